This is an optimization exercise on Yosys and OpenROAD, whose aim is a short achievable clock period and few clock cycles, not a production implementation.
Function was checked by simulation only, so behaviour that the tests miss may differ from the original.
Runs are listed by start time; runs that overlapped did not see each other's results, and the first one shown may already differ from the original design.
Not every run is shown, and edits may drop behaviour that the tests do not exercise.

**flow/run.sh**
```bash
#!/bin/bash
# synth_recipe.tcl (not shown) runs the flow's synth.tcl, then flattens the netlist and writes it again
# the make line also repeats each setting of config.mk as NAME=value (left out here)
make -C /OpenROAD-flow-scripts/flow DESIGN_CONFIG=/design/flow/config.mk WORK_HOME=/design/flow/orfs CLKGATE_MAP_FILE= SYNTH_SCRIPT=/design/flow/synth_recipe.tcl finish
```
**flow/config.mk**
```make
export PLATFORM = sky130hd
export DESIGN_NAME = cpu_top
export DESIGN_NICKNAME = cpu_top
export VERILOG_FILES = /design/flow/design.v
export SDC_FILE = /design/flow/constraint.sdc
export NUM_CORES = 4
export LEC_CHECK = 0
export CAP_MARGIN = 20
export CORE_MARGIN = 2
export CORE_UTILIZATION = 45
export PLACE_DENSITY = 0.6
export SLEW_MARGIN = 20
```
**flow/constraint.sdc**
```tcl
create_clock -name core_clock -period 6.0 [get_ports {clk}]
set_input_delay 1.2000 -clock core_clock [delete_from_list [all_inputs] [get_ports {clk}]]
set_output_delay 1.2000 -clock core_clock [all_outputs]
set_load 0.01 [all_outputs]
```
**flow/design.v**
```verilog
`timescale 1ns/1ns
package cpu_pkg;
   localparam logic [3:0] NOP  = 4'h0;
   localparam logic [3:0] ADD  = 4'h1;
   localparam logic [3:0] SUB  = 4'h2;
   localparam logic [3:0] AND  = 4'h3;
   localparam logic [3:0] OR   = 4'h4;
   localparam logic [3:0] XOR  = 4'h5;
   localparam logic [3:0] ADDI = 4'h6;
   localparam logic [3:0] LI   = 4'h7;
   localparam logic [3:0] LD   = 4'h8;
   localparam logic [3:0] ST   = 4'h9;
   localparam logic [3:0] BEQZ = 4'ha;
   localparam logic [3:0] BNEZ = 4'hb;
   localparam logic [3:0] J    = 4'hc;
   localparam logic [3:0] HALT = 4'hd;
endpackage
`timescale 1ns/1ns
module alu16 (
   input  logic [3:0]  op,
   input  logic [15:0] a,
   input  logic [15:0] b,
   input  logic [15:0] imm,
   output logic [15:0] res
);
   always_comb begin
      case (op)
         cpu_pkg::ADD:  res = a + b;
         cpu_pkg::SUB:  res = a - b;
         cpu_pkg::AND:  res = a & b;
         cpu_pkg::OR:   res = a | b;
         cpu_pkg::XOR:  res = a ^ b;
         cpu_pkg::ADDI,
         cpu_pkg::LD,
         cpu_pkg::ST:   res = a + imm;
         cpu_pkg::LI:   res = imm;
         default:       res = 16'h0000;
      endcase
   end
endmodule
`timescale 1ns/1ns
module fetch_stage #(
   parameter int IMEM_DEPTH = 256
) (
   input  logic        clk,
   input  logic        rst_n,
   input  logic        imem_we,
   input  logic [15:0] imem_addr,
   input  logic [15:0] imem_wdata,
   input  logic        stall,
   input  logic        mem_busy,
   input  logic        halted,
   input  logic        redirect,
   input  logic [15:0] redirect_pc,
   output logic        if_valid,
   output logic [15:0] if_instr,
   output logic [15:0] if_pc_inc
);
   localparam int aw = $clog2(IMEM_DEPTH);
   logic [15:0] imem [0:IMEM_DEPTH-1];
   logic [15:0] pc;
   logic [15:0] pc_seq;
   logic        advance;
   assign pc_seq = pc + 16'd1;
   assign advance = !mem_busy && !halted;
   always_ff @(posedge clk) begin
      if (imem_we) begin
         imem[imem_addr[aw-1:0]] <= imem_wdata;
      end
   end
   always_ff @(posedge clk or negedge rst_n) begin
      if (!rst_n) begin
         pc       <= 16'h0000;
         if_valid <= 1'b0;
      end else if (advance) begin
         if (redirect) begin
            pc       <= redirect_pc;
            if_valid <= 1'b0;
         end else if (!stall) begin
            pc       <= pc_seq;
            if_valid <= 1'b1;
         end
      end
   end
   always_ff @(posedge clk) begin
      if (advance && !redirect && !stall) begin
         if_instr  <= imem[pc[aw-1:0]];
         if_pc_inc <= pc_seq;
      end
   end
endmodule
`timescale 1ns/1ns
module decode_stage (
   input  logic        clk,
   input  logic        rst_n,
   input  logic        if_valid,
   input  logic [15:0] if_instr,
   input  logic [15:0] if_pc_inc,
   input  logic        redirect,
   input  logic        mem_busy,
   input  logic        wb_we,
   input  logic [2:0]  wb_rd,
   input  logic [15:0] wb_data,
   input  logic        ex_fwd_valid,
   input  logic [3:0]  ex_fwd_op,
   input  logic [2:0]  ex_fwd_rd,
   input  logic        ex_fwd_rd_we,
   input  logic [15:0] ex_fwd_result,
   output logic        id_ex_valid,
   output logic [3:0]  id_ex_op,
   output logic [2:0]  id_ex_rd,
   output logic        id_ex_rd_we,
   output logic [15:0] id_ex_opa,
   output logic [15:0] id_ex_opb,
   output logic [15:0] id_ex_imm,
   output logic [15:0] id_ex_pc_inc,
   output logic        stall
);
   logic [15:0] regs [0:7];
   logic [3:0]  op_raw;
   logic [3:0]  op_d;
   logic [2:0]  rd_idx;
   logic [2:0]  rs_idx;
   logic [2:0]  rt_idx;
   logic [2:0]  srcb_idx;
   logic        is_rtype;
   logic        uses_a;
   logic        uses_b;
   logic        writes_rd;
   logic        bubble;
   logic [15:0] imm_d;
   logic [15:0] ex_result;
   logic [15:0] opa_fwd;
   logic [15:0] opb_fwd;
   assign op_raw = if_instr[15:12];
   assign rd_idx = if_instr[11:9];
   assign rs_idx = if_instr[8:6];
   assign rt_idx = if_instr[5:3];
   always_comb begin
      is_rtype  = (op_raw == cpu_pkg::ADD) || (op_raw == cpu_pkg::SUB) ||
                  (op_raw == cpu_pkg::AND) || (op_raw == cpu_pkg::OR) ||
                  (op_raw == cpu_pkg::XOR);
      uses_a    = is_rtype || (op_raw == cpu_pkg::ADDI) || (op_raw == cpu_pkg::LD) ||
                  (op_raw == cpu_pkg::ST);
      uses_b    = is_rtype || (op_raw == cpu_pkg::ST) || (op_raw == cpu_pkg::BEQZ) ||
                  (op_raw == cpu_pkg::BNEZ);
      writes_rd = is_rtype || (op_raw == cpu_pkg::ADDI) || (op_raw == cpu_pkg::LI) ||
                  (op_raw == cpu_pkg::LD);
      srcb_idx  = is_rtype ? rt_idx : rd_idx;
      case (op_raw)
         cpu_pkg::LI: imm_d = {{7{if_instr[8]}}, if_instr[8:0]};
         cpu_pkg::J:  imm_d = {{4{if_instr[11]}}, if_instr[11:0]};
         default:     imm_d = {{10{if_instr[5]}}, if_instr[5:0]};
      endcase
   end
   alu16 fwd_alu (
      .op  (id_ex_op),
      .a   (id_ex_opa),
      .b   (id_ex_opb),
      .imm (id_ex_imm),
      .res (ex_result)
   );
   assign stall = if_valid && id_ex_valid && id_ex_op == cpu_pkg::LD &&
                  ((uses_a && rs_idx == id_ex_rd) || (uses_b && srcb_idx == id_ex_rd));
   assign bubble = stall || redirect || !if_valid;
   assign op_d   = bubble ? cpu_pkg::NOP : op_raw;
   always_comb begin
      if (id_ex_valid && id_ex_rd_we && id_ex_op != cpu_pkg::LD && id_ex_rd == rs_idx) begin
         opa_fwd = ex_result;
      end else if (ex_fwd_valid && ex_fwd_rd_we && ex_fwd_op != cpu_pkg::LD &&
                   ex_fwd_rd == rs_idx) begin
         opa_fwd = ex_fwd_result;
      end else if (wb_we && wb_rd == rs_idx) begin
         opa_fwd = wb_data;
      end else begin
         opa_fwd = regs[rs_idx];
      end
      if (id_ex_valid && id_ex_rd_we && id_ex_op != cpu_pkg::LD && id_ex_rd == srcb_idx) begin
         opb_fwd = ex_result;
      end else if (ex_fwd_valid && ex_fwd_rd_we && ex_fwd_op != cpu_pkg::LD &&
                   ex_fwd_rd == srcb_idx) begin
         opb_fwd = ex_fwd_result;
      end else if (wb_we && wb_rd == srcb_idx) begin
         opb_fwd = wb_data;
      end else begin
         opb_fwd = regs[srcb_idx];
      end
   end
   always_ff @(posedge clk) begin
      if (wb_we) begin
         regs[wb_rd] <= wb_data;
      end
   end
   always_ff @(posedge clk or negedge rst_n) begin
      if (!rst_n) begin
         id_ex_valid <= 1'b0;
         id_ex_op    <= cpu_pkg::NOP;
         id_ex_rd_we <= 1'b0;
      end else if (!mem_busy) begin
         id_ex_valid <= !bubble;
         id_ex_op    <= op_d;
         id_ex_rd_we <= writes_rd && !bubble;
      end
   end
   always_ff @(posedge clk) begin
      if (!mem_busy) begin
         id_ex_rd     <= rd_idx;
         id_ex_opa    <= opa_fwd;
         id_ex_opb    <= opb_fwd;
         id_ex_imm    <= imm_d;
         id_ex_pc_inc <= if_pc_inc;
      end
   end
endmodule
`timescale 1ns/1ns
module execute_stage (
   input  logic        clk,
   input  logic        rst_n,
   input  logic        mem_busy,
   input  logic        id_ex_valid,
   input  logic [3:0]  id_ex_op,
   input  logic [2:0]  id_ex_rd,
   input  logic        id_ex_rd_we,
   input  logic [15:0] id_ex_opa,
   input  logic [15:0] id_ex_opb,
   input  logic [15:0] id_ex_imm,
   input  logic [15:0] id_ex_pc_inc,
   output logic        ex_mem_valid,
   output logic [3:0]  ex_mem_op,
   output logic [2:0]  ex_mem_rd,
   output logic        ex_mem_rd_we,
   output logic [15:0] ex_mem_result,
   output logic [15:0] ex_mem_store_data,
   output logic        redirect,
   output logic [15:0] redirect_pc
);
   logic        taken;
   logic [15:0] alu_out;
   always_comb begin
      case (id_ex_op)
         cpu_pkg::BEQZ: taken = (id_ex_opb == 16'h0000);
         cpu_pkg::BNEZ: taken = (id_ex_opb != 16'h0000);
         cpu_pkg::J:    taken = 1'b1;
         default:       taken = 1'b0;
      endcase
   end
   assign redirect = id_ex_valid && taken;
   assign redirect_pc = id_ex_pc_inc + id_ex_imm;
   alu16 alu (
      .op  (id_ex_op),
      .a   (id_ex_opa),
      .b   (id_ex_opb),
      .imm (id_ex_imm),
      .res (alu_out)
   );
   always_ff @(posedge clk or negedge rst_n) begin
      if (!rst_n) begin
         ex_mem_valid <= 1'b0;
         ex_mem_op    <= cpu_pkg::NOP;
         ex_mem_rd_we <= 1'b0;
      end else if (!mem_busy) begin
         ex_mem_valid <= id_ex_valid && !redirect;
         ex_mem_op    <= redirect ? cpu_pkg::NOP : id_ex_op;
         ex_mem_rd_we <= id_ex_rd_we && !redirect;
      end
   end
   always_ff @(posedge clk) begin
      if (!mem_busy) begin
         ex_mem_rd         <= id_ex_rd;
         ex_mem_result     <= alu_out;
         ex_mem_store_data <= id_ex_opb;
      end
   end
endmodule
`timescale 1ns/1ns
module memory_stage (
   input  logic        clk,
   input  logic        rst_n,
   input  logic [15:0] dat_r,
   input  logic        ack,
   input  logic        ex_mem_valid,
   input  logic [3:0]  ex_mem_op,
   input  logic [2:0]  ex_mem_rd,
   input  logic        ex_mem_rd_we,
   input  logic [15:0] ex_mem_result,
   input  logic [15:0] ex_mem_store_data,
   output logic        cyc,
   output logic        stb,
   output logic        we,
   output logic [15:0] adr,
   output logic [15:0] dat_w,
   output logic        mem_busy,
   output logic        wb_we,
   output logic [2:0]  wb_rd,
   output logic [15:0] wb_data,
   output logic        halted
);
   logic is_mem;
   logic is_ld;
   logic bus_done;
   logic halt_q;
   assign is_mem   = ex_mem_valid && ((ex_mem_op == cpu_pkg::LD) || (ex_mem_op == cpu_pkg::ST));
   assign is_ld    = ex_mem_op == cpu_pkg::LD;
   assign bus_done = cyc && ack;
   assign halted = halt_q || (ex_mem_valid && ex_mem_op == cpu_pkg::HALT);
   assign mem_busy = is_mem && !halted && !bus_done;
   always_ff @(posedge clk or negedge rst_n) begin
      if (!rst_n) begin
         halt_q <= 1'b0;
      end else begin
         halt_q <= halted;
      end
   end
   always_ff @(posedge clk or negedge rst_n) begin
      if (!rst_n) begin
         cyc <= 1'b0;
      end else if (bus_done) begin
         cyc <= 1'b0;
      end else if (is_mem && !halted) begin
         cyc <= 1'b1;
      end
   end
   assign stb   = cyc;
   assign we    = ex_mem_op == cpu_pkg::ST;
   assign adr   = ex_mem_result;
   assign dat_w = ex_mem_store_data;
   assign wb_we   = ex_mem_valid && ex_mem_rd_we && !halted && (!is_ld || bus_done);
   assign wb_rd   = ex_mem_rd;
   assign wb_data = is_ld ? dat_r : ex_mem_result;
endmodule
`timescale 1ns/1ns
module cpu_top #(
   parameter int IMEM_DEPTH = 256
) (
   input  logic         clk,
   input  logic         rst_n,
   input  logic         imem_we,
   input  logic [15:0]  imem_addr,
   input  logic [15:0]  imem_wdata,
   output logic         cyc,
   output logic         stb,
   output logic         we,
   output logic [15:0]  adr,
   output logic [15:0]  dat_w,
   input  logic [15:0]  dat_r,
   input  logic         ack,
   output logic         wb_we,
   output logic [2:0]   wb_rd,
   output logic [15:0]  wb_data,
   output logic         halted
);
   logic         if_valid;
   logic [15:0]  if_instr;
   logic [15:0]  if_pc_inc;
   logic         stall;
   logic         redirect;
   logic [15:0]  redirect_pc;
   logic         mem_busy;
   logic         id_ex_valid;
   logic [3:0]   id_ex_op;
   logic [2:0]   id_ex_rd;
   logic         id_ex_rd_we;
   logic [15:0]  id_ex_opa;
   logic [15:0]  id_ex_opb;
   logic [15:0]  id_ex_imm;
   logic [15:0]  id_ex_pc_inc;
   logic         ex_mem_valid;
   logic [3:0]   ex_mem_op;
   logic [2:0]   ex_mem_rd;
   logic         ex_mem_rd_we;
   logic [15:0]  ex_mem_result;
   logic [15:0]  ex_mem_store_data;
   fetch_stage #(
      .IMEM_DEPTH (IMEM_DEPTH)
   ) fetch_stage_inst (
      .clk         (clk),
      .rst_n       (rst_n),
      .imem_we     (imem_we),
      .imem_addr   (imem_addr),
      .imem_wdata  (imem_wdata),
      .stall       (stall),
      .mem_busy    (mem_busy),
      .halted      (halted),
      .redirect    (redirect),
      .redirect_pc (redirect_pc),
      .if_valid    (if_valid),
      .if_instr    (if_instr),
      .if_pc_inc   (if_pc_inc)
   );
   decode_stage decode_stage_inst (
      .clk       (clk),
      .rst_n     (rst_n),
      .if_valid  (if_valid),
      .if_instr  (if_instr),
      .if_pc_inc (if_pc_inc),
      .redirect  (redirect),
      .mem_busy  (mem_busy),
      .wb_we     (wb_we),
      .wb_rd     (wb_rd),
      .wb_data   (wb_data),
      .ex_fwd_valid      (ex_mem_valid),
      .ex_fwd_op         (ex_mem_op),
      .ex_fwd_rd         (ex_mem_rd),
      .ex_fwd_rd_we      (ex_mem_rd_we),
      .ex_fwd_result     (ex_mem_result),
      .id_ex_valid      (id_ex_valid),
      .id_ex_op         (id_ex_op),
      .id_ex_rd         (id_ex_rd),
      .id_ex_rd_we      (id_ex_rd_we),
      .id_ex_opa        (id_ex_opa),
      .id_ex_opb        (id_ex_opb),
      .id_ex_imm        (id_ex_imm),
      .id_ex_pc_inc     (id_ex_pc_inc),
      .stall     (stall)
   );
   execute_stage execute_stage_inst (
      .clk         (clk),
      .rst_n       (rst_n),
      .mem_busy    (mem_busy),
      .id_ex_valid      (id_ex_valid),
      .id_ex_op         (id_ex_op),
      .id_ex_rd         (id_ex_rd),
      .id_ex_rd_we      (id_ex_rd_we),
      .id_ex_opa        (id_ex_opa),
      .id_ex_opb        (id_ex_opb),
      .id_ex_imm        (id_ex_imm),
      .id_ex_pc_inc     (id_ex_pc_inc),
      .ex_mem_valid      (ex_mem_valid),
      .ex_mem_op         (ex_mem_op),
      .ex_mem_rd         (ex_mem_rd),
      .ex_mem_rd_we      (ex_mem_rd_we),
      .ex_mem_result     (ex_mem_result),
      .ex_mem_store_data (ex_mem_store_data),
      .redirect    (redirect),
      .redirect_pc (redirect_pc)
   );
   memory_stage memory_stage_inst (
      .clk      (clk),
      .rst_n    (rst_n),
      .dat_r    (dat_r),
      .ack      (ack),
      .ex_mem_valid      (ex_mem_valid),
      .ex_mem_op         (ex_mem_op),
      .ex_mem_rd         (ex_mem_rd),
      .ex_mem_rd_we      (ex_mem_rd_we),
      .ex_mem_result     (ex_mem_result),
      .ex_mem_store_data (ex_mem_store_data),
      .cyc      (cyc),
      .stb      (stb),
      .we       (we),
      .adr      (adr),
      .dat_w    (dat_w),
      .mem_busy (mem_busy),
      .wb_we    (wb_we),
      .wb_rd    (wb_rd),
      .wb_data  (wb_data),
      .halted   (halted)
   );
endmodule
```
==> impl_metrics.yaml, run 1 <==
status:
  run_status: "no timing/DRC/antenna violations"
worst_hold_path:
  hp-class: "register to register"
  min_path_cells: 0
worst_setup_path:
  cp.required_ps: 4800
  cp-endpoint: "wb_data[1]"
  max_stage_delay_ps: 870
  reg2reg_depth: 14
  crit_arrival_ps: 4200
  crit_path_cell_trace: "nor3b_1 -> nor2b_2 -> mux2i_1 -> inv_1 -> clkdlybuf4s50_1"
  crit_type: "register to primary output"
  critPathLaunchType: "register"
  path_max_fanout: 14
  r2r_start: "decode_stage_inst.id_ex_op[2]"
  slowest_stage: "nor2b_2"
  regToRegEndpoint: "decode_stage_inst.id_ex_opb[14]"
  crit_start: "execute_stage_inst.ex_mem_op[1]"
  r2r_setup_slack_ps: 980
  cp-end-kind: "primary output"
synthesis:
  synth_xor_area_frac: 0.001830
  avgSynthCellArea_um2: 19.91
  synthAdderAreaFrac: 0.004588
  synthSimpleGateAreaFrac: 0.02460
  synth.distinct_cells: 74
  synth_compound_gate_area_share: 0.04457
  ys_async_sr_fraction: 0.005274
  synth_edf_count: 4338
  yosys_warnings: 5
  synth_seq_cells: 4361
  ys_dominant_reg_cell: "edfxtp_1"
  synth_comb_area_leader: "multiplexers"
  synth_area_um2: 172300
  muxShareOfSynthArea: 0.1493
  syn_nets: 8770
  synthCells: 8656
  synth_seq_area_share: 0.7592
timing:
  finalCriticalPeriod_ps: 5399
  whs_ps: 417.7
  worst_pin_slew_ps: 1180
  period_share: 0.8999
  tns_ps: 0
  rsz0062_at_grt: "false"
  max_freq_mhz: 185.2
  clock_skew_ps: 71.17
  slew_violations: 0
  relSlewSlack: 0.2088
  hold_violations: 0
  setup_violations: 0
die:
  die_w_um: 622.9
  io_pins: 108
  num_rows: 227
  start_util: 0.4515
  die-area_um2: 387900
  die_height_um: 622.9
  core_area_um2: 381700
drt:
  via_per_inst: 6.234
  dr.first_iter.drc_count: 13060
  firstDrtPassIters: 7
  ant_nets: 0
  vias: 91340
  drt_wl_total_mm: 495.9
  drt-wirelength-per-cell_um: 33.84
  drc: 0
placement:
  dp_hpwl_mm: 301.3
  dp_cells: 13820
  port_buffers: 99
  gp_congestion: 0.8928
cts:
  cts.repair.resized: 0
  cts_hold_buf: 0
  cts_tree: "built"
  cts.clk_slew.worst_paths_ps: 60
  cts_buffers: 442
  htreeDepth: 5
  cts_root_buffer: "clkbuf_16"
  cts.path.max_buffers: 4
  clock_latency_ps: 990
  postCtsSetupBuffers: 0
  cts_sinks: 4361
final_layout:
  area_growth_pct: 14.34
  final_cells: 14650
  fillers: 29940
  seq_area_um2: 130900
  fin_nets: 9339
  drive_above_1_share: 0.2330
  multi_input_area_um2: 39340
global_route:
  overflow: 0
  grt_pass1_wl_mm: 692.4
  grt_start_max_net_pins: 152
  antenna_found_initial: 32
  grt_pass1_vias: 89880
  grt_usage: 0.2518
job:
  drv_cap: 0
[worst max-delay path: cells and delay by family, from the launching register on]
family	cells	cell delay [ps]
AND/OR/NAND/NOR	2	1190
buffers and inverters	2	950
flip-flops	1	380
multiplexers	1	690
[flip-flops by register name (all words and copies together) (netlist names), 12 cells and up]
name / cells
decode_stage_inst.id_ex_imm: 12
decode_stage_inst.id_ex_opa: 16
decode_stage_inst.id_ex_opb: 16
decode_stage_inst.regs: 128
execute_stage_inst.ex_mem_result: 16
execute_stage_inst.ex_mem_store_data: 16
fetch_stage_inst.if_instr: 16
fetch_stage_inst.imem: 4096
[through the flow]
step | utilization | setup WS [ps] | instance area (µm²)
floorplan | - | 2105 | 172300
global placement | 0.4785 | 1041 | 182700
detailed placement | 0.4786 | 1035 | 182700
CTS | 0.5160 | 658.8 | 197000
global route | 0.5162 | 378.5 | 197000
finish | 0.5162 | 600.6 | 197100
[final cells by class]
class	instances	share of cell area
antenna	14	0.0001778
clock inverter	284	0.01441
tap	5038	0.03199
timing repair buffer	650	0.02973
multi-input combinational	3679	0.1996
inverter	91	0.001822
sequential	4361	0.6641
clock buffer	536	0.05813
[metal layers]
metal | vias up | share of wire | global-route usage
li1 | 37180 | - | -
met1 | 48380 | 0.40 | 0.3556
met2 | 4916 | 0.47 | 0.3925
met3 | 852 | 0.10 | 0.04973
met4 | 16 | 0.038 | 0.08882
met5 | - | 0.00037 | 0.001605
[logic make-up after synthesis]
group                      count (synthesis)
DFF                                     4361
muxes                                   1531
AOI/OAI and AO/OA                       1095
and+or+nand+nor                          955
buffers and inverters                    616
adders and majority gates                 62
xor gates and xnor gates                  36
[cells in the final DEF (no fill, tap or decap), types with 22 or more instances in the layout]
cell / instances
o22ai_1: 116
ha_1: 60
clkbuf_1: 92
nor2b_1: 45
edfxtp_1: 4338
nor2_2: 134
inv_1: 85
nand3_1: 53
mux2i_1: 678
nor2_1: 252
a22o_1: 23
o221ai_1: 124
nor3_1: 72
clkinv_1: 119
mux4_2: 830
a221oi_1: 74
and3_1: 22
clkdlybuf4s50_1: 83
a32oi_1: 41
mux2_2: 23
a21oi_1: 212
xnor2_1: 27
a22oi_1: 71
clkinv_2: 77
clkbuf_16: 444
buf_12: 50
buf_4: 497
o31ai_1: 33
a211oi_1: 78
a21o_1: 27
bufinv_16: 45
o21ai_0: 132
a31oi_1: 28
nand2_1: 246
[cells in the mapped netlist, types with 51 or more instances]
master,count,area share
mux4_2,830,0.11
inv_1,91,0.0020
a211oi_1,78,0.0034
o21ai_0,133,0.0039
nor3_1,76,0.0022
buf_2,97,0.0028
nor2b_1,51,0.0019
clkbuf_1,306,0.0067
mux2i_1,678,0.039
ha_1,60,0.0044
edfxtp_1,4338,0.76
nor2_1,395,0.0086
nand2_1,250,0.0054
a221oi_1,74,0.0038
o22ai_1,116,0.0042
buf_4,81,0.0035
nand3_1,62,0.0018
a21oi_1,212,0.0062
o221ai_1,124,0.0063
a22oi_1,71,0.0031
[worst min path at each step]
stage | startpoint | endpoint
finish | fetch_stage_inst.if_instr[2] | decode_stage_inst.id_ex_imm[2]
global route | fetch_stage_inst.if_instr[2] | decode_stage_inst.id_ex_imm[2]
floorplan | fetch_stage_inst.if_instr[0] | decode_stage_inst.id_ex_imm[0]
CTS | fetch_stage_inst.if_pc_inc[1] | decode_stage_inst.id_ex_pc_inc[1]
detailed placement | fetch_stage_inst.if_instr[2] | decode_stage_inst.id_ex_imm[2]
global placement | fetch_stage_inst.if_pc_inc[1] | decode_stage_inst.id_ex_pc_inc[1]
Testbench counts, summed over its fixed seeds: cycles 67,562.
Power of run 1 is not shown: the default activity estimate is doubtful for this run.
==> inputs of run 2 (changes only) <==
==> flow/design.v (replaced) <==
`timescale 1ns/1ns
package cpu_pkg;
   localparam logic [3:0] NOP  = 4'h0;
   localparam logic [3:0] ADD  = 4'h1;
   localparam logic [3:0] SUB  = 4'h2;
   localparam logic [3:0] AND  = 4'h3;
   localparam logic [3:0] OR   = 4'h4;
   localparam logic [3:0] XOR  = 4'h5;
   localparam logic [3:0] ADDI = 4'h6;
   localparam logic [3:0] LI   = 4'h7;
   localparam logic [3:0] LD   = 4'h8;
   localparam logic [3:0] ST   = 4'h9;
   localparam logic [3:0] BEQZ = 4'ha;
   localparam logic [3:0] BNEZ = 4'hb;
   localparam logic [3:0] J    = 4'hc;
   localparam logic [3:0] HALT = 4'hd;
endpackage
`timescale 1ns/1ns
module pfx_add #(
   parameter int W = 16
) (
   input  logic [W-1:0] a,
   input  logic [W-1:0] b,
   input  logic         cin,
   output logic [W-1:0] s
);
   localparam int L = $clog2(W + 1);
   logic [W:0] g [0:L];
   logic [W:0] p [0:L];
   logic [W-1:0] x;
   assign x = a ^ b;
   always_comb begin
      g[0][0] = cin;
      p[0][0] = 1'b0;
      for (int i = 0; i < W; i++) begin
         g[0][i + 1] = a[i] & b[i];
         p[0][i + 1] = x[i];
      end
      for (int l = 0; l < L; l++) begin
         for (int i = 0; i <= W; i++) begin
            if (i >= (1 << l)) begin
               g[l + 1][i] = g[l][i] | (p[l][i] & g[l][i - (1 << l)]);
               p[l + 1][i] = p[l][i] & p[l][i - (1 << l)];
            end else begin
               g[l + 1][i] = g[l][i];
               p[l + 1][i] = p[l][i];
            end
         end
      end
      for (int i = 0; i < W; i++) begin
         s[i] = x[i] ^ g[L][i];
      end
   end
endmodule
`timescale 1ns/1ns
`timescale 1ns/1ns
`timescale 1ns/1ns
`timescale 1ns/1ns
`timescale 1ns/1ns
module cpu_top #(
   parameter int IMEM_DEPTH = 256
) (
   input  logic         clk,
   input  logic         rst_n,
   input  logic         imem_we,
   input  logic [15:0]  imem_addr,
   input  logic [15:0]  imem_wdata,
   output logic         cyc,
   output logic         stb,
   output logic         we,
   output logic [15:0]  adr,
   output logic [15:0]  dat_w,
   input  logic [15:0]  dat_r,
   input  logic         ack,
   output logic         wb_we,
   output logic [2:0]   wb_rd,
   output logic [15:0]  wb_data,
   output logic         halted
);
   localparam int MQ_AW = 3;               
   localparam int MQ_D  = 1 << MQ_AW;
   localparam int TQ_AW = 4;               
   localparam int TQ_D  = 1 << TQ_AW;
   logic [15:0] imem [0:255];
   logic [7:0]  pc;
   logic [15:0] pc_row;
   logic [15:0] pc_col;
   logic        d_valid;
   logic [15:0] d_ir;
   logic [7:0]  d_pc;
   logic        halt_seen;
   logic        e_valid;
   logic [2:0]  e_alu;        
   logic        e_sub;
   logic        e_wr;         
   logic        e_ld;
   logic        e_st;
   logic [2:0]  e_rd;
   logic [TQ_AW-1:0] e_idx;
   logic [15:0] e_a;
   logic [15:0] e_b;
   logic [15:0] e_s;
   logic        e_fa;
   logic        e_fb;
   logic        e_fs;
   logic        w_valid;
   logic [2:0]  w_rd;
   logic [TQ_AW-1:0] w_idx;
   logic [15:0] res_q;
   logic [15:0] regs [0:7];
   logic [7:0]  rz;
   logic [7:0]  pend;
   logic [TQ_AW:0]   tq_head;
   logic [TQ_AW:0]   tq_tail;
   logic [TQ_D-1:0]  tq_rdy;
   logic [2:0]       tq_rd   [0:TQ_D-1];
   logic [15:0]      tq_data [0:TQ_D-1];
   logic [MQ_AW:0]   mq_head;
   logic [MQ_AW:0]   mq_tail;
   logic             mq_we  [0:MQ_D-1];
   logic [15:0]      mq_adr [0:MQ_D-1];
   logic [15:0]      mq_dat [0:MQ_D-1];
   logic [2:0]       mq_rd  [0:MQ_D-1];
   logic [TQ_AW-1:0] mq_idx [0:MQ_D-1];
   logic [MQ_D-1:0]  mq_live;
   logic             o_we;
   logic [15:0]      o_adr;
   logic [15:0]      o_dat;
   logic [2:0]       o_rd;
   logic [TQ_AW-1:0] o_idx;
   logic             o_live;
   logic             halted_q;
   always_ff @(posedge clk) begin
      if (imem_we) begin
         imem[imem_addr[7:0]] <= imem_wdata;
      end
   end
   logic [15:0] row_sel, col_sel;
   logic [15:0] imem_rd;
   logic [15:0] row_word [0:15];
   always_comb begin
      for (int r = 0; r < 16; r++) begin
         row_word[r] = imem[{r[3:0], pc[3:0]}];
      end
      imem_rd = 16'd0;
      for (int r = 0; r < 16; r++) begin
         imem_rd = imem_rd | ({16{row_sel[r]}} & row_word[r]);
      end
   end
   logic [3:0]  op;
   logic [2:0]  rd_i, rs_i, rt_i;
   logic        is_r, is_addi, is_li, is_ld, is_st, is_cbr, is_bnez, is_jmp, is_halt;
   logic        uses_a, uses_b, uses_s, writes, is_mem, to_e;
   logic [15:0] imm;
   logic [7:0]  br_off;
   logic [7:0]  d_target;
   logic [2:0]  alu_sel;
   assign op   = d_ir[15:12];
   assign rd_i = d_ir[11:9];
   assign rs_i = d_ir[8:6];
   assign rt_i = d_ir[5:3];
   always_comb begin
      is_r    = (op == cpu_pkg::ADD) || (op == cpu_pkg::SUB) || (op == cpu_pkg::AND) ||
                (op == cpu_pkg::OR) || (op == cpu_pkg::XOR);
      is_addi = op == cpu_pkg::ADDI;
      is_li   = op == cpu_pkg::LI;
      is_ld   = op == cpu_pkg::LD;
      is_st   = op == cpu_pkg::ST;
      is_bnez = op == cpu_pkg::BNEZ;
      is_cbr  = ((op == cpu_pkg::BEQZ) || (op == cpu_pkg::BNEZ)) && (d_ir[5:0] != 6'd0);
      is_jmp  = (op == cpu_pkg::J) && (d_ir[7:0] != 8'd0);
      is_halt = op == cpu_pkg::HALT;
      uses_a  = is_r || is_addi || is_ld || is_st;
      uses_b  = is_r;
      uses_s  = is_st || is_cbr;
      writes  = is_r || is_addi || is_li || is_ld;
      is_mem  = is_ld || is_st;
      to_e    = is_r || is_addi || is_li || is_mem;
      imm     = is_li ? {{7{d_ir[8]}}, d_ir[8:0]} : {{10{d_ir[5]}}, d_ir[5:0]};
      br_off  = (op == cpu_pkg::J) ? d_ir[7:0] : {{2{d_ir[5]}}, d_ir[5:0]};
      case (op)
         cpu_pkg::SUB: alu_sel = 3'd1;
         cpu_pkg::AND: alu_sel = 3'd2;
         cpu_pkg::OR:  alu_sel = 3'd3;
         cpu_pkg::XOR: alu_sel = 3'd4;
         default:      alu_sel = 3'd0;
      endcase
   end
   pfx_add #(.W(8)) tgt_add (.a(d_pc), .b(br_off), .cin(1'b1), .s(d_target));
   logic [7:0] pc_inc;
   pfx_add #(.W(8)) pc_add (.a(pc), .b(8'd0), .cin(1'b1), .s(pc_inc));
   logic [15:0] tgt_row, tgt_col, inc_row, inc_col;
   always_comb begin
      for (int i = 0; i < 16; i++) begin
         tgt_row[i] = d_target[7:4] == i;
         tgt_col[i] = d_target[3:0] == i;
      end
      inc_col = {pc_col[14:0], pc_col[15]};
      inc_row = pc_col[15] ? {pc_row[14:0], pc_row[15]} : pc_row;
   end
   assign row_sel = pc_row;
   assign col_sel = pc_col;
   logic e_anywr, kill_o;
   logic [MQ_D-1:0] kill_mq;
   assign e_anywr = e_valid && (e_wr || e_ld);
   assign kill_o  = e_anywr && e_rd == o_rd;
   always_comb begin
      for (int k = 0; k < MQ_D; k++) begin
         kill_mq[k] = e_anywr && e_rd == mq_rd[k];
      end
   end
   logic ret, retok;
   assign ret   = cyc && ack && !o_we;
   assign retok = ret && o_live && !kill_o;
   logic [15:0] val_a, val_b, val_s;
   always_comb begin
      if (w_valid && w_rd == rs_i)      val_a = res_q;
      else if (retok && o_rd == rs_i)   val_a = dat_r;
      else                              val_a = regs[rs_i];
      if (w_valid && w_rd == rt_i)      val_b = res_q;
      else if (retok && o_rd == rt_i)   val_b = dat_r;
      else                              val_b = regs[rt_i];
      if (w_valid && w_rd == rd_i)      val_s = res_q;
      else if (retok && o_rd == rd_i)   val_s = dat_r;
      else                              val_s = regs[rd_i];
   end
   logic e_alu_wr;
   assign e_alu_wr = e_valid && e_wr;
   logic fa, fb, fs;
   assign fa = e_alu_wr && e_rd == rs_i;
   assign fb = e_alu_wr && e_rd == rt_i;
   assign fs = e_alu_wr && e_rd == rd_i;
   logic [7:0] pend_now;
   always_comb begin
      pend_now = pend;
      if (retok) pend_now[o_rd] = 1'b0;
   end
   logic [TQ_AW:0] tq_cnt;
   logic [MQ_AW:0] mq_cnt;
   logic           tq_nf, mq_nf;
   assign tq_cnt = tq_tail - tq_head;
   assign mq_cnt = mq_tail - mq_head;
   always_ff @(posedge clk or negedge rst_n) begin
      if (!rst_n) begin
         tq_nf <= 1'b0;
         mq_nf <= 1'b0;
      end else begin
         tq_nf <= tq_cnt >= TQ_D - 3;
         mq_nf <= mq_cnt >= MQ_D - 2;
      end
   end
   logic e_zero;
   logic rd_zero;
   always_comb begin
      if (fs)                           rd_zero = e_zero;
      else if (w_valid && w_rd == rd_i) rd_zero = res_q == 16'd0;
      else if (retok && o_rd == rd_i)   rd_zero = dat_r == 16'd0;
      else                              rd_zero = rz[rd_i];
   end
   logic raw, full, stall, d_issue, d_go, redirect;
   assign raw  = (uses_a && pend_now[rs_i]) || (uses_b && pend_now[rt_i]) ||
                 (uses_s && pend_now[rd_i]);
   assign full = (is_mem && mq_nf) || (writes && tq_nf);
   assign stall    = raw || full || halt_seen;
   assign d_issue  = d_valid && !stall;
   assign d_go     = !d_valid || d_issue;
   assign redirect = is_jmp || (is_cbr && (rd_zero ^ is_bnez));
   logic [15:0] ea, eb, es, alu_out;
   assign ea = e_fa ? res_q : e_a;
   assign eb = e_fb ? res_q : e_b;
   assign es = e_fs ? res_q : e_s;
   logic [15:0] sum;
   pfx_add #(.W(16)) alu_add (.a(ea), .b(e_sub ? ~eb : eb), .cin(e_sub), .s(sum));
   always_comb begin
      case (e_alu)
         3'd1:    alu_out = sum;
         3'd2:    alu_out = ea & eb;
         3'd3:    alu_out = ea | eb;
         3'd4:    alu_out = ea ^ eb;
         default: alu_out = sum;
      endcase
   end
   logic [15:0] x_ab, o_ab;
   assign x_ab = ea ^ eb;
   assign o_ab = ea | eb;
   always_comb begin
      case (e_alu)
         3'd1, 3'd4: e_zero = x_ab == 16'd0;
         3'd2:       e_zero = (ea & eb) == 16'd0;
         3'd3:       e_zero = o_ab == 16'd0;
         default:    e_zero = !x_ab[0] && (x_ab[15:1] == o_ab[14:0]);
      endcase
   end
   logic e_mem;
   assign e_mem = e_valid && (e_ld || e_st);
   logic rv;
   assign rv = d_valid && redirect;
   always_ff @(posedge clk or negedge rst_n) begin
      if (!rst_n) begin
         pc        <= 8'd0;
         pc_row    <= 16'd1;
         pc_col    <= 16'd1;
         d_valid   <= 1'b0;
         halt_seen <= 1'b0;
      end else begin
         if (d_issue && is_halt) halt_seen <= 1'b1;
         if (d_go) begin
            pc      <= rv ? d_target : pc_inc;
            pc_row  <= rv ? tgt_row : inc_row;
            pc_col  <= rv ? tgt_col : inc_col;
            d_valid <= !rv;
         end
      end
   end
   always_ff @(posedge clk) begin
      if (d_go) begin
         d_ir <= imem_rd;
         d_pc <= pc;
      end
   end
   always_ff @(posedge clk or negedge rst_n) begin
      if (!rst_n) begin
         e_valid <= 1'b0;
      end else begin
         e_valid <= d_issue && to_e;
      end
   end
   always_ff @(posedge clk) begin
      e_alu  <= alu_sel;
      e_sub  <= op == cpu_pkg::SUB;
      e_wr   <= writes && !is_ld;
      e_ld   <= is_ld;
      e_st   <= is_st;
      e_rd   <= rd_i;
      e_idx  <= tq_tail[TQ_AW-1:0];
      e_a    <= is_li ? 16'd0 : val_a;
      e_b    <= is_r ? val_b : imm;
      e_s    <= val_s;
      e_fa   <= fa && !is_li;
      e_fb   <= fb && is_r;
      e_fs   <= fs;
   end
   always_ff @(posedge clk or negedge rst_n) begin
      if (!rst_n) begin
         w_valid <= 1'b0;
         pend    <= 8'd0;
      end else begin
         w_valid <= e_alu_wr;
         for (int r = 0; r < 8; r++) begin
            if (d_issue && writes && rd_i == r) begin
               pend[r] <= is_ld;
            end else if (retok && o_rd == r) begin
               pend[r] <= 1'b0;
            end
         end
      end
   end
   always_ff @(posedge clk) begin
      res_q <= alu_out;
      w_rd  <= e_rd;
      w_idx <= e_idx;
      if (retok) begin
         regs[o_rd] <= dat_r;
         rz[o_rd]   <= dat_r == 16'd0;
      end
      if (w_valid) begin
         regs[w_rd] <= res_q;
         rz[w_rd]   <= res_q == 16'd0;
      end
   end
   logic [TQ_AW-1:0] tq_h;
   assign tq_h = tq_head[TQ_AW-1:0];
   always_ff @(posedge clk or negedge rst_n) begin
      if (!rst_n) begin
         tq_head <= '0;
         tq_tail <= '0;
         tq_rdy  <= '0;
         wb_we   <= 1'b0;
      end else begin
         if (d_issue && writes) begin
            tq_tail <= tq_tail + 1'b1;
         end
         if (w_valid) begin
            tq_rdy[w_idx] <= 1'b1;
         end
         if (ret) begin
            tq_rdy[o_idx] <= 1'b1;
         end
         wb_we <= tq_rdy[tq_h];
         if (tq_rdy[tq_h]) begin
            tq_rdy[tq_h] <= 1'b0;
            tq_head      <= tq_head + 1'b1;
         end
      end
   end
   always_ff @(posedge clk) begin
      if (w_valid) begin
         tq_rd[w_idx]   <= w_rd;
         tq_data[w_idx] <= res_q;
      end
      if (ret) begin
         tq_rd[o_idx]   <= o_rd;
         tq_data[o_idx] <= dat_r;
      end
      wb_rd   <= tq_rd[tq_h];
      wb_data <= tq_data[tq_h];
   end
   logic mq_empty, bus_free, mq_push;
   logic [MQ_AW-1:0] mq_h, mq_t;
   assign mq_h     = mq_head[MQ_AW-1:0];
   assign mq_t     = mq_tail[MQ_AW-1:0];
   assign mq_empty = mq_head == mq_tail;
   assign bus_free = !cyc || ack;
   assign mq_push  = e_mem && !(bus_free && mq_empty);
   always_ff @(posedge clk or negedge rst_n) begin
      if (!rst_n) begin
         mq_head <= '0;
         mq_tail <= '0;
         cyc     <= 1'b0;
      end else begin
         if (mq_push) begin
            mq_tail <= mq_tail + 1'b1;
         end
         if (bus_free) begin
            cyc <= !mq_empty || e_mem;
            if (!mq_empty) begin
               mq_head <= mq_head + 1'b1;
            end
         end
      end
   end
   always_ff @(posedge clk) begin
      for (int k = 0; k < MQ_D; k++) begin
         if (mq_push && mq_t == k) begin
            mq_live[k] <= 1'b1;
         end else begin
            mq_live[k] <= mq_live[k] && !kill_mq[k];
         end
      end
      if (bus_free) begin
         if (!mq_empty) begin
            o_live <= mq_live[mq_h] && !kill_mq[mq_h];
         end else begin
            o_live <= 1'b1;
         end
      end else begin
         o_live <= o_live && !kill_o;
      end
   end
   always_ff @(posedge clk) begin
      if (mq_push) begin
         mq_we[mq_t]  <= e_st;
         mq_adr[mq_t] <= alu_out;
         mq_dat[mq_t] <= es;
         mq_rd[mq_t]  <= e_rd;
         mq_idx[mq_t] <= e_idx;
      end
      if (bus_free) begin
         if (!mq_empty) begin
            o_we  <= mq_we[mq_h];
            o_adr <= mq_adr[mq_h];
            o_dat <= mq_dat[mq_h];
            o_rd  <= mq_rd[mq_h];
            o_idx <= mq_idx[mq_h];
         end else begin
            o_we  <= e_st;
            o_adr <= alu_out;
            o_dat <= es;
            o_rd  <= e_rd;
            o_idx <= e_idx;
         end
      end
   end
   assign stb   = cyc;
   assign we    = o_we;
   assign adr   = o_adr;
   assign dat_w = o_dat;
   always_ff @(posedge clk or negedge rst_n) begin
      if (!rst_n) begin
         halted_q <= 1'b0;
      end else if (halt_seen && tq_head == tq_tail && mq_empty && !e_mem && bus_free) begin
         halted_q <= 1'b1;
      end
   end
   assign halted = halted_q;
endmodule
--- a/flow/config.mk
+++ b/flow/config.mk
@@ -10,3 +10,4 @@
 export CORE_UTILIZATION = 45
 export PLACE_DENSITY = 0.6
+export SETUP_SLACK_MARGIN = 3.2
 export SLEW_MARGIN = 20
==> impl_metrics.yaml, run 2 <==
synthesis:
  syn_nets: 10120
  yosys.area.top_type: "edfxtp_1"
  synth_common_cells: "4912 x edfxtp_1, 1503 x mux4_2, 458 x clkbuf_1"
  synthCells: 9969
  synth_area_leaders: "edfxtp_1 71%, mux4_2 16%, mux2_2 2.2%"
  synth_top_area_frac: 0.7113
  synth_seq_cells: 5114
  synth_edf_count: 4912
  ys_dominant_reg_cell: "edfxtp_1"
  synth_most_common_cell: "edfxtp_1"
  ys_async_sr_fraction: 0.01779
  avgSynthCellArea_um2: 20.80
  synth.distinct_cells: 80
  yosys_warnings: 8
  synth_seq_area_share: 0.7331
  synth_area_um2: 207400
drt:
  drt_wl_total_mm: 581.1
  dr.first_iter.drc_count: 13250
  firstDrtPassIters: 23
  drt-wirelength-per-cell_um: 33.07
  vias: 107600
  drc: 0
  ant_nets: 0
  via_per_inst: 6.123
cts:
  cts_root_buffer: "clkbuf_16"
  cts.clk_slew.worst_paths_ps: 60
  htreeDepth: 6
  cts_tree: "built"
  cts.path.max_buffers: 4
  cts_sinks: 5114
  cts_hold_buf: 0
  cts_buffers: 546
  clock_latency_ps: 1080
worst_setup_path:
  r2r_start: "pc[0]"
  cp-endpoint: "d_ir[10]"
  cp-end-kind: "register"
  cp.required_ps: 6790
  slowest_stage: "mux4_2"
  regToRegEndpoint: "d_ir[10]"
  path_max_fanout: 9
  reg2reg_depth: 10
  crit_path_cell_trace: "buf_12 -> buf_16 -> buf_12 -> buf_16 -> buf_12 -> mux4_2 -> mux4_2 -> a22oi_2 -> nand4_1 -> or2_4"
  cpMostUsedCell: "buf_12"
  r2r_setup_slack_ps: 2170
  crit_type: "register to register"
  critPathLaunchType: "register"
  crit_arrival_ps: 4620
  crit_start: "pc[0]"
  max_stage_delay_ps: 610
final_layout:
  area_growth_pct: 19.98
  fin_nets: 11140
  drive_above_1_share: 0.3956
  mostFrequentLayoutCell: "edfxtp_1"
  final_cell_mix: "4912 x edfxtp_1, 1503 x mux4_2, 571 x clkbuf_16"
  largest_register_ffs: 4096
placement:
  gp_congestion: 0.8899
  dp_hpwl_mm: 340.1
  port_buffers: 99
global_route:
  grt_pass1_vias: 107900
  grt_pass1_wl_mm: 812.6
  grt_start_max_net_pins: 193
  overflow: 0
  grt_usage: 0.2447
  antenna_found_initial: 20
die:
  io_pins: 108
  die_w_um: 682.8
  num_rows: 249
  die-area_um2: 466200
  die_height_um: 682.8
  core_area_um2: 459500
  start_util: 0.4512
timing:
  worst_pin_slew_ps: 1195
  rsz0062_at_grt: "true"
  finalCriticalPeriod_ps: 3833
  setup_violations: 0
  hold_violations: 0
  tns_ps: 0
  relSlewSlack: 0.2032
  slew_violations: 0
  period_share: 0.6388
  max_freq_mhz: 260.9
  clock_skew_ps: 50.10
job:
  drv_cap: 0
status:
  run_status: "no timing/DRC/antenna violations"
worst_hold_path:
  hp-class: "input pin to asynchronous set/reset pin"
run 2: changes by cell type in the layout (fill, tap and decap cells not counted), moves of 143 or more:
cell | previous run | this run
a21oi_1 | 212 | 69
buf_12 | 50 | 262
nor2_4 | 9 | 227
mux2_2 | 23 | 397
mux4_2 | 830 | 1503
edfxtp_1 | 4338 | 4912
mux2i_1 | 678 | 198
run 2: logic make-up (layout without fill, tap and decap cells):
kind of cell,after synthesis,after routing,synth area share
AOI/OAI and AO/OA,704,704,0.02269
xor gates and xnor gates,135,135,0.005702
adders and majority gates,99,99,0.006046
buffers and inverters,771,2208,0.01443
DFF,5114,5114,0.7331
muxes,2145,2145,0.1967
other,0,7,0
and+or+nand+nor,1001,1013,0.02139
run 2: critical path, delay by kind of cell, from the launching register on:
| kind | cells | cell delay, ps |
|---|---|---|
| multiplexers | 2 | 1130 |
| AND/OR/NAND/NOR | 2 | 790 |
| buffers and inverters | 5 | 760 |
| flip-flops | 1 | 450 |
| AO/OA/AOI/OAI | 1 | 360 |
run 2: worst min path at each step:
stage / startpoint / to / slack (ps) / cells after the start
after global placement: tq_tail[0] / e_idx[0] / 400 / 0
after floorplan: d_ir[9] / e_rd[0] / 350 / 0
final: rst_n / mq_head[2] / 250 / 1
after detailed placement: tq_tail[0] / e_idx[0] / 420 / 0
after global routing: rst_n / mq_head[2] / 280 / 1
after CTS: rst_n / mq_head[2] / 230 / 1
run 2: layer usage:
metal	wire length, µm	part of all wire	vias to the layer above	GRT usage
met1	236600	0.41	58110	0.3494
met2	277300	0.48	4834	0.3894
li1	-	-	43720	-
met4	19840	0.034	10	0.07301
met3	47270	0.081	934	0.04198
met5	69	0.00012	-	0
run 2: area by class of cell:
type                    count  area, µm²
repair inverters            2      27.53
diodes                      7      17.52
fillers                 34710     210700
clock inverters           282       2585
flip-flops and latches   5114     152100
clock buffers             691      14510
repair buffers           1147      14070
inverters                  86      366.6
multi-input cells        4096      57450
well taps                6149       7694
run 2: through the flow:
step	setup WS, ps	cells	util	hold WS (ps)	area [µm²]
floorplan	2468	9969	-	346.2	210900
global route	2209	17570	0.5414	283.8	248800
finish	2167	17570	0.5414	250.7	248800
detailed placement	295.3	15980	0.4787	415.7	220000
CTS	2245	17380	0.5334	228.9	245100
global placement	314.9	15980	0.4786	402.5	219900
run 2: what timing repair did:
item                                    in CTS  in global routing
pin swaps                                  264                188
resized for setup                          834                290
cloned                                      45                 15
endpoints found under the setup margin    5321               2021
setup buffers                              380                167
Testbench counts for the RTL of run 2, summed over its fixed seeds: cycles 42,773.
Power of run 2 is not shown: the default activity estimate is doubtful for this run.
==> inputs of run 3 (changes only) <==
--- a/flow/design.v
+++ b/flow/design.v
@@ -84,6 +84,11 @@
    logic [15:0] imem [0:255];
    logic [7:0]  pc;
-   logic [15:0] pc_row;
-   logic [15:0] pc_col;
+   logic [6:0]  pce;          
+   logic [6:0]  pco;          
+   logic [7:0]  pce_row;      
+   logic [7:0]  pco_row;      
+   logic [15:0] d_nx;         
+   logic        nx_ok;        
+   logic        d_pred;       
    logic        d_valid;
    logic [15:0] d_ir;
@@ -104,4 +109,8 @@
    logic        e_fb;
    logic        e_fs;
+   logic        e_pz;         
+   logic        e_pz_ok;
+   logic        e_dp;         
+   logic [TQ_AW-1:0] e_dtag;  
    logic        w_valid;
    logic [2:0]  w_rd;
@@ -111,4 +120,5 @@
    logic [7:0]  rz;
    logic [7:0]  pend;
+   logic [TQ_AW-1:0] ptag [0:7];    
    logic [TQ_AW:0]   tq_head;
    logic [TQ_AW:0]   tq_tail;
@@ -124,4 +134,6 @@
    logic [TQ_AW-1:0] mq_idx [0:MQ_D-1];
    logic [MQ_D-1:0]  mq_live;
+   logic [MQ_D-1:0]  mq_dp;
+   logic [TQ_AW-1:0] mq_dtag [0:MQ_D-1];
    logic             o_we;
    logic [15:0]      o_adr;
@@ -136,15 +148,20 @@
       end
    end
-   logic [15:0] row_sel, col_sel;
-   logic [15:0] imem_rd;
-   logic [15:0] row_word [0:15];
+   logic [15:0] ev_rd, od_rd, imem_rd, imem_rd1;
+   logic [15:0] ev_row [0:7];
+   logic [15:0] od_row [0:7];
    always_comb begin
-      for (int r = 0; r < 16; r++) begin
-         row_word[r] = imem[{r[3:0], pc[3:0]}];
-      end
-      imem_rd = 16'd0;
-      for (int r = 0; r < 16; r++) begin
-         imem_rd = imem_rd | ({16{row_sel[r]}} & row_word[r]);
+      for (int r = 0; r < 8; r++) begin
+         ev_row[r] = imem[{r[2:0], pce[3:0], 1'b0}];
+         od_row[r] = imem[{r[2:0], pco[3:0], 1'b1}];
+      end
+      ev_rd = 16'd0;
+      od_rd = 16'd0;
+      for (int r = 0; r < 8; r++) begin
+         ev_rd = ev_rd | ({16{pce_row[r]}} & ev_row[r]);
+         od_rd = od_rd | ({16{pco_row[r]}} & od_row[r]);
       end
+      imem_rd  = pc[0] ? od_rd : ev_rd;
+      imem_rd1 = pc[0] ? ev_rd : od_rd;
    end
    logic [3:0]  op;
@@ -190,15 +207,42 @@
    logic [7:0] pc_inc;
    pfx_add #(.W(8)) pc_add (.a(pc), .b(8'd0), .cin(1'b1), .s(pc_inc));
-   logic [15:0] tgt_row, tgt_col, inc_row, inc_col;
+   logic [7:0] d_fall;
+   pfx_add #(.W(8)) fall_add (.a(d_pc), .b(8'd0), .cin(1'b1), .s(d_fall));
+   logic [3:0] n_op;
+   logic [2:0] n_rd;
+   logic       n_jmp, n_cbr, n_known, n_zero, n_pred, look;
+   logic [7:0] n_off, tgt_n;
+   assign n_op  = d_nx[15:12];
+   assign n_rd  = d_nx[11:9];
+   assign n_jmp = (n_op == cpu_pkg::J) && (d_nx[7:0] != 8'd0);
+   assign n_cbr = ((n_op == cpu_pkg::BEQZ) || (n_op == cpu_pkg::BNEZ)) && (d_nx[5:0] != 6'd0);
+   assign n_off = (n_op == cpu_pkg::J) ? d_nx[7:0] : {{2{d_nx[5]}}, d_nx[5:0]};
+   pfx_add #(.W(8)) tgtn_add (.a(pc), .b(n_off), .cin(1'b1), .s(tgt_n));
+   always_comb begin
+      n_known = !(writes && rd_i == n_rd) && !(e_valid && e_wr && e_rd == n_rd) &&
+                !pend[n_rd];
+      if (w_valid && w_rd == n_rd) n_zero = res_q == 16'd0;
+      else                         n_zero = rz[n_rd];
+      n_pred = n_jmp || (n_cbr && (n_known ? (n_zero ^ (n_op == cpu_pkg::BNEZ)) : d_nx[5]));
+   end
+   assign look = nx_ok && n_pred;
+   logic [7:0] a_pc, b_pc, a1_pc, b1_pc, fall1, tgt1, inc1, tgtn1;
+   pfx_add #(.W(8)) fall1_add (.a(d_pc), .b(8'd1), .cin(1'b1), .s(fall1));
+   pfx_add #(.W(8)) tgt1_add  (.a(d_fall), .b(br_off), .cin(1'b1), .s(tgt1));
+   pfx_add #(.W(8)) inc1_add  (.a(pc), .b(8'd1), .cin(1'b1), .s(inc1));
+   pfx_add #(.W(8)) tgtn1_add (.a(pc_inc), .b(n_off), .cin(1'b1), .s(tgtn1));
+   assign a_pc  = d_pred ? d_fall : d_target;
+   assign a1_pc = d_pred ? fall1 : tgt1;
+   assign b_pc  = look ? tgt_n : pc_inc;
+   assign b1_pc = look ? tgtn1 : inc1;
+   logic [7:0] ae_row, ao_row, be_row, bo_row;
    always_comb begin
-      for (int i = 0; i < 16; i++) begin
-         tgt_row[i] = d_target[7:4] == i;
-         tgt_col[i] = d_target[3:0] == i;
+      for (int i = 0; i < 8; i++) begin
+         ae_row[i] = a1_pc[7:5] == i;
+         ao_row[i] = a_pc[7:5] == i;
+         be_row[i] = b1_pc[7:5] == i;
+         bo_row[i] = b_pc[7:5] == i;
       end
-      inc_col = {pc_col[14:0], pc_col[15]};
-      inc_row = pc_col[15] ? {pc_row[14:0], pc_row[15]} : pc_row;
    end
-   assign row_sel = pc_row;
-   assign col_sel = pc_col;
    logic e_anywr, kill_o;
    logic [MQ_D-1:0] kill_mq;
@@ -250,8 +294,7 @@
       end
    end
-   logic e_zero;
    logic rd_zero;
    always_comb begin
-      if (fs)                           rd_zero = e_zero;
+      if (fs)                           rd_zero = e_pz;
       else if (w_valid && w_rd == rd_i) rd_zero = res_q == 16'd0;
       else if (retok && o_rd == rd_i)   rd_zero = dat_r == 16'd0;
@@ -260,5 +303,5 @@
    logic raw, full, stall, d_issue, d_go, redirect;
    assign raw  = (uses_a && pend_now[rs_i]) || (uses_b && pend_now[rt_i]) ||
-                 (uses_s && pend_now[rd_i]);
+                 (is_cbr && (pend_now[rd_i] || (fs && !e_pz_ok)));
    assign full = (is_mem && mq_nf) || (writes && tq_nf);
    assign stall    = raw || full || halt_seen;
@@ -281,33 +324,35 @@
       endcase
    end
-   logic [15:0] x_ab, o_ab;
-   assign x_ab = ea ^ eb;
-   assign o_ab = ea | eb;
-   always_comb begin
-      case (e_alu)
-         3'd1, 3'd4: e_zero = x_ab == 16'd0;
-         3'd2:       e_zero = (ea & eb) == 16'd0;
-         3'd3:       e_zero = o_ab == 16'd0;
-         default:    e_zero = !x_ab[0] && (x_ab[15:1] == o_ab[14:0]);
-      endcase
-   end
+   logic [15:0] negimm;
+   logic        pz, pz_ok;
+   pfx_add #(.W(16)) neg_add (.a(16'd0), .b(~imm), .cin(1'b1), .s(negimm));
+   assign pz    = is_li ? (imm == 16'd0) : (val_a == negimm);
+   assign pz_ok = is_li || (is_addi && !fa);
    logic e_mem;
    assign e_mem = e_valid && (e_ld || e_st);
    logic rv;
-   assign rv = d_valid && redirect;
+   assign rv = d_valid && (redirect != d_pred);
    always_ff @(posedge clk or negedge rst_n) begin
       if (!rst_n) begin
          pc        <= 8'd0;
-         pc_row    <= 16'd1;
-         pc_col    <= 16'd1;
+         pce       <= 7'd0;
+         pco       <= 7'd0;
+         pce_row   <= 8'd1;
+         pco_row   <= 8'd1;
          d_valid   <= 1'b0;
+         nx_ok     <= 1'b0;
+         d_pred    <= 1'b0;
          halt_seen <= 1'b0;
       end else begin
          if (d_issue && is_halt) halt_seen <= 1'b1;
          if (d_go) begin
-            pc      <= rv ? d_target : pc_inc;
-            pc_row  <= rv ? tgt_row : inc_row;
-            pc_col  <= rv ? tgt_col : inc_col;
+            pc      <= rv ? a_pc : b_pc;
+            pce     <= rv ? a1_pc[7:1] : b1_pc[7:1];
+            pco     <= rv ? a_pc[7:1] : b_pc[7:1];
+            pce_row <= rv ? ae_row : be_row;
+            pco_row <= rv ? ao_row : bo_row;
             d_valid <= !rv;
+            nx_ok   <= !rv && !look;
+            d_pred  <= !rv && look;
          end
       end
@@ -316,4 +361,5 @@
       if (d_go) begin
          d_ir <= imem_rd;
+         d_nx <= imem_rd1;
          d_pc <= pc;
       end
@@ -340,4 +386,8 @@
       e_fb   <= fb && is_r;
       e_fs   <= fs;
+      e_pz   <= pz;
+      e_pz_ok <= pz_ok;
+      e_dp   <= is_st && pend_now[rd_i];
+      e_dtag <= ptag[rd_i];
    end
    always_ff @(posedge clk or negedge rst_n) begin
@@ -357,4 +407,7 @@
    end
    always_ff @(posedge clk) begin
+      if (d_issue && writes) begin
+         ptag[rd_i] <= tq_tail[TQ_AW-1:0];
+      end
       res_q <= alu_out;
       w_rd  <= e_rd;
@@ -448,11 +501,28 @@
       end
    end
+   logic        e_dhit;
+   logic [15:0] e_sdat;
+   logic [MQ_D-1:0] mq_dhit;
+   assign e_dhit = e_dp && ret && o_idx == e_dtag;
+   assign e_sdat = e_dhit ? dat_r : es;
+   always_comb begin
+      for (int k = 0; k < MQ_D; k++) begin
+         mq_dhit[k] = mq_dp[k] && ret && o_idx == mq_dtag[k];
+      end
+   end
    always_ff @(posedge clk) begin
-      if (mq_push) begin
-         mq_we[mq_t]  <= e_st;
-         mq_adr[mq_t] <= alu_out;
-         mq_dat[mq_t] <= es;
-         mq_rd[mq_t]  <= e_rd;
-         mq_idx[mq_t] <= e_idx;
+      for (int k = 0; k < MQ_D; k++) begin
+         if (mq_push && mq_t == k) begin
+            mq_we[k]   <= e_st;
+            mq_adr[k]  <= alu_out;
+            mq_dat[k]  <= e_sdat;
+            mq_rd[k]   <= e_rd;
+            mq_idx[k]  <= e_idx;
+            mq_dp[k]   <= e_st && e_dp && !e_dhit;
+            mq_dtag[k] <= e_dtag;
+         end else if (mq_dhit[k]) begin
+            mq_dat[k]  <= dat_r;
+            mq_dp[k]   <= 1'b0;
+         end
       end
       if (bus_free) begin
@@ -460,5 +530,5 @@
             o_we  <= mq_we[mq_h];
             o_adr <= mq_adr[mq_h];
-            o_dat <= mq_dat[mq_h];
+            o_dat <= mq_dhit[mq_h] ? dat_r : mq_dat[mq_h];
             o_rd  <= mq_rd[mq_h];
             o_idx <= mq_idx[mq_h];
@@ -466,5 +536,5 @@
             o_we  <= e_st;
             o_adr <= alu_out;
-            o_dat <= es;
+            o_dat <= e_sdat;
             o_rd  <= e_rd;
             o_idx <= e_idx;
--- a/flow/config.mk
+++ b/flow/config.mk
@@ -8,5 +8,5 @@
 export CAP_MARGIN = 20
 export CORE_MARGIN = 2
-export CORE_UTILIZATION = 45
+export CORE_UTILIZATION = 40
 export PLACE_DENSITY = 0.6
 export SETUP_SLACK_MARGIN = 3.2
==> impl_metrics.yaml, run 3 <==
final_layout:
  fin_nets: 12050
  mostFrequentLayoutCell: "edfxtp_1"
  final_cell_mix: "4999 x edfxtp_1, 1492 x mux4_2, 567 x clkbuf_16"
  area_growth_pct: 21.10
  seq_area_um2: 154700
  fillers: 42520
  drive_above_1_share: 0.3911
  multi_input_area_um2: 61870
  largest_register_ffs: 4096
job:
  drv_cap: 0
die:
  num_rows: 268
  start_util: 0.4016
  die-area_um2: 540900
  io_pins: 108
  core_area_um2: 532800
  die_w_um: 735.4
  die_height_um: 735.4
global_route:
  grt_pass1_wl_mm: 833.4
  antenna_found_initial: 27
  grt_pass1_vias: 114300
  overflow: 0
  grt_start_max_net_pins: 205
  grt_usage: 0.2122
drt:
  dr.first_iter.drc_count: 13880
  via_per_inst: 5.867
  vias: 113300
  ant_nets: 0
  drc: 0
  drt_wl_total_mm: 590.2
  firstDrtPassIters: 9
  drt-wirelength-per-cell_um: 30.57
worst_setup_path:
  crit_type: "register to register"
  critPathLaunchType: "register"
  path_max_fanout: 9
  reg2reg_depth: 10
  crit_arrival_ps: 4620
  cp.required_ps: 6910
  cp-end-kind: "register"
timing:
  rsz0062_at_grt: "true"
  relSlewSlack: 0.1599
  period_share: 0.6191
  clock_skew_ps: 67.33
  slew_violations: 0
  worst_pin_slew_ps: 1260
  finalCriticalPeriod_ps: 3715
  tns_ps: 0
  whs_ps: 97.58
  setup_violations: 0
  hold_violations: 0
  max_freq_mhz: 269.2
synthesis:
  ys_async_sr_fraction: 0.01557
  synth_area_um2: 214000
  synth_top_area_frac: 0.7015
  synth_edf_count: 4999
  avgSynthCellArea_um2: 19.77
  ys_dominant_reg_cell: "edfxtp_1"
  synth_most_common_cell: "edfxtp_1"
  yosys_warnings: 15
  synth_area_leaders: "edfxtp_1 70%, mux4_2 16%, mux2_2 2.6%"
  synthCells: 10830
  yosys.area.top_type: "edfxtp_1"
  synth_common_cells: "4999 x edfxtp_1, 1492 x mux4_2, 551 x clkbuf_1"
  synth.distinct_cells: 94
  synth_seq_cells: 5201
  synth_seq_area_share: 0.7223
  syn_nets: 11010
cts:
  clock_latency_ps: 1080
  cts_root_buffer: "clkbuf_16"
  cts_tree: "built"
  cts.path.max_buffers: 4
  cts.clk_slew.worst_paths_ps: 70
  cts_buffers: 546
  cts_sinks: 5201
  htreeDepth: 6
placement:
  dp_hpwl_mm: 334.4
  port_buffers: 99
  gp_congestion: 0.8787
status:
  run_status: "no timing/DRC/antenna violations"
worst_hold_path:
  hp-class: "input pin to asynchronous set/reset pin"
==> run 3: what timing repair did <==
item,in CTS,in global routing
pin swaps,272,210
endpoints found under the setup margin,5206,3194
gates cloned,70,12
hold buffers,0,0
setup buffers,480,238
resized for setup,962,323
==> run 3: final cells by class <==
| class | count | share of cell area |
|---|---|---|
| repair inverters | 7 | 0.0002993 |
| repair buffers | 1230 | 0.06225 |
| flip-flops and latches | 5201 | 0.5968 |
| multi-input cells | 4768 | 0.2387 |
| inverters | 105 | 0.001844 |
| diodes | 7 | 0.00006759 |
| well taps | 7020 | 0.03389 |
| clock buffers | 693 | 0.05646 |
| clock inverters | 275 | 0.009661 |
==> run 3: kinds of logic after synthesis <==
kind of cell | Yosys count | share of synthesized area
buffers and inverters | 868 | 0.01563
adder cells (fa/ha/maj) | 135 | 0.007963
multiplexers | 2092 | 0.1880
AO/OA/AOI/OAI | 972 | 0.02948
AND/OR/NAND/NOR | 1351 | 0.02809
flip-flops | 5201 | 0.7223
XOR/XNOR | 208 | 0.008577
==> run 3: critical path, cell delays in order, from the launching register on <==
cell and delay [ps]:
dfrtp_4 440, buf_12 160, buf_16 180, buf_4 150
buf_16 150, mux4_2 560, mux4_2 540, a222oi_1 590
and4_4 390, a21oi_4 70, mux2_4 300
==> run 3: worst paths after layout <==
check	start	endpoint	slack [ps]
setup / recovery	pc[1]	register	2290
hold / removal	rst_n	w_valid	100
setup reg to reg	pc[1]	register	2290
hold reg to reg	mq_head[3]	mq_head[3]	480
max in group asynchronous	rst_n	pce[0]	4480
min in group core_clock	mq_head[3]	mq_head[3]	480
==> run 3: layer usage <==
layer	vias up	wire, µm	global-route usage
met5	-	60	0
met4	10	18540	0.06292
met3	922	44540	0.03356
met2	4875	288700	0.3480
met1	60630	238400	0.2942
li1	46840	-	-
==> run 3: per-stage QoR <==
stage | setup WS [ps] | instances | instance area (µm²) | util
2_1_floorplan | 2367 | 10830 | 218100 | -
3_3_place_gp | 864.4 | 17530 | 226900 | 0.4259
3_5_place_dp | 866.0 | 17530 | 226900 | 0.4259
4_1_cts | 2303 | 19050 | 254700 | 0.4781
5_1_grt | 2218 | 19300 | 259100 | 0.4864
6_report | 2285 | 19310 | 259200 | 0.4864
Testbench counts for the RTL of run 3, summed over its fixed seeds: cycles 40,720.
Power of run 3 is not shown: the default activity estimate is doubtful for this run.
==> inputs of run 4 (changes only) <==
--- a/flow/design.v
+++ b/flow/design.v
@@ -142,5 +142,20 @@
    logic [TQ_AW-1:0] o_idx;
    logic             o_live;
+   logic [7:0]       o_rd_oh;      
    logic             halted_q;
+   logic             q_valid;
+   logic             q_done;
+   logic             q_live;
+   logic [2:0]       q_sel;
+   logic             q_sub;
+   logic [2:0]       q_rd;
+   logic [7:0]       q_rd_oh;      
+   logic [TQ_AW-1:0] q_idx;
+   logic [TQ_AW-1:0] q_tag;
+   logic             q_pa;
+   logic             q_pb;
+   logic [15:0]      q_a;
+   logic [15:0]      q_b;
+   logic [15:0]      q_res;
    always_ff @(posedge clk) begin
       if (imem_we) begin
@@ -245,26 +260,47 @@
       end
    end
-   logic e_anywr, kill_o;
+   logic kill_o;
    logic [MQ_D-1:0] kill_mq;
-   assign e_anywr = e_valid && (e_wr || e_ld);
-   assign kill_o  = e_anywr && e_rd == o_rd;
+   logic d_wr, kill_e, kill_q;
+   assign d_wr    = d_issue && writes;
+   assign kill_o  = d_wr && rd_i == o_rd;
+   assign kill_e  = d_wr && rd_i == e_rd;
+   assign kill_q  = d_wr && rd_i == q_rd;
    always_comb begin
       for (int k = 0; k < MQ_D; k++) begin
-         kill_mq[k] = e_anywr && e_rd == mq_rd[k];
+         kill_mq[k] = d_wr && rd_i == mq_rd[k];
       end
    end
+   logic        q_fire, q_ok;
+   logic [15:0] qa, qb, q_sum, q_alu;
+   assign q_fire = q_valid && !q_done && cyc && ack && !o_we && o_idx == q_tag;
+   assign q_ok   = q_done && q_live;
+   assign qa = q_pa ? dat_r : q_a;
+   assign qb = q_pb ? dat_r : q_b;
+   pfx_add #(.W(16)) q_add (.a(qa), .b(q_sub ? ~qb : qb), .cin(q_sub), .s(q_sum));
+   always_comb begin
+      case (q_sel)
+         3'd2:    q_alu = qa & qb;
+         3'd3:    q_alu = qa | qb;
+         3'd4:    q_alu = qa ^ qb;
+         default: q_alu = q_sum;
+      endcase
+   end
    logic ret, retok;
    assign ret   = cyc && ack && !o_we;
-   assign retok = ret && o_live && !kill_o;
+   assign retok = ret && o_live;
    logic [15:0] val_a, val_b, val_s;
    always_comb begin
       if (w_valid && w_rd == rs_i)      val_a = res_q;
       else if (retok && o_rd == rs_i)   val_a = dat_r;
+      else if (q_ok && q_rd == rs_i)    val_a = q_res;
       else                              val_a = regs[rs_i];
       if (w_valid && w_rd == rt_i)      val_b = res_q;
       else if (retok && o_rd == rt_i)   val_b = dat_r;
+      else if (q_ok && q_rd == rt_i)    val_b = q_res;
       else                              val_b = regs[rt_i];
       if (w_valid && w_rd == rd_i)      val_s = res_q;
       else if (retok && o_rd == rd_i)   val_s = dat_r;
+      else if (q_ok && q_rd == rd_i)    val_s = q_res;
       else                              val_s = regs[rd_i];
    end
@@ -277,6 +313,7 @@
    logic [7:0] pend_now;
    always_comb begin
-      pend_now = pend;
-      if (retok) pend_now[o_rd] = 1'b0;
+      for (int r = 0; r < 8; r++) begin
+         pend_now[r] = pend[r] && !(retok && o_rd_oh[r]) && !(q_ok && q_rd_oh[r]);
+      end
    end
    logic [TQ_AW:0] tq_cnt;
@@ -299,4 +336,5 @@
       else if (w_valid && w_rd == rd_i) rd_zero = res_q == 16'd0;
       else if (retok && o_rd == rd_i)   rd_zero = dat_r == 16'd0;
+      else if (q_ok && q_rd == rd_i)    rd_zero = q_res == 16'd0;
       else                              rd_zero = rz[rd_i];
    end
@@ -305,5 +343,10 @@
                  (is_cbr && (pend_now[rd_i] || (fs && !e_pz_ok)));
    assign full = (is_mem && mq_nf) || (writes && tq_nf);
-   assign stall    = raw || full || halt_seen;
+   logic pa, pb, to_q;
+   assign pa   = uses_a && pend_now[rs_i];
+   assign pb   = uses_b && pend_now[rt_i];
+   assign to_q = (is_r || is_addi) && !q_valid && (pa || pb) &&
+                 (pa && pb ? rs_i == rt_i : (pa ? !(is_r && fb) : !fa));
+   assign stall    = (raw && !to_q) || full || halt_seen;
    assign d_issue  = d_valid && !stall;
    assign d_go     = !d_valid || d_issue;
@@ -369,5 +412,5 @@
          e_valid <= 1'b0;
       end else begin
-         e_valid <= d_issue && to_e;
+         e_valid <= d_issue && to_e && !to_q;
       end
    end
@@ -399,6 +442,6 @@
          for (int r = 0; r < 8; r++) begin
             if (d_issue && writes && rd_i == r) begin
-               pend[r] <= is_ld;
-            end else if (retok && o_rd == r) begin
+               pend[r] <= is_ld || to_q;
+            end else if ((retok && o_rd == r) || (q_ok && q_rd == r)) begin
                pend[r] <= 1'b0;
             end
@@ -417,4 +460,8 @@
          rz[o_rd]   <= dat_r == 16'd0;
       end
+      if (q_ok) begin
+         regs[q_rd] <= q_res;
+         rz[q_rd]   <= q_res == 16'd0;
+      end
       if (w_valid) begin
          regs[w_rd] <= res_q;
@@ -440,4 +487,7 @@
             tq_rdy[o_idx] <= 1'b1;
          end
+         if (q_done) begin
+            tq_rdy[q_idx] <= 1'b1;
+         end
          wb_we <= tq_rdy[tq_h];
          if (tq_rdy[tq_h]) begin
@@ -456,4 +506,8 @@
          tq_data[o_idx] <= dat_r;
       end
+      if (q_done) begin
+         tq_rd[q_idx]   <= q_rd;
+         tq_data[q_idx] <= q_res;
+      end
       wb_rd   <= tq_rd[tq_h];
       wb_data <= tq_data[tq_h];
@@ -465,5 +519,5 @@
    assign mq_empty = mq_head == mq_tail;
    assign bus_free = !cyc || ack;
-   assign mq_push  = e_mem && !(bus_free && mq_empty);
+   assign mq_push  = e_mem && !(bus_free && mq_empty && e_ready);
    always_ff @(posedge clk or negedge rst_n) begin
       if (!rst_n) begin
@@ -476,6 +530,6 @@
          end
          if (bus_free) begin
-            cyc <= !mq_empty || e_mem;
-            if (!mq_empty) begin
+            cyc <= mq_empty ? e_mem && e_ready : head_ready;
+            if (!mq_empty && head_ready) begin
                mq_head <= mq_head + 1'b1;
             end
@@ -486,5 +540,5 @@
       for (int k = 0; k < MQ_D; k++) begin
          if (mq_push && mq_t == k) begin
-            mq_live[k] <= 1'b1;
+            mq_live[k] <= !kill_e;
          end else begin
             mq_live[k] <= mq_live[k] && !kill_mq[k];
@@ -495,5 +549,5 @@
             o_live <= mq_live[mq_h] && !kill_mq[mq_h];
          end else begin
-            o_live <= 1'b1;
+            o_live <= !kill_e;
          end
       end else begin
@@ -504,11 +558,19 @@
    logic [15:0] e_sdat;
    logic [MQ_D-1:0] mq_dhit;
-   assign e_dhit = e_dp && ret && o_idx == e_dtag;
-   assign e_sdat = e_dhit ? dat_r : es;
+   logic [15:0] e_cap;
+   logic [15:0] mq_cap [0:MQ_D-1];
+   logic e_ready, head_ready;
+   assign e_dhit = e_dp && ((ret && o_idx == e_dtag) || (q_done && q_idx == e_dtag));
+   assign e_cap  = (ret && o_idx == e_dtag) ? dat_r : q_res;
+   assign e_sdat = e_dhit ? e_cap : es;
+   assign e_ready = !(e_st && e_dp) || e_dhit;
    always_comb begin
       for (int k = 0; k < MQ_D; k++) begin
-         mq_dhit[k] = mq_dp[k] && ret && o_idx == mq_dtag[k];
+         mq_dhit[k] = mq_dp[k] && ((ret && o_idx == mq_dtag[k]) ||
+                                   (q_done && q_idx == mq_dtag[k]));
+         mq_cap[k]  = (ret && o_idx == mq_dtag[k]) ? dat_r : q_res;
       end
    end
+   assign head_ready = !mq_dp[mq_h] || mq_dhit[mq_h];
    always_ff @(posedge clk) begin
       for (int k = 0; k < MQ_D; k++) begin
@@ -522,5 +584,5 @@
             mq_dtag[k] <= e_dtag;
          end else if (mq_dhit[k]) begin
-            mq_dat[k]  <= dat_r;
+            mq_dat[k]  <= mq_cap[k];
             mq_dp[k]   <= 1'b0;
          end
@@ -530,6 +592,7 @@
             o_we  <= mq_we[mq_h];
             o_adr <= mq_adr[mq_h];
-            o_dat <= mq_dhit[mq_h] ? dat_r : mq_dat[mq_h];
+            o_dat <= mq_dhit[mq_h] ? mq_cap[mq_h] : mq_dat[mq_h];
             o_rd  <= mq_rd[mq_h];
+            for (int r = 0; r < 8; r++) o_rd_oh[r] <= mq_rd[mq_h] == r;
             o_idx <= mq_idx[mq_h];
          end else begin
@@ -538,4 +601,5 @@
             o_dat <= e_sdat;
             o_rd  <= e_rd;
+            for (int r = 0; r < 8; r++) o_rd_oh[r] <= e_rd == r;
             o_idx <= e_idx;
          end
@@ -546,4 +610,39 @@
    assign adr   = o_adr;
    assign dat_w = o_dat;
+   logic q_issue;
+   assign q_issue = d_issue && to_q;
+   always_ff @(posedge clk or negedge rst_n) begin
+      if (!rst_n) begin
+         q_valid  <= 1'b0;
+         q_done   <= 1'b0;
+      end else begin
+         if (q_issue) begin
+            q_valid <= 1'b1;
+         end else if (q_done) begin
+            q_valid <= 1'b0;
+         end
+         q_done <= q_fire;
+      end
+   end
+   always_ff @(posedge clk) begin
+      if (!q_valid) begin
+         q_live <= 1'b1;
+         q_sel  <= alu_sel;
+         q_sub  <= op == cpu_pkg::SUB;
+         q_rd   <= rd_i;
+         for (int r = 0; r < 8; r++) q_rd_oh[r] <= rd_i == r;
+         q_idx  <= tq_tail[TQ_AW-1:0];
+         q_tag  <= pa ? ptag[rs_i] : ptag[rt_i];
+         q_pa   <= pa;
+         q_pb   <= pb;
+         q_a    <= val_a;
+         q_b    <= is_r ? val_b : imm;
+      end else if (kill_q) begin
+         q_live <= 1'b0;
+      end
+      if (q_fire) begin
+         q_res <= q_alu;
+      end
+   end
    always_ff @(posedge clk or negedge rst_n) begin
       if (!rst_n) begin
==> impl_metrics.yaml, run 4 <==
drt:
  drt-wirelength-per-cell_um: 31.82
  ant_nets: 0
  firstDrtPassIters: 7
  dr.first_iter.drc_count: 16750
  drt_wl_total_mm: 702.7
  drc: 0
  via_per_inst: 5.956
  vias: 131500
die:
  die-area_um2: 575200
  die_height_um: 758.4
  num_rows: 277
  core_area_um2: 568000
  start_util: 0.4008
  die_w_um: 758.4
  io_pins: 108
final_layout:
  post-route-util: 0.4930
  largest_register_ffs: 4096
  drive_above_1_share: 0.3606
  fin_nets: 14330
  final_cell_mix: "5080 x edfxtp_1, 1516 x mux4_2, 777 x buf_4"
  area_growth_pct: 23.01
  mostFrequentLayoutCell: "edfxtp_1"
job:
  drv_cap: 0
global_route:
  overflow: 0
  antenna_found_initial: 25
  grt_usage: 0.2336
  grt_pass1_vias: 128000
  grt_start_max_net_pins: 177
  grt_pass1_wl_mm: 969.2
synthesis:
  synth_area_leaders: "edfxtp_1 67%, mux4_2 15%, mux2i_1 3.3%"
  synth_area_um2: 227700
  avgSynthCellArea_um2: 17.72
  synth_top_area_frac: 0.6701
  synth_seq_area_share: 0.6916
  synth_edf_count: 5080
  synth_seq_cells: 5304
  synth_xor_area_frac: 0.01115
  yosys_warnings: 16
  synth_comb_area_leader: "multiplexers"
  synth.distinct_cells: 96
  synth_common_cells: "5080 x edfxtp_1, 1516 x mux4_2, 1037 x nor2_1"
  synth_compound_gate_area_share: 0.04382
  ys_dominant_reg_cell: "edfxtp_1"
  muxShareOfSynthArea: 0.1866
  yosys.area.top_type: "edfxtp_1"
  synthSimpleGateAreaFrac: 0.03666
  synth_most_common_cell: "edfxtp_1"
  ys_async_sr_fraction: 0.01565
  synthAdderAreaFrac: 0.01073
  syn_nets: 13090
  synthCells: 12850
worst_setup_path:
  cp_top_family: "multiplexers"
  cp-end-kind: "register"
  cpMostUsedCell: "buf_12"
  r2r_setup_slack_ps: 2330
  cp.required_ps: 6940
  crit_arrival_ps: 4610
  crit_path_cell_trace: "buf_12 -> buf_16 -> buf_12 -> buf_16 -> buf_12 -> buf_8 -> mux4_2 -> mux4_2 -> a22oi_2 -> nand4_1 -> buf_6 -> nor2_4 -> a21oi_4 -> mux2_2"
  reg2reg_depth: 14
  cp.buffers_inverters: 7
  slowest_stage: "mux4_2"
  critPathLaunchType: "register"
  max_stage_delay_ps: 540
  crit_type: "register to register"
  r2r_start: "pc[1]"
  path_max_fanout: 7
placement:
  dp_hpwl_mm: 392.7
  gp_congestion: 0.8736
  port_buffers: 99
timing:
  max_freq_mhz: 272.4
  relSlewSlack: 0.1623
  tns_ps: 0
  hold_violations: 0
  period_share: 0.6118
  worst_pin_slew_ps: 1257
  rsz0062_at_grt: "true"
  clock_skew_ps: 87.40
  setup_violations: 0
  finalCriticalPeriod_ps: 3671
  slew_violations: 0
cts:
  cts_buffers: 569
  htreeDepth: 6
  cts.clk_slew.worst_paths_ps: 70
  cts_tree: "built"
  clock_latency_ps: 1100
  cts_root_buffer: "clkbuf_16"
  cts_sinks: 5304
  cts.path.max_buffers: 4
status:
  run_status: "no timing/DRC/antenna violations"
worst_hold_path:
  hp-class: "input pin to asynchronous set/reset pin"
## run 4: cell count changes after synthesis, sizes merged, moves of 81 or more
cell,before,now
mux2i,110,755
nor2,499,1044
a21oi,199,710
mux2,490,69
clkbuf,551,738
xnor2,100,188
edfxtp,4999,5080
## run 4: cell families (layout without fill, tap and decap cells)
family / after synthesis / count (layout)
other cells: 0 / 10
xor+xnor: 289 / 289
fa+ha+maj: 194 / 194
simple gates: 1939 / 1967
mux: 2340 / 2340
buf+inv: 1158 / 2816
flops: 5304 / 5304
compound gates: 1624 / 1627
## run 4: cell type report
type	instances	area, µm²
inverter	176	757.0
timing repair buffer	1606	20250
fill	45600	288000
sequential	5304	157600
clock buffer	745	15070
clock inverter	276	2715
multi-input combinational	6417	74090
timing repair inverter	13	151.4
antenna	10	25.02
tap	7533	9425
## run 4: routing by layer
layer,vias up,track usage,share of wire,routed length [µm]
li1,54330,-,-,-
met1,69220,0.3202,0.39,276700
met2,6396,0.3796,0.48,334300
met3,1530,0.04003,0.086,60140
met4,18,0.08004,0.045,31420
met5,-,0,0.00017,116
## run 4: worst max-delay path by stage
stage                     start         end  depth (start not counted)
final                     pc[1]    register                         14
after global routing        cyc    o_dat[3]                         18
after CTS                 pc[1]    register                         12
after detailed placement    ack  pce_row[7]                         12
after global placement      ack  pce_row[5]                         12
after floorplan             ack    register                         13
## run 4: what timing repair did
item | in CTS | in global routing
setup buffers | 632 | 272
hold buffers | 0 | 0
setup endpoints to repair | 5464 | 2266
gates cloned | 76 | 67
pin swaps | 390 | 232
gates resized for setup | 1203 | 744
## run 4: stage by stage
stage | std cells | hold slack [ps] | setup slack, ps | instance area, µm²
2_1_floorplan | 12850 | 363.5 | 2117 | 231600
3_3_place_gp | 20000 | 465.2 | 734.5 | 241800
3_5_place_dp | 20000 | 454.6 | 716.8 | 241900
4_1_cts | 21730 | 137.5 | 2442 | 272900
5_1_grt | 22070 | 139.1 | 2361 | 280000
6_report | 22080 | 100.5 | 2329 | 280000
Testbench counts for the RTL of run 4, summed over its fixed seeds: cycles 38,618.
Power of run 4 is not shown: the default activity estimate is doubtful for this run.
==> inputs of run 5 (changes only) <==
--- a/flow/config.mk
+++ b/flow/config.mk
@@ -8,6 +8,6 @@
 export CAP_MARGIN = 20
 export CORE_MARGIN = 2
-export CORE_UTILIZATION = 40
-export PLACE_DENSITY = 0.6
+export CORE_UTILIZATION = 45
+export PLACE_DENSITY = 0.65
 export SETUP_SLACK_MARGIN = 3.2
 export SLEW_MARGIN = 20
==> impl_metrics.yaml, run 5 <==
die:
  die_height_um: 715.3
  die_w_um: 715.3
  num_rows: 261
  core_area_um2: 504500
  start_util: 0.4512
  io_pins: 108
  die-area_um2: 511600
global_route:
  grt_usage: 0.2621
  grt_start_max_net_pins: 163
  use_met1: 0.3539
  grt_use_met3: 0.05153
  grt_pass1_wl_mm: 964.3
  grt_pass1_vias: 130900
  overflow: 0
  antenna_found_initial: 43
  met2_usage: 0.4142
  grt.busiest_layer: "met2"
synthesis:
  synth.distinct_cells: 96
  synth_edf_count: 5080
  synth_comb_area_leader: "multiplexers"
  ys_dominant_reg_cell: "edfxtp_1"
  avgSynthCellArea_um2: 17.72
  synth_area_leaders: "edfxtp_1 67%, mux4_2 15%, mux2i_1 3.3%"
  synth_top_area_frac: 0.6701
  synthAdderAreaFrac: 0.01073
  synth_common_cells: "5080 x edfxtp_1, 1516 x mux4_2, 1037 x nor2_1"
  ys_async_sr_fraction: 0.01565
  synth_most_common_cell: "edfxtp_1"
  synthCells: 12850
  muxShareOfSynthArea: 0.1866
  synth_area_um2: 227700
  yosys.area.top_type: "edfxtp_1"
  yosys_warnings: 16
  syn_nets: 13090
  synth_seq_area_share: 0.6916
  synthSimpleGateAreaFrac: 0.03666
  synth_compound_gate_area_share: 0.04382
  synth_seq_cells: 5304
  synth_xor_area_frac: 0.01115
cts:
  htreeDepth: 6
  cts.path.max_buffers: 4
  cts.clk_slew.worst_paths_ps: 70
  cts_hold_buf: 0
  cts_root_buffer: "clkbuf_16"
  cts_tree: "built"
  cts_sinks: 5304
  cts_buffers: 558
  clock_latency_ps: 1130
timing:
  finalCriticalPeriod_ps: 3699
  slew_violations: 0
  hold_violations: 0
  max_freq_mhz: 270.3
  rsz0062_at_grt: "true"
  setup_violations: 0
  relSlewSlack: 0.08240
  period_share: 0.6166
  tns_ps: 0
  worst_pin_slew_ps: 1376
  clock_skew_ps: 91.34
worst_setup_path:
  reg2reg_depth: 12
  path_max_fanout: 5
  cp-end-kind: "register"
  cp.required_ps: 6770
  critPathLaunchType: "register"
  crit_arrival_ps: 4470
  crit_type: "register to register"
placement:
  port_buffers: 99
  gp_congestion: 0.9119
  dp_hpwl_mm: 390.1
drt:
  ant_nets: 0
  via_per_inst: 6.349
  drt-wirelength-per-cell_um: 33.16
  vias: 134200
  drc: 0
  dr.first_iter.drc_count: 18850
  firstDrtPassIters: 13
  drt_wl_total_mm: 700.7
final_layout:
  drive_above_1_share: 0.3512
  area_growth_pct: 21.92
  final_cell_mix: "5080 x edfxtp_1, 1516 x mux4_2, 703 x mux2i_1"
  mostFrequentLayoutCell: "edfxtp_1"
  largest_register_ffs: 4096
  fin_nets: 14200
  fillers: 37400
job:
  drv_cap: 0
status:
  run_status: "no timing/DRC/antenna violations"
worst_hold_path:
  hp-class: "input pin to asynchronous set/reset pin"
==> run 5: cell count changes in the layout (fill, tap and decap cells not counted), moves of 21 or more <==
cell | previous run | this run
bufinv_16 | 22 | 43
buf_6 | 202 | 176
nor2_4 | 335 | 296
clkbuf_1 | 161 | 128
nor2_1 | 593 | 638
a21oi_2 | 145 | 121
buf_8 | 54 | 25
a21oi_1 | 540 | 575
buf_4 | 777 | 700
==> run 5: repair_timing <==
action | 4_1_cts | 5_1_grt
cloned | 91 | 54
pin swaps | 328 | 222
setup buffers | 621 | 220
setup endpoints to repair | 5137 | 2693
gates resized for setup | 1178 | 588
==> run 5: path summary, 6_finish.rpt <==
kind | slack (ps) | end | from
min in group core_clock | 500 | tq_tail[4] | tq_tail[4]
max reg2reg | 2300 | d_ir[12] | pc[1]
min | 200 | mq_head[2] | rst_n
max in group asynchronous | 4460 | pce[1] | rst_n
max | 2300 | d_ir[12] | pc[1]
min reg2reg | 500 | tq_tail[4] | tq_tail[4]
==> run 5: critical path, cell delays in order (launching register included) <==
cell	delay, ps
dfrtp_4	510
buf_12	150
buf_16	140
buf_16	150
buf_12	130
buf_16	130
mux4_2	480
mux4_2	550
a22oi_2	570
nand4_1	200
buf_6	200
nor2_4	100
a21oi_4	60
==> run 5: per-stage QoR <==
step	setup WS (ps)	hold WS [ps]	instances	cell area, µm²	util
floorplan	2117	363.5	12850	231600	-
CTS	2350	138.7	20830	271600	0.5383
global route	2246	193.6	21120	277500	0.5501
global placement	783.0	461.4	19110	240100	0.4760
detailed placement	685.7	469.0	19110	240200	0.4761
finish	2301	202.3	21130	277600	0.5501
==> run 5: area by class of cell <==
type | count | area [µm²] | share of cell area
clock inverters | 296 | 3019 | 0.01088
clock buffers | 714 | 15020 | 0.05412
diodes | 23 | 57.56 | 0.0002074
repair buffers | 1486 | 19230 | 0.06927
inverters | 176 | 748.2 | 0.002696
flip-flops and latches | 5304 | 157600 | 0.5677
well taps | 6706 | 8391 | 0.03023
multi-input cells | 6411 | 73380 | 0.2644
repair inverters | 14 | 151.4 | 0.0005454
==> run 5: logic make-up (layout without fill, tap and decap cells) <==
| family | after synthesis | after routing |
|---|---|---|
| DFF | 5304 | 5304 |
| xor gates and xnor gates | 289 | 289 |
| other | 0 | 23 |
| and+or+nand+nor | 1939 | 1962 |
| adders and majority gates | 194 | 194 |
| muxes | 2340 | 2341 |
| buffers and inverters | 1158 | 2686 |
| AOI/OAI and AO/OA | 1624 | 1625 |
==> run 5: per-layer routing <==
metal	vias up	wire length, µm
met1	69790	259700
met3	1925	72400
li1	54090	-
met5	-	149
met4	14	40590
met2	8342	327900
Power of run 5 is not shown: the default activity estimate is doubtful for this run.
==> inputs of run 6 (changes only) <==
--- a/flow/design.v
+++ b/flow/design.v
@@ -113,4 +113,6 @@
    logic        e_dp;         
    logic [TQ_AW-1:0] e_dtag;  
+   logic        e_ap;         
+   logic [TQ_AW-1:0] e_atag;  
    logic        w_valid;
    logic [2:0]  w_rd;
@@ -129,5 +131,8 @@
    logic [MQ_AW:0]   mq_tail;
    logic             mq_we  [0:MQ_D-1];
-   logic [15:0]      mq_adr [0:MQ_D-1];
+   logic [15:0]      mq_base [0:MQ_D-1];    
+   logic [15:0]      mq_imm [0:MQ_D-1];
+   logic [MQ_D-1:0]  mq_ap;
+   logic [TQ_AW-1:0] mq_atag [0:MQ_D-1];
    logic [15:0]      mq_dat [0:MQ_D-1];
    logic [2:0]       mq_rd  [0:MQ_D-1];
@@ -340,5 +345,5 @@
    end
    logic raw, full, stall, d_issue, d_go, redirect;
-   assign raw  = (uses_a && pend_now[rs_i]) || (uses_b && pend_now[rt_i]) ||
+   assign raw  = (uses_a && pend_now[rs_i] && !is_mem) || (uses_b && pend_now[rt_i]) ||
                  (is_cbr && (pend_now[rd_i] || (fs && !e_pz_ok)));
    assign full = (is_mem && mq_nf) || (writes && tq_nf);
@@ -433,4 +438,6 @@
       e_dp   <= is_st && pend_now[rd_i];
       e_dtag <= ptag[rd_i];
+      e_ap   <= is_mem && pend_now[rs_i];
+      e_atag <= ptag[rs_i];
    end
    always_ff @(posedge clk or negedge rst_n) begin
@@ -519,5 +526,5 @@
    assign mq_empty = mq_head == mq_tail;
    assign bus_free = !cyc || ack;
-   assign mq_push  = e_mem && !(bus_free && mq_empty && e_ready);
+   assign mq_push  = e_mem && !(bus_free && mq_empty && e_ready && !e_ap);
    always_ff @(posedge clk or negedge rst_n) begin
       if (!rst_n) begin
@@ -530,5 +537,5 @@
          end
          if (bus_free) begin
-            cyc <= mq_empty ? e_mem && e_ready : head_ready;
+            cyc <= mq_empty ? e_mem && e_ready && !e_ap : head_ready;
             if (!mq_empty && head_ready) begin
                mq_head <= mq_head + 1'b1;
@@ -565,4 +572,10 @@
    assign e_sdat = e_dhit ? e_cap : es;
    assign e_ready = !(e_st && e_dp) || e_dhit;
+   logic        e_ahit;
+   logic [15:0] e_acap;
+   logic [MQ_D-1:0] mq_ahit;
+   logic [15:0] mq_acap [0:MQ_D-1];
+   assign e_ahit = e_ap && ((ret && o_idx == e_atag) || (q_done && q_idx == e_atag));
+   assign e_acap = (ret && o_idx == e_atag) ? dat_r : q_res;
    always_comb begin
       for (int k = 0; k < MQ_D; k++) begin
@@ -572,10 +585,21 @@
       end
    end
-   assign head_ready = !mq_dp[mq_h] || mq_dhit[mq_h];
+   always_comb begin
+      for (int k = 0; k < MQ_D; k++) begin
+         mq_ahit[k] = mq_ap[k] && ((ret && o_idx == mq_atag[k]) ||
+                                   (q_done && q_idx == mq_atag[k]));
+         mq_acap[k] = (ret && o_idx == mq_atag[k]) ? dat_r : q_res;
+      end
+   end
+   assign head_ready = (!mq_dp[mq_h] || mq_dhit[mq_h]) && (!mq_ap[mq_h] || mq_ahit[mq_h]);
+   logic [15:0] h_base, h_adr;
+   assign h_base = mq_ahit[mq_h] ? mq_acap[mq_h] : mq_base[mq_h];
+   pfx_add #(.W(16)) h_agu (.a(h_base), .b(mq_imm[mq_h]), .cin(1'b0), .s(h_adr));
    always_ff @(posedge clk) begin
       for (int k = 0; k < MQ_D; k++) begin
          if (mq_push && mq_t == k) begin
             mq_we[k]   <= e_st;
-            mq_adr[k]  <= alu_out;
+            mq_base[k] <= e_ahit ? e_acap : ea;
+            mq_imm[k]  <= e_b;
             mq_dat[k]  <= e_sdat;
             mq_rd[k]   <= e_rd;
@@ -583,7 +607,15 @@
             mq_dp[k]   <= e_st && e_dp && !e_dhit;
             mq_dtag[k] <= e_dtag;
-         end else if (mq_dhit[k]) begin
-            mq_dat[k]  <= mq_cap[k];
-            mq_dp[k]   <= 1'b0;
+            mq_ap[k]   <= e_ap && !e_ahit;
+            mq_atag[k] <= e_atag;
+         end else begin
+            if (mq_dhit[k]) begin
+               mq_dat[k]  <= mq_cap[k];
+               mq_dp[k]   <= 1'b0;
+            end
+            if (mq_ahit[k]) begin
+               mq_base[k] <= mq_acap[k];
+               mq_ap[k]   <= 1'b0;
+            end
          end
       end
@@ -591,5 +623,5 @@
          if (!mq_empty) begin
             o_we  <= mq_we[mq_h];
-            o_adr <= mq_adr[mq_h];
+            o_adr <= h_adr;
             o_dat <= mq_dhit[mq_h] ? mq_cap[mq_h] : mq_dat[mq_h];
             o_rd  <= mq_rd[mq_h];
--- a/flow/config.mk
+++ b/flow/config.mk
@@ -8,6 +8,6 @@
 export CAP_MARGIN = 20
 export CORE_MARGIN = 2
-export CORE_UTILIZATION = 45
-export PLACE_DENSITY = 0.65
+export CORE_UTILIZATION = 40
+export PLACE_DENSITY = 0.6
 export SETUP_SLACK_MARGIN = 3.2
 export SLEW_MARGIN = 20
==> impl_metrics.yaml, run 6 <==
status:
  run_status: "no timing/DRC/antenna violations"
timing:
  slew_violations: 0
  hold_violations: 0
  finalCriticalPeriod_ps: 4914
  worst_pin_slew_ps: 1268
  setup_violations: 0
  max_freq_mhz: 203.5
  rsz0062_at_grt: "true"
  period_share: 0.8189
  relSlewSlack: 0.1546
  clock_skew_ps: 67.53
synthesis:
  yosys_warnings: 31
  synth.distinct_cells: 99
  yosys.area.top_type: "edfxtp_1"
  muxShareOfSynthArea: 0.1848
  synth_most_common_cell: "edfxtp_1"
  ys_dominant_reg_cell: "edfxtp_1"
  synth_common_cells: "5248 x edfxtp_1, 1520 x mux4_2, 1210 x nor2_1"
  synth_comb_area_leader: "multiplexers"
  avgSynthCellArea_um2: 17.06
  synth_top_area_frac: 0.6595
  synthAdderAreaFrac: 0.01113
  synthCells: 14010
  synth_compound_gate_area_share: 0.04773
  ys_async_sr_fraction: 0.01515
  synth_edf_count: 5248
  synth_xor_area_frac: 0.01384
  synth_seq_cells: 5477
  synth_area_um2: 239000
  syn_nets: 14270
  synth_area_leaders: "edfxtp_1 66%, mux4_2 14%, mux2i_1 3.5%"
  synth_seq_area_share: 0.6804
  synthSimpleGateAreaFrac: 0.04164
die:
  start_util: 0.4020
  io_pins: 108
  num_rows: 283
  core_area_um2: 594500
  die_height_um: 776.9
  die-area_um2: 603600
  die_w_um: 776.9
worst_setup_path:
  crit_arrival_ps: 5790
  cp.required_ps: 6880
  crit_type: "register to register"
  cp-end-kind: "register"
  critPathLaunchType: "register"
  path_max_fanout: 17
  r2r_setup_slack_ps: 1090
cts:
  htreeDepth: 6
  cts_sinks: 5477
  clock_latency_ps: 1130
  cts_buffers: 591
  cts_tree: "built"
  cts.clk_slew.worst_paths_ps: 70
  cts_hold_buf: 0
  cts_root_buffer: "clkbuf_16"
  cts.path.max_buffers: 4
global_route:
  grt_start_max_net_pins: 173
  overflow: 0
  grt_pass1_vias: 142000
  antenna_found_initial: 43
  grt_usage: 0.2512
  grt_pass1_wl_mm: 1089
drt:
  drt_wl_total_mm: 793.4
  vias: 146100
  drc: 0
  firstDrtPassIters: 9
  dr.first_iter.drc_count: 20600
  ant_nets: 0
  via_per_inst: 6.131
  drt-wirelength-per-cell_um: 33.30
final_layout:
  post-route-util: 0.5073
  largest_register_ffs: 4096
  fin_nets: 15760
  final_cell_mix: "5248 x edfxtp_1, 1520 x mux4_2, 794 x buf_4"
  mostFrequentLayoutCell: "edfxtp_1"
  fillers: 46930
  drive_above_1_share: 0.3773
  area_growth_pct: 26.20
job:
  drv_cap: 0
placement:
  gp_congestion: 0.9005
  port_buffers: 99
  dp_hpwl_mm: 427.2
worst_hold_path:
  hp-class: "input pin to asynchronous set/reset pin"
==> run 6: worst paths after layout <==
check | from | endpoint | cells after the start
setup / recovery | mq_head[0] | o_adr[13] | 18
hold / removal | rst_n | mq_head[2] | 1
setup reg to reg | mq_head[0] | o_adr[13] | 18
hold reg to reg | q_valid | q_live | 1
max in group asynchronous | rst_n | tq_head[1] | 2
min in group core_clock | imem_wdata[4] | imem[186][4] | 1
==> run 6: metrics by stage <==
| step | hold WS (ps) | setup WS (ps) | cells | setup TNS (ps) | area (µm²) |
|---|---|---|---|---|---|
| 6_report | 71.81 | 1086 | 23830 | 0 | 301600 |
| 5_1_grt | 111.5 | 972.8 | 23820 | 0 | 301600 |
| 4_1_cts | 63.68 | 1298 | 23560 | 0 | 294300 |
| 3_5_place_dp | 449.2 | -147.7 | 21390 | -175.0 | 254400 |
| 3_3_place_gp | 447.0 | -94.07 | 21390 | -118.2 | 254400 |
| 2_1_floorplan | 360.0 | 941.2 | 14010 | 0 | 244500 |
==> run 6: final cells by class <==
cell class	instances	area, µm²	area share
Sequential cell	5477	162700	0.5395
Clock inverter	314	3152	0.01045
Multi-Input combinational cell	7306	82750	0.2744
Inverter	172	718.2	0.002382
Clock buffer	762	15800	0.05238
Tap cell	7837	9806	0.03252
Timing Repair Buffer	1943	26570	0.08811
Antenna cell	9	22.52	0.00007468
Timing Repair inverter	5	53.80	0.0001784
==> run 6: timing repair <==
item,CTS,global route
endpoints found under the setup margin,5988,2366
resized for setup,1725,1022
pin swaps,491,391
endpoints found under the hold margin,0,0
setup buffers,900,205
cloned,188,48
==> run 6: routing by layer <==
metal / global-route usage / part of all wire / vias to the layer above
li1: - / - / 59280
met1: 0.3407 / 0.38 / 76000
met2: 0.3940 / 0.46 / 8490
met3: 0.05436 / 0.10 / 2288
met4: 0.1060 / 0.057 / 16
met5: 0.0002371 / 0.00019 / -
==> run 6: worst max-delay path, cell delays in order (launching register included) <==
cell      delay, ps
dfrtp_2         440
buf_4           150
buf_12          150
ha_4            180
buf_4           240
nor2b_2         240
a222oi_1        980
o2111a_1        390
o22ai_2         130
ha_1            320
o21a_1          140
nor2_2           50
a211oi_4        200
nor2_1           80
a211o_1         340
o21ai_2         160
buf_4           130
xor2_1           60
mux2_2          270
==> run 6: logic make-up after synthesis <==
family	count (synthesis)
AOI/OAI and AO/OA	1848
xor gates and xnor gates	376
adders and majority gates	211
buffers and inverters	1275
DFF	5477
muxes	2491
and+or+nand+nor	2329
Testbench counts for the RTL of run 6, summed over its fixed seeds: cycles 38,345.
Power of run 6 is not shown: the default activity estimate is doubtful for this run.

## re-timing with driven ports
The results above use ideal ports. As a check the final layouts listed here were re-extracted and re-timed, cells and wires unchanged. Step 1 assumes that a clkbuf_16 drives the clock port and a buf_2 every other input. Step 2 times the ports against the registers' clock, not the clock port: input delays grow and output delays shrink by t, the midpoint of the rising clock arrivals with the driver on. Slacks: no drivers / after step 1 / after step 2; pairs: no drivers / after step 1.
| run | t, ns | slack for setup (ns) | worst hold slack (ns) | worst setup path after step 2 | slew at the worst register clock pin (ns) |
|---|---|---|---|---|---|
| run 1 | 1.077 | 0.601 / 0.495 / 0.978 | 0.418 / 0.418 / 0.418 | register to register | 0.07 / 0.07 |
| run 2 | 1.170 | 2.167 / 2.167 / 1.233 | 0.251 / 0.168 / 0.429 | input to register | 0.07 / 0.07 |
| run 3 | 1.161 | 2.285 / 2.285 / 1.576 | 0.098 / 0.160 / 0.485 | input to register | 0.07 / 0.07 |
| run 4 | 1.195 | 2.329 / 2.329 / 1.346 | 0.100 / -0.008 / 0.474 | input to register | 0.07 / 0.07 |
| run 5 | 1.200 | 2.301 / 2.301 / 1.210 | 0.202 / 0.101 / 0.495 | input to register | 0.07 / 0.07 |
| run 6 | 1.212 | 1.086 / 1.086 / 0.055 | 0.072 / 0.136 / 0.458 | input to register | 0.07 / 0.07 |
After both steps every run listed still meets setup and hold. For run 5, which loses most, drivers alone change the setup slack by 0.000 ns; drivers and shift together by -1.091 ns.
